This is an optimization exercise on Yosys and OpenROAD, whose aim is small area, a short achievable clock period and few clock cycles per item, not a production implementation.
The RTL was checked by simulation tests, not by an equivalence proof against the original design.
The runs stand in the order in which they began. Some may have run side by side, so a run need not build on the results above it, and the first need not be the original design.
Some runs may be left out. An edit can pass the tests and still lose a function that they never use.
No activity file was given, so power comes from the tool's default toggle rates.

==> flow/design.v <==
typedef enum logic [1:0] {
    PH_REQ  = 2'd0,
    PH_HDR  = 2'd1,
    PH_BODY = 2'd2,
    PH_ERR  = 2'd3
} t_phase;
typedef enum logic [2:0] {
    FK_NONE    = 3'd0,
    FK_METHOD  = 3'd1,
    FK_PATH    = 3'd2,
    FK_VERSION = 3'd3,
    FK_NAME    = 3'd4,
    FK_VALUE   = 3'd5,
    FK_BODY    = 3'd6
} t_kind;
typedef enum logic [1:0] {
    HP_EMPTY = 2'd0,
    HP_NAME  = 2'd1,
    HP_SKIP  = 2'd2,
    HP_VALUE = 2'd3
} t_hpart;
typedef enum logic [2:0] {
    NS_SKIP   = 3'd0,
    NS_PLUS   = 3'd1,
    NS_MINUS  = 3'd2,
    NS_DIGITS = 3'd3,
    NS_NEG    = 3'd4,
    NS_STOP   = 3'd5,
    NS_OVF    = 3'd6,
    NS_BAD    = 3'd7
} t_nstage;
typedef enum logic [1:0] {
    AO_NONE  = 2'd0,
    AO_CLEAR = 2'd1,
    AO_LOAD  = 2'd2,
    AO_MAC   = 2'd3
} t_accop;
localparam logic [7:0] CH_CR    = 8'h0D;
localparam logic [7:0] CH_LF    = 8'h0A;
localparam logic [7:0] CH_TAB   = 8'h09;
localparam logic [7:0] CH_VT    = 8'h0B;
localparam logic [7:0] CH_FF    = 8'h0C;
localparam logic [7:0] CH_SP    = 8'h20;
localparam logic [7:0] CH_PCT   = 8'h25;
localparam logic [7:0] CH_PLUS  = 8'h2B;
localparam logic [7:0] CH_MINUS = 8'h2D;
localparam logic [7:0] CH_QM    = 8'h3F;
localparam logic [7:0] CH_COLON = 8'h3A;
localparam logic [7:0] CH_0     = 8'h30;
localparam logic [7:0] CH_9     = 8'h39;
localparam logic [3:0] NAME_LEN   = 4'd14;
localparam logic [3:0] MATCH_FAIL = 4'd15;
localparam int unsigned BLEN_W    = 24;
typedef struct packed {
    logic [7:0] data;
    logic       valid;
    t_kind      kind;
    logic       fend;
    logic       drop;
    logic       done;
} t_res;
typedef struct packed {
    t_phase     phase;
    logic [1:0] tok_idx;
    logic       in_tok;
    logic       query;
    logic [1:0] pct;
    logic [7:0] held;
    logic       cr_pend;
    t_hpart     hdr_part;
    logic [3:0] pend_sp;
    logic [3:0] match;
    t_nstage    num_stage;
    logic       len_seen;
} t_pstate;
typedef struct packed {
    t_pstate      s;
    logic [1:0]   n;
    t_res         r1;
    t_res         r0;
    logic [3:0]   spaces;
    t_accop       op;
} t_line;
typedef struct packed {
    logic [3:0]        spaces;
    logic [1:0]        nslots;
    t_res              slot2;
    t_res              slot1;
    t_res              slot0;
    logic              perr;
    logic [BLEN_W-1:0] blen;
} t_bundle;
function automatic t_res mk_res(input logic [7:0] data, input logic valid,
                                input t_kind kind, input logic fend,
                                input logic drop, input logic done);
    mk_res = {data, valid, kind, fend, drop, done};
endfunction
function automatic t_line push_res(input t_line li, input t_res x);
    t_line l;
    l = li;
    if (l.n[0]) begin
        l.r1 = x;
    end else begin
        l.r0 = x;
    end
    l.n = l.n + 2'd1;
    push_res = l;
endfunction
function automatic t_bundle set_slot(input t_bundle bi, input logic [1:0] i, input t_res x);
    t_bundle b;
    b = bi;
    if (i == 2'd0) begin
        b.slot0 = x;
    end else if (i == 2'd1) begin
        b.slot1 = x;
    end else if (i == 2'd2) begin
        b.slot2 = x;
    end
    set_slot = b;
endfunction
function automatic t_res get_slot(input t_bundle b, input logic [1:0] i);
    t_res x;
    if (i == 2'd0) begin
        x = b.slot0;
    end else if (i == 2'd1) begin
        x = b.slot1;
    end else if (i == 2'd2) begin
        x = b.slot2;
    end else begin
        x = '0;
    end
    get_slot = x;
endfunction
function automatic logic is_ws(input logic [7:0] c);
    is_ws = (c == CH_SP) || (c == CH_TAB) || (c == CH_LF) || (c == CH_VT) ||
           (c == CH_FF) || (c == CH_CR);
endfunction
function automatic logic [7:0] to_lower(input logic [7:0] c);
    to_lower = ((c >= 8'h41) && (c <= 8'h5A)) ? (c + 8'h20) : c;
endfunction
function automatic logic [4:0] hex_val(input logic [7:0] c);
    logic [4:0] v;
    v = 5'd0;
    if ((c >= CH_0) && (c <= CH_9)) begin
        v = {1'b1, c[3:0]};
    end else if ((c >= 8'h61) && (c <= 8'h66)) begin
        v = {1'b1, c[3:0] + 4'd9};
    end else if ((c >= 8'h41) && (c <= 8'h46)) begin
        v = {1'b1, c[3:0] + 4'd9};
    end
    hex_val = v;
endfunction
function automatic logic [7:0] hex_pair(input logic [7:0] a, input logic [7:0] b);
    logic [4:0] ha;
    logic [4:0] hb;
    logic [7:0] v;
    ha = hex_val(a);
    hb = hex_val(b);
    v  = 8'd0;
    if (ha[4]) begin
        v = hb[4] ? {ha[3:0], hb[3:0]} : {4'd0, ha[3:0]};
    end else if ((a == CH_PLUS) || (a == CH_MINUS)) begin
        v = hb[4] ? {4'd0, hb[3:0]} : 8'd0;
        if (a == CH_MINUS) begin
            v = 8'd0 - v;
        end
    end
    hex_pair = v;
endfunction
function automatic logic [7:0] name_char(input logic [3:0] i);
    logic [7:0] ch;
    unique case (i)
        4'd0:    ch = 8'h63;
        4'd1:    ch = 8'h6F;
        4'd2:    ch = 8'h6E;
        4'd3:    ch = 8'h74;
        4'd4:    ch = 8'h65;
        4'd5:    ch = 8'h6E;
        4'd6:    ch = 8'h74;
        4'd7:    ch = 8'h2D;
        4'd8:    ch = 8'h6C;
        4'd9:    ch = 8'h65;
        4'd10:   ch = 8'h6E;
        4'd11:   ch = 8'h67;
        4'd12:   ch = 8'h74;
        4'd13:   ch = 8'h68;
        default: ch = 8'h00;
    endcase
    name_char = ch;
endfunction
module hrsp_step
#(
    parameter int LENGTH_BITS = 24,
    parameter int SPACE_HOLD  = 8
) (
    input  logic                i_clk,
    input  logic                i_rst_n,
    input  logic                i_accept,
    input  logic [7:0]          i_byte,
    input  logic                i_restart,
    input  logic                i_cfg_we,
    input  logic [23:0]          i_cfg_data,
    output t_bundle   o_bundle
);
    localparam int HOLD = (SPACE_HOLD > 8) ? 8 : ((SPACE_HOLD < 1) ? 1 : SPACE_HOLD);
    localparam int CW   = (LENGTH_BITS > BLEN_W) ? LENGTH_BITS : BLEN_W;
    t_pstate                r_state, n_state;
    logic [LENGTH_BITS-1:0] r_acc, n_acc;
    logic [LENGTH_BITS-1:0] r_rem, n_rem;
    logic [BLEN_W-1:0]      r_max;
    logic [LENGTH_BITS+3:0] prod;
    logic                   ovf;
    logic [LENGTH_BITS-1:0] rem_dec;
    logic [LENGTH_BITS+BLEN_W-1:0] acc_ext;
    t_pstate                s_base;
    t_line                  l1, l2, le;
    logic [7:0]             first_c;
    function automatic t_line end_token(input t_pstate si);
        t_line   l;
        t_pstate s;
        l = '0;
        s = si;
        if ((s.tok_idx == 2'd1) && (s.pct == 2'd2)) begin
            if (s.held == CH_PLUS) begin
                l = push_res(l, mk_res(CH_SP, 1'b1, FK_PATH, 1'b0, 1'b0, 1'b0));
            end else if (s.held != CH_PCT) begin
                l = push_res(l, mk_res(s.held, 1'b1, FK_PATH, 1'b0, 1'b0, 1'b0));
            end
        end
        if (s.tok_idx != 2'd3) begin
            l = push_res(l, mk_res(8'd0, 1'b0, t_kind'({1'b0, s.tok_idx} + 3'd1),
                                 1'b1, 1'b0, 1'b0));
            s.tok_idx = s.tok_idx + 2'd1;
        end
        s.in_tok = 1'b0;
        s.query  = 1'b0;
        s.pct    = 2'd0;
        l.s      = s;
        end_token = l;
    endfunction
    function automatic t_line line_byte(input t_pstate si, input logic [7:0] c,
                                        input logic ovf_in);
        t_line      l;
        t_pstate    s;
        logic [7:0] lc;
        logic       dig;
        l   = '0;
        s   = si;
        dig = (c >= CH_0) && (c <= CH_9);
        lc  = to_lower(c);
        if (s.phase == PH_REQ) begin
            if (is_ws(c)) begin
                if (s.in_tok) begin
                    l = end_token(s);
                    s = l.s;
                end
            end else begin
                s.in_tok = 1'b1;
                if (s.tok_idx == 2'd1) begin
                    if (!s.query) begin
                        if (c == CH_QM) begin
                            if (s.pct == 2'd2) begin
                                if (s.held == CH_PLUS) begin
                                    l = push_res(l, mk_res(CH_SP, 1'b1, FK_PATH, 1'b0, 1'b0, 1'b0));
                                end else if (s.held != CH_PCT) begin
                                    l = push_res(l, mk_res(s.held, 1'b1, FK_PATH, 1'b0, 1'b0, 1'b0));
                                end
                            end
                            s.pct   = 2'd0;
                            s.query = 1'b1;
                        end else if (s.pct == 2'd1) begin
                            s.held = c;
                            s.pct  = 2'd2;
                        end else if (s.pct == 2'd2) begin
                            l = push_res(l, mk_res(hex_pair(s.held, c), 1'b1, FK_PATH,
                                                   1'b0, 1'b0, 1'b0));
                            s.pct = 2'd0;
                        end else if (c == CH_PCT) begin
                            s.pct = 2'd1;
                        end else if (c == CH_PLUS) begin
                            l = push_res(l, mk_res(CH_SP, 1'b1, FK_PATH, 1'b0, 1'b0, 1'b0));
                        end else begin
                            l = push_res(l, mk_res(c, 1'b1, FK_PATH, 1'b0, 1'b0, 1'b0));
                        end
                    end
                end else if (s.tok_idx != 2'd3) begin
                    l = push_res(l, mk_res(c, 1'b1, t_kind'({1'b0, s.tok_idx} + 3'd1),
                                         1'b0, 1'b0, 1'b0));
                end
            end
        end else if ((s.hdr_part == HP_SKIP) || (s.hdr_part == HP_VALUE)) begin
            if (!((s.hdr_part == HP_SKIP) && ((c == CH_SP) || (c == CH_TAB)))) begin
                s.hdr_part  = HP_VALUE;
                l = push_res(l, mk_res(c, 1'b1, FK_VALUE, 1'b0, 1'b0, 1'b0));
                if (s.match == NAME_LEN) begin
                    unique case (s.num_stage)
                        NS_SKIP: begin
                            if (!is_ws(c)) begin
                                if (c == CH_PLUS) begin
                                    s.num_stage = NS_PLUS;
                                end else if (c == CH_MINUS) begin
                                    s.num_stage = NS_MINUS;
                                end else if (dig) begin
                                    l.op        = AO_LOAD;
                                    s.num_stage = NS_DIGITS;
                                end else begin
                                    s.num_stage = NS_BAD;
                                end
                            end
                        end
                        NS_PLUS: begin
                            if (dig) begin
                                l.op        = AO_LOAD;
                                s.num_stage = NS_DIGITS;
                            end else begin
                                s.num_stage = NS_BAD;
                            end
                        end
                        NS_MINUS: begin
                            s.num_stage = dig ? NS_NEG : NS_BAD;
                        end
                        NS_DIGITS: begin
                            if (!dig) begin
                                s.num_stage = NS_STOP;
                            end else if (ovf_in) begin
                                s.num_stage = NS_OVF;
                            end else begin
                                l.op = AO_MAC;
                            end
                        end
                        default: begin
                        end
                    endcase
                end
            end
        end else begin
            s.hdr_part = HP_NAME;
            if (c == CH_COLON) begin
                s.pend_sp   = 4'd0;
                l = push_res(l, mk_res(8'd0, 1'b0, FK_NAME, 1'b1, 1'b0, 1'b0));
                s.hdr_part  = HP_SKIP;
                if (s.match == NAME_LEN) begin
                    s.len_seen  = 1'b1;
                    l.op        = AO_CLEAR;
                    s.num_stage = NS_SKIP;
                end
            end else if (c == CH_SP) begin
                if (s.pend_sp < 4'(HOLD)) begin
                    s.pend_sp = s.pend_sp + 4'd1;
                end else begin
                    l = push_res(l, mk_res(CH_SP, 1'b1, FK_NAME, 1'b0, 1'b0, 1'b0));
                end
            end else begin
                if (s.pend_sp != 4'd0) begin
                    l.spaces  = s.pend_sp;
                    s.pend_sp = 4'd0;
                    s.match   = MATCH_FAIL;
                end
                if ((s.match < NAME_LEN) && (lc == name_char(s.match))) begin
                    s.match = s.match + 4'd1;
                end else begin
                    s.match = MATCH_FAIL;
                end
                l = push_res(l, mk_res(lc, 1'b1, FK_NAME, 1'b0, 1'b0, 1'b0));
            end
        end
        l.s = s;
        line_byte = l;
    endfunction
    assign prod    = {r_acc, 3'b000} + {2'b00, r_acc, 1'b0} + (LENGTH_BITS+4)'(i_byte[3:0]);
    assign ovf     = (prod[LENGTH_BITS+3:LENGTH_BITS] != 4'd0);
    assign rem_dec = r_rem - LENGTH_BITS'(1);
    assign acc_ext = {{BLEN_W{1'b0}}, r_acc};
    always_comb begin
        s_base         = r_state;
        s_base.cr_pend = 1'b0;
    end
    assign first_c = r_state.cr_pend ? CH_CR : i_byte;
    assign l1      = line_byte(s_base, first_c, ovf);
    assign l2      = line_byte(l1.s, i_byte, ovf);
    assign le      = end_token(s_base);
    t_line      sel_a;
    t_line      sel_b;
    logic       use_a;
    logic       use_b;
    logic [2:0] cnt;
    t_accop     op;
    always_comb begin
        n_state  = r_state;
        n_acc    = r_acc;
        n_rem    = r_rem;
        o_bundle = '0;
        sel_a    = l1;
        sel_b    = l2;
        use_a    = 1'b0;
        use_b    = 1'b0;
        cnt      = 3'd0;
        op       = AO_NONE;
        if (i_restart) begin
            n_state = '0;
            n_acc   = '0;
            n_rem   = '0;
        end else if (r_state.phase == PH_ERR) begin
            n_state = r_state;
        end else if (r_state.phase == PH_BODY) begin
            n_rem = rem_dec;
            if (rem_dec == '0) begin
                o_bundle.slot0 = mk_res(i_byte, 1'b1, FK_BODY, 1'b1, 1'b0, 1'b1);
                o_bundle.blen    = acc_ext[BLEN_W-1:0];
                cnt     = 3'd1;
                n_state = '0;
                n_acc   = '0;
                n_rem   = '0;
            end else begin
                o_bundle.slot0 = mk_res(i_byte, 1'b1, FK_BODY, 1'b0, 1'b0, 1'b0);
                cnt = 3'd1;
            end
        end else if (r_state.cr_pend && (i_byte == CH_LF)) begin
            n_state = s_base;
            if (r_state.phase == PH_REQ) begin
                if (r_state.in_tok) begin
                    sel_a   = le;
                    use_a   = 1'b1;
                    n_state = le.s;
                end
                if (n_state.tok_idx != 2'd3) begin
                    n_state.phase = PH_ERR;
                end else begin
                    n_state.phase    = PH_HDR;
                    n_state.tok_idx  = 2'd0;
                    n_state.in_tok   = 1'b0;
                    n_state.query    = 1'b0;
                    n_state.pct      = 2'd0;
                    n_state.hdr_part = HP_EMPTY;
                    n_state.pend_sp  = 4'd0;
                    n_state.match    = 4'd0;
                end
            end else if (r_state.hdr_part == HP_EMPTY) begin
                if (r_state.len_seen && ((r_state.num_stage == NS_DIGITS) ||
                    (r_state.num_stage == NS_STOP)) && (r_acc != '0)) begin
                    if (CW'(r_acc) > CW'(r_max)) begin
                        n_state.phase = PH_ERR;
                    end else begin
                        n_state.phase = PH_BODY;
                        n_rem         = r_acc;
                    end
                end else if (r_state.len_seen && (r_state.num_stage == NS_OVF)) begin
                    n_state.phase = PH_ERR;
                end else begin
                    o_bundle.slot0 = mk_res(8'd0, 1'b0, FK_NONE, 1'b0, 1'b0, 1'b1);
                    cnt     = 3'd1;
                    n_state = '0;
                    n_acc   = '0;
                    n_rem   = '0;
                end
            end else begin
                if (r_state.hdr_part == HP_NAME) begin
                    o_bundle.slot0 = mk_res(8'd0, 1'b0, FK_NAME, 1'b0, 1'b1, 1'b0);
                end else begin
                    o_bundle.slot0 = mk_res(8'd0, 1'b0, FK_VALUE, 1'b1, 1'b0, 1'b0);
                end
                cnt = 3'd1;
                n_state.hdr_part = HP_EMPTY;
                n_state.pend_sp  = 4'd0;
                n_state.match    = 4'd0;
            end
        end else if (r_state.cr_pend) begin
            use_a = 1'b1;
            if (i_byte == CH_CR) begin
                n_state         = l1.s;
                n_state.cr_pend = 1'b1;
            end else begin
                use_b   = 1'b1;
                n_state = l2.s;
                op      = l2.op;
            end
        end else if (i_byte == CH_CR) begin
            n_state.cr_pend = 1'b1;
        end else begin
            use_a   = 1'b1;
            n_state = l1.s;
            op      = l1.op;
        end
        if (use_a) begin
            o_bundle.spaces = sel_a.spaces;
            for (int k = 0; k < 2; k++) begin
                if (2'(k) < sel_a.n) begin
                    o_bundle = set_slot(o_bundle, cnt[1:0], (k == 0) ? sel_a.r0 : sel_a.r1);
                    cnt = cnt + 3'd1;
                end
            end
        end
        if (use_b) begin
            for (int k = 0; k < 2; k++) begin
                if ((2'(k) < sel_b.n) && (cnt < 3'd3)) begin
                    o_bundle = set_slot(o_bundle, cnt[1:0], (k == 0) ? sel_b.r0 : sel_b.r1);
                    cnt = cnt + 3'd1;
                end
            end
        end
        unique case (op)
            AO_CLEAR: n_acc = '0;
            AO_LOAD:  n_acc = LENGTH_BITS'(i_byte[3:0]);
            AO_MAC:   n_acc = prod[LENGTH_BITS-1:0];
            default:  n_acc = n_acc;
        endcase
        if ((cnt == 3'd0) && (o_bundle.spaces == 4'd0)) begin
            o_bundle.slot0 = '0;
            cnt = 3'd1;
        end
        o_bundle.nslots = cnt[1:0];
        o_bundle.perr   = (n_state.phase == PH_ERR);
    end
    always_ff @(posedge i_clk) begin
        if (!i_rst_n) begin
            r_state <= '0;
            r_acc   <= '0;
            r_rem   <= '0;
        end else if (i_accept) begin
            r_state <= n_state;
            r_acc   <= n_acc;
            r_rem   <= n_rem;
        end
    end
    always_ff @(posedge i_clk) begin
        if (!i_rst_n) begin
            r_max <= 24'd1048576;
        end else if (i_cfg_we) begin
            r_max <= i_cfg_data;
        end
    end
endmodule
module hrsp_seq
(
    input  logic              i_clk,
    input  logic              i_rst_n,
    input  logic              i_accept,
    input  t_bundle i_bundle,
    output logic              o_ready,
    output logic              o_valid,
    input  logic              i_out_ready,
    output t_res              o_res,
    output logic              o_perr,
    output logic [23:0]       o_blen,
    output logic              o_last
);
    t_bundle    r_cur;
    t_bundle    r_nxt;
    logic       r_cur_valid;
    logic       r_nxt_valid;
    logic [3:0] r_sp;
    logic [1:0] r_idx;
    logic is_sp;
    logic fire;
    logic cur_free;
    assign is_sp = (r_sp < r_cur.spaces);
    always_comb begin
        if (is_sp) begin
            o_res  = mk_res(CH_SP, 1'b1, FK_NAME, 1'b0, 1'b0, 1'b0);
            o_last = ((r_sp + 4'd1) == r_cur.spaces) && (r_cur.nslots == 2'd0);
        end else begin
            o_res  = get_slot(r_cur, r_idx);
            o_last = (({1'b0, r_idx} + 3'd1) == {1'b0, r_cur.nslots});
        end
    end
    assign o_perr  = r_cur.perr;
    assign o_blen  = o_res.done ? r_cur.blen : '0;
    assign o_valid = r_cur_valid;
    assign o_ready = !r_nxt_valid;
    assign fire     = r_cur_valid && i_out_ready;
    assign cur_free = !r_cur_valid || (fire && o_last);
    always_ff @(posedge i_clk) begin
        if (!i_rst_n) begin
            r_cur_valid <= 1'b0;
            r_nxt_valid <= 1'b0;
            r_sp        <= 4'd0;
            r_idx       <= 2'd0;
        end else begin
            if (cur_free) begin
                r_sp  <= 4'd0;
                r_idx <= 2'd0;
                if (r_nxt_valid) begin
                    r_cur_valid <= 1'b1;
                    r_nxt_valid <= 1'b0;
                end else begin
                    r_cur_valid <= i_accept;
                end
            end else begin
                if (fire) begin
                    if (is_sp) begin
                        r_sp <= r_sp + 4'd1;
                    end else begin
                        r_idx <= r_idx + 2'd1;
                    end
                end
                if (i_accept) begin
                    r_nxt_valid <= 1'b1;
                end
            end
        end
    end
    always_ff @(posedge i_clk) begin
        if (cur_free) begin
            if (r_nxt_valid) begin
                r_cur <= r_nxt;
            end else if (i_accept) begin
                r_cur <= i_bundle;
            end
        end else if (i_accept) begin
            r_nxt <= i_bundle;
        end
    end
endmodule
module http_request_stream_parser
#(
    parameter int LENGTH_BITS = 24,
    parameter int SPACE_HOLD  = 8
) (
    input  logic          i_clk,
    input  logic          i_rst_n,
    input  logic          in_valid,
    output logic          in_ready,
    input  logic [7:0]    in_byte,
    input  logic          in_restart,
    output logic          out_valid,
    input  logic          out_ready,
    output logic [7:0]    out_byte,
    output logic          out_data_valid,
    output logic [2:0]    field_kind,
    output logic          field_end,
    output logic          drop_line,
    output logic          request_done,
    output logic          parse_error,
    output logic [23:0]   body_length,
    output logic          out_last,
    input  logic          i_cfg_we,
    input  logic [23:0]   i_cfg_data
);
    t_bundle           bundle;
    t_res              res;
    logic              accept;
    logic              seq_ready;
    logic              perr;
    logic              last;
    logic [BLEN_W-1:0] blen;
    assign accept   = in_valid && seq_ready;
    assign in_ready = seq_ready;
    hrsp_step #(
        .LENGTH_BITS (LENGTH_BITS),
        .SPACE_HOLD  (SPACE_HOLD)
    ) u_step (
        .i_clk      (i_clk),
        .i_rst_n    (i_rst_n),
        .i_accept   (accept),
        .i_byte     (in_byte),
        .i_restart  (in_restart),
        .i_cfg_we   (i_cfg_we),
        .i_cfg_data (i_cfg_data),
        .o_bundle   (bundle)
    );
    hrsp_seq u_seq (
        .i_clk       (i_clk),
        .i_rst_n     (i_rst_n),
        .i_accept    (accept),
        .i_bundle    (bundle),
        .o_ready     (seq_ready),
        .o_valid     (out_valid),
        .i_out_ready (out_ready),
        .o_res       (res),
        .o_perr      (perr),
        .o_blen      (blen),
        .o_last      (last)
    );
    assign out_byte       = res.data;
    assign out_data_valid = res.valid;
    assign field_kind     = res.kind;
    assign field_end      = res.fend;
    assign drop_line      = res.drop;
    assign request_done   = res.done;
    assign parse_error    = perr;
    assign body_length    = blen;
    assign out_last       = last;
endmodule
==> flow/run.sh <==
#!/bin/bash
# synth_recipe.tcl (not shown) runs the flow's synth.tcl, then flattens the netlist and writes it again
# the make line also repeats each setting of config.mk as NAME=value (left out here)
make -C /OpenROAD-flow-scripts/flow DESIGN_CONFIG=/design/flow/config.mk WORK_HOME=/design/flow/orfs CLKGATE_MAP_FILE= SYNTH_SCRIPT=/design/flow/synth_recipe.tcl finish
==> flow/config.mk <==
export PLATFORM = sky130hd
export DESIGN_NAME = http_request_stream_parser
export DESIGN_NICKNAME = http_request_stream_parser
export VERILOG_FILES = /design/flow/design.v
export SDC_FILE = /design/flow/constraint.sdc
export NUM_CORES = 4
export LEC_CHECK = 0
export CAP_MARGIN = 20
export CORE_MARGIN = 2
export CORE_UTILIZATION = 40
export SLEW_MARGIN = 20
==> flow/constraint.sdc <==
create_clock -name core_clock -period 7.5 [get_ports {i_clk}]
set_input_delay 1.5000 -clock core_clock [delete_from_list [all_inputs] [get_ports {i_clk}]]
set_output_delay 1.5000 -clock core_clock [all_outputs]
set_load 0.01 [all_outputs]
==> impl_metrics.xml, run 1 <==
<?xml version="1.0" encoding="UTF-8"?>
<metrics>
  <group name="synth">
    <metric name="synth_register_bits" unit="">255</metric>
    <metric name="synth.avg_cell_area" unit="um^2">8.29</metric>
    <metric name="synth_largest_area_cell" unit="">sky130_fd_sc_hd__edfxtp_1</metric>
    <metric name="synth.distinct_cells" unit="">103</metric>
    <metric name="synthTopCellsByArea" unit="">sky130_fd_sc_hd__edfxtp_1, sky130_fd_sc_hd__dfxtp_1, sky130_fd_sc_hd__ha_1</metric>
    <metric name="synth-edff-count" unit="">144</metric>
    <metric name="post-synth-top-area-fraction" unit="%">20.6</metric>
    <metric name="synth.yosys.warnings" unit="">2</metric>
    <metric name="ys_seq_area_share" unit="%">31.3</metric>
    <metric name="ys_dominant_reg_cell" unit="">sky130_fd_sc_hd__edfxtp_1</metric>
    <metric name="synth_area" unit="mm^2">0.0209</metric>
    <metric name="synth_async_sr_flop_share" unit="%">0</metric>
    <metric name="syn_nets" unit="">2707</metric>
    <metric name="syn-instance-count" unit="">2525</metric>
  </group>
  <group name="power_and_ir_drop">
    <metric name="p_leak" unit="uW">0.00961</metric>
    <metric name="power" unit="uW">3440</metric>
    <metric name="worst_ir_drop_vdd" unit="V">0.000171</metric>
    <metric name="cellPowerDensity" unit="mW/mm^2">141</metric>
  </group>
  <group name="sta">
    <metric name="relSlewSlack" unit="%">27.2</metric>
    <metric name="timing.final.max_slew_violations" unit="">0</metric>
    <metric name="clock_skew" unit="ns">0.0162</metric>
    <metric name="tightestPinTransition" unit="ns">1.08</metric>
    <metric name="post-route-min-period" unit="ns">7.10</metric>
    <metric name="grt_setup_unrepaired" unit="">no</metric>
    <metric name="timing.final.crit_share" unit="%">94.7</metric>
    <metric name="setup_violations_final" unit="">0</metric>
    <metric name="hold_violations_final" unit="">0</metric>
    <metric name="max_freq" unit="GHz">0.141</metric>
  </group>
  <group name="finish">
    <metric name="seq_area" unit="mm^2">0.00655</metric>
    <metric name="layout.cells.most_common_list" unit="">sky130_fd_sc_hd__nor2_1, sky130_fd_sc_hd__nand2_1, sky130_fd_sc_hd__a21oi_1, sky130_fd_sc_hd__buf_4, sky130_fd_sc_hd__edfxtp_1</metric>
    <metric name="insertedDiodeCount" unit="">0</metric>
    <metric name="instances_no_fill" unit="">3358</metric>
    <metric name="areaGrowthSynthToFinish" unit="%">16.4</metric>
    <metric name="final_common_cell" unit="">sky130_fd_sc_hd__nor2_1</metric>
    <metric name="nets" unit="">2838</metric>
    <metric name="finalInstanceArea" unit="mm^2">0.0244</metric>
    <metric name="multi_input_logic_area" unit="mm^2">0.0135</metric>
    <metric name="drive_gt1_share" unit="%">13.2</metric>
    <metric name="filler_cell_count" unit="">5106</metric>
  </group>
  <group name="clock_network">
    <metric name="tritoncts" unit="">built</metric>
    <metric name="clk_path_buf_depth" unit="">3</metric>
    <metric name="sink_count" unit="">255</metric>
    <metric name="clock_insertion_delay_at_the_later_pin_of_the_skew_report" unit="ns">0.59</metric>
    <metric name="ctsRootBufferMaster" unit="">sky130_fd_sc_hd__clkbuf_16</metric>
    <metric name="clk_transition_reported_paths" unit="ns">0.06</metric>
    <metric name="cts_inserted_buffers" unit="">30</metric>
    <metric name="cts-htree-levels" unit="">1</metric>
  </group>
  <group name="route">
    <metric name="route.detailed.vias_per_inst" unit="">6.23</metric>
    <metric name="drc_violation_total_after_the_first_tritonroute_iteration" unit="">2336</metric>
    <metric name="first_pass_iters" unit="">6</metric>
    <metric name="vias" unit="">20900</metric>
    <metric name="total_wire_length_after_detailed_routing" unit="um">79600</metric>
    <metric name="average_routed_wire_per_standard_cell" unit="um">23.7</metric>
    <metric name="drt.antenna.violating_nets" unit="">0</metric>
    <metric name="route.detailed.drc" unit="">0</metric>
  </group>
  <group name="worst_setup_path">
    <metric name="reg2reg_from" unit="">u_step.r_state[14]</metric>
    <metric name="crit_type" unit="">in -&gt; reg</metric>
    <metric name="worst-path-stages" unit="">34</metric>
    <metric name="worst_ep_required_time" unit="ns">7.83</metric>
    <metric name="cp.buffers_inverters" unit="">10</metric>
    <metric name="worstReg2RegEnd" unit="">u_seq.r_cur[35]</metric>
    <metric name="cp_max_fanout" unit="">5</metric>
    <metric name="crit_top_cell" unit="">sky130_fd_sc_hd__buf_4</metric>
    <metric name="timing.reg2reg.setup_slack" unit="ns">1.37</metric>
    <metric name="cp_top_delay_family" unit="">simple AND/OR/NAND/NOR gates</metric>
    <metric name="cell_with_the_largest_stage_delay_on_the_worst_path" unit="">sky130_fd_sc_hd__clkdlybuf4s50_1</metric>
    <metric name="r2r_cells" unit="">33</metric>
    <metric name="critical_path_arrival" unit="ns">7.43</metric>
    <metric name="crit_path_max_incr_delay" unit="ns">0.48</metric>
    <metric name="setup.worst_path.start_class" unit="">primary input</metric>
    <metric name="worstSetupEndpointType" unit="">flop</metric>
  </group>
  <group name="place">
    <metric name="place_hpwl" unit="um">60200</metric>
    <metric name="placed_cells" unit="">3303</metric>
    <metric name="port_buffers" unit="">80</metric>
    <metric name="dpl-instance-area" unit="mm^2">0.0233</metric>
    <metric name="gp_congestion" unit="">1.02</metric>
  </group>
  <group name="floorplan">
    <metric name="starting_utilization_of_the_core_area" unit="%">40.7</metric>
    <metric name="floorplan.die.height" unit="um">233</metric>
    <metric name="floorplan.core_area" unit="mm^2">0.0515</metric>
    <metric name="row_cnt" unit="">83</metric>
    <metric name="number_of_top_level_pins" unit="">81</metric>
    <metric name="die_area" unit="mm^2">0.0542</metric>
    <metric name="die_w" unit="um">233</metric>
  </group>
  <group name="flow_run">
    <metric name="maxCapViolations" unit="">0</metric>
  </group>
  <group name="grt">
    <metric name="grt_util_all_layers" unit="%">28.7</metric>
    <metric name="grt_pass1_wl" unit="um">121000</metric>
    <metric name="gr-total-overflow" unit="">0</metric>
    <metric name="number_of_global_route_vias_before_repair" unit="">19700</metric>
    <metric name="initial_antenna_violation_count" unit="">2</metric>
    <metric name="grt_max_degree" unit="">52</metric>
  </group>
  <group name="worst_hold_path">
    <metric name="worstHoldEndpoint" unit="">u_step.r_max[20]</metric>
    <metric name="whs_path_depth" unit="">2</metric>
    <metric name="worst_hold_path_type" unit="">reg -&gt; reg</metric>
    <metric name="timing.hold.worst.start" unit="">u_step.r_max[20]</metric>
  </group>
  <group name="outcome">
    <metric name="run_status" unit="">finished clean</metric>
  </group>
</metrics>
power by group:
group | leakage, uW | internal [uW] | switching [uW]
logic | 0.00683 | 166 | 283
clock network | 0.000454 | 826 | 612
registers | 0.00233 | 1530 | 23.4
through the flow:
step / TNS [ns] / setup WS, ns / util, % / hold slack [ns]
global route: 0 / 0.00573 / 47.3 / 0.509
CTS: 0 / 0.377 / 47.1 / 0.490
global placement: -0.198 / -0.0682 / 45.3 / 0.473
detailed placement: -4.74 / -0.220 / 45.3 / 0.480
floorplan: 0 / 0.00426 / - / 0.459
finish: 0 / 0.399 / 47.3 / 0.488
repair_timing:
action,4_1_cts,5_1_grt
setup buffers,0,1
hold buffers,0,0
resized for setup,0,16
setup endpoints to repair,0,32
worst max-delay path by stage:
| stage | from | endpoint | slack, ns |
|---|---|---|---|
| after global routing | in_byte[0] | u_seq.r_cur[60] | 0.006 |
| after floorplan | in_byte[0] | u_seq.r_cur[35] | 0.004 |
| after detailed placement | in_byte[0] | u_seq.r_cur[60] | -0.22 |
| after CTS | in_byte[0] | u_seq.r_cur[60] | 0.38 |
| after global placement | in_byte[0] | u_seq.r_cur[35] | -0.07 |
| final | in_byte[0] | u_seq.r_cur[35] | 0.40 |
per-layer routing:
layer	vias up	global-route usage [%]	share of wire [%]	wire length, um
li1	9693	-	-	-
met1	10100	41.6	45	36000
met2	987	42.6	42	33600
met3	175	5.72	9.3	7420
met4	2	9.02	3.2	2580
met5	-	0	0.016	13
cell families (layout without fill, tap and decap cells):
logic type / Yosys count / count (layout) / share of synthesized area, %
muxes: 108 / 108 / 5.51
adders and majority gates: 146 / 146 / 8.77
xor gates and xnor gates: 56 / 56 / 2.34
buffers and inverters: 265 / 418 / 4.92
and+or+nand+nor: 948 / 948 / 23.0
AOI/OAI and AO/OA: 747 / 747 / 24.2
DFF: 255 / 255 / 31.3
final cells by class:
cell class	count	share of cell area, %
multi-input combinational	2005	55.4
clock inverter	16	0.529
sequential	255	26.8
tap	680	3.49
inverter	110	1.69
timing repair buffer	254	8.69
clock buffer	38	3.33
state kept, by name, indices dropped and copies added (netlist names):
name,cells
u_seq.r_cur,72
u_step.r_state,31
u_seq.r_nxt_valid,1
u_seq.r_sp,4
u_seq.r_nxt,72
u_seq.r_idx,2
u_step.r_acc,24
u_seq.r_cur_valid,1
u_step.r_max,24
u_step.r_rem,24
synthesized netlist by cell type, drive strengths merged, types with 15 or more instances:
| library cell | count |
|---|---|
| nor2 | 271 |
| nand2 | 215 |
| a21oi | 182 |
| o21ai | 146 |
| edfxtp | 144 |
| ha | 142 |
| clkbuf | 133 |
| dfxtp | 111 |
| inv | 106 |
| and2 | 71 |
| nand3 | 67 |
| mux2 | 59 |
| nor3 | 58 |
| mux2i | 49 |
| a31oi | 47 |
| o31ai | 43 |
| nor2b | 39 |
| xnor2 | 39 |
| nor4 | 37 |
| nand4 | 35 |
| a22o | 31 |
| a21o | 30 |
| a211oi | 29 |
| and3 | 28 |
| o211ai | 25 |
| a22oi | 24 |
| buf | 22 |
| nand2b | 22 |
| o21a | 21 |
| nor3b | 18 |
| xor2 | 17 |
| or2 | 15 |
tightest hold or removal path, stage by stage, from the launching register on:
cell                       delay, ns
sky130_fd_sc_hd__dfxtp_1        0.30
sky130_fd_sc_hd__inv_1          0.06
sky130_fd_sc_hd__o211ai_1       0.08
Testbench counts, summed over its fixed seeds: cycles 43,443, bytes 43,435.
==> run 2: changes to the inputs <==
==> flow/design.v (replaced) <==
module http_request_stream_parser (
    input  logic          i_clk,
    input  logic          i_rst_n,
    input  logic          in_valid,
    output logic          in_ready,
    input  logic [7:0]    in_byte,
    input  logic          in_restart,
    output logic          out_valid,
    input  logic          out_ready,
    output logic [7:0]    out_byte,
    output logic          out_data_valid,
    output logic [2:0]    field_kind,
    output logic          field_end,
    output logic          drop_line,
    output logic          request_done,
    output logic          parse_error,
    output logic [23:0]   body_length,
    output logic          out_last,
    input  logic          i_cfg_we,
    input  logic [23:0]   i_cfg_data
);
    localparam logic [1:0] PH_REQ  = 2'd0;
    localparam logic [1:0] PH_HDR  = 2'd1;
    localparam logic [1:0] PH_BODY = 2'd2;
    localparam logic [1:0] PH_ERR  = 2'd3;
    localparam logic [2:0] FK_NONE    = 3'd0;
    localparam logic [2:0] FK_PATH    = 3'd2;
    localparam logic [2:0] FK_NAME    = 3'd4;
    localparam logic [2:0] FK_VALUE   = 3'd5;
    localparam logic [2:0] FK_BODY    = 3'd6;
    localparam logic [1:0] HP_EMPTY = 2'd0;
    localparam logic [1:0] HP_NAME  = 2'd1;
    localparam logic [1:0] HP_SKIP  = 2'd2;
    localparam logic [1:0] HP_VALUE = 2'd3;
    localparam logic [2:0] NS_NONE  = 3'd0;
    localparam logic [2:0] NS_SKIP  = 3'd1;
    localparam logic [2:0] NS_PLUS  = 3'd2;
    localparam logic [2:0] NS_DIG   = 3'd3;
    localparam logic [2:0] NS_STOP  = 3'd4;
    localparam logic [2:0] NS_OVF   = 3'd5;
    localparam logic [2:0] NS_DEAD  = 3'd6;
    localparam logic [7:0] CH_CR    = 8'h0D;
    localparam logic [7:0] CH_LF    = 8'h0A;
    localparam logic [7:0] CH_TAB   = 8'h09;
    localparam logic [7:0] CH_SP    = 8'h20;
    localparam logic [7:0] CH_PCT   = 8'h25;
    localparam logic [7:0] CH_PLUS  = 8'h2B;
    localparam logic [7:0] CH_MINUS = 8'h2D;
    localparam logic [7:0] CH_QM    = 8'h3F;
    localparam logic [7:0] CH_COLON = 8'h3A;
    localparam logic [3:0] NAME_LEN   = 4'd14;
    localparam logic [3:0] MATCH_FAIL = 4'd15;
    function automatic logic is_ws(input logic [7:0] c);
        is_ws = (c == CH_SP) || (c == CH_TAB) || (c == 8'h0A) || (c == 8'h0B) ||
                (c == 8'h0C) || (c == CH_CR);
    endfunction
    function automatic logic is_dig(input logic [7:0] c);
        is_dig = (c[7:4] == 4'h3) && (c[3:0] <= 4'd9);
    endfunction
    function automatic logic [7:0] to_lower(input logic [7:0] c);
        to_lower = ((c >= 8'h41) && (c <= 8'h5A)) ? (c | 8'h20) : c;
    endfunction
    function automatic logic [4:0] hex_val(input logic [7:0] c);
        logic [4:0] v;
        v = 5'd0;
        if (is_dig(c)) begin
            v = {1'b1, c[3:0]};
        end else if (((c >= 8'h61) && (c <= 8'h66)) || ((c >= 8'h41) && (c <= 8'h46))) begin
            v = {1'b1, c[3:0] + 4'd9};
        end
        hex_val = v;
    endfunction
    function automatic logic [7:0] hex_pair(input logic [7:0] a, input logic [7:0] b);
        logic [4:0] ha;
        logic [4:0] hb;
        logic [7:0] v;
        ha = hex_val(a);
        hb = hex_val(b);
        v  = 8'd0;
        if (ha[4]) begin
            v = hb[4] ? {ha[3:0], hb[3:0]} : {4'd0, ha[3:0]};
        end else if ((a == CH_PLUS) || (a == CH_MINUS)) begin
            v = hb[4] ? {4'd0, hb[3:0]} : 8'd0;
            if (a == CH_MINUS) begin
                v = 8'd0 - v;
            end
        end
        hex_pair = v;
    endfunction
    function automatic logic [7:0] name_char(input logic [3:0] i);
        logic [7:0] ch;
        case (i)
            4'd0:    ch = 8'h63;
            4'd1:    ch = 8'h6F;
            4'd2:    ch = 8'h6E;
            4'd3:    ch = 8'h74;
            4'd4:    ch = 8'h65;
            4'd5:    ch = 8'h6E;
            4'd6:    ch = 8'h74;
            4'd7:    ch = 8'h2D;
            4'd8:    ch = 8'h6C;
            4'd9:    ch = 8'h65;
            4'd10:   ch = 8'h6E;
            4'd11:   ch = 8'h67;
            4'd12:   ch = 8'h74;
            4'd13:   ch = 8'h68;
            default: ch = 8'h00;
        endcase
        name_char = ch;
    endfunction
    logic        r_iv;
    logic        r_ir;
    logic [7:0]  r_ib;
    logic [1:0]  r_phase;
    logic [1:0]  r_tok;
    logic        r_in_tok;
    logic        r_query;
    logic [9:0]  r_rg;
    logic        r_cr;
    logic [2:0]  r_num;
    logic        r_em;      
    logic [23:0] r_acc;
    logic [23:0] r_rem;
    logic [23:0] r_max;
    logic        r_ov;
    logic [7:0]  r_od;
    logic        r_odv;
    logic [2:0]  r_ok;
    logic        r_ofe;
    logic        r_odr;
    logic        r_odn;
    logic        r_ope;
    logic        r_ola;
    logic [1:0]  pct;
    logic [7:0]  held;
    logic [1:0]  hpart;
    logic [3:0]  pend;
    logic [3:0]  match;
    assign pct   = r_rg[9:8];
    assign held  = r_rg[7:0];
    assign hpart = r_rg[9:8];
    assign pend  = r_rg[7:4];
    assign match = r_rg[3:0];
    logic        free, go, fin, consume, fin_early;
    logic        acc_we;
    logic [7:0]  c, e, lc;
    logic [27:0] prod;
    logic        ovf;
    logic        gt;
    logic        flush_ok;
    logic [7:0]  flush_ch;
    logic [1:0]  tok_after;
    logic [1:0]  n_phase;
    logic [1:0]  n_tok;
    logic        n_in_tok;
    logic        n_query;
    logic [9:0]  n_rg;
    logic        n_cr;
    logic [2:0]  n_num;
    logic        acc_load, acc_mac, rem_load, rem_dec;
    logic        b_emit;
    logic [7:0]  b_data;
    logic        b_dv;
    logic [2:0]  b_kind;
    logic        b_fend, b_drop, b_done;
    logic        b_last;
    logic        b_perr1;
    logic        ev_done;
    logic        emits_next;
    assign free    = !r_ov || out_ready;
    assign go      = r_iv && free;
    assign consume = go && fin;
    assign fin_early = !(r_cr && (c != CH_LF)) &&
                       !((r_phase == PH_REQ) && (r_tok == 2'd1) && (pct == 2'd2) &&
                         (r_cr || is_ws(c))) &&
                       !((r_phase == PH_HDR) && !hpart[1] && (pend != 4'd0));
    assign in_ready = !r_iv || (free && fin_early);
    assign c  = r_ib;
    assign e  = r_cr ? CH_CR : r_ib;
    assign lc = to_lower(e);
    assign prod = {1'b0, r_acc, 3'b000} + {3'b000, r_acc, 1'b0} + {24'd0, c[3:0]};
    assign ovf  = (r_acc > 24'd1677721) || ((r_acc == 24'd1677721) && (c[3:0] > 4'd5));
    always_ff @(posedge i_clk) begin
        gt <= (r_acc > r_max);
    end
    assign flush_ok  = (r_tok == 2'd1) && (pct == 2'd2) && (held != CH_PCT);
    assign flush_ch  = (held == CH_PLUS) ? CH_SP : held;
    assign tok_after = (r_in_tok && (r_tok != 2'd3)) ? (r_tok + 2'd1) : r_tok;
    assign acc_we = go && !r_ir && !r_cr && (r_phase == PH_HDR) && hpart[1] &&
                    (match == NAME_LEN) && is_dig(c) &&
                    ((r_num == NS_SKIP) || (r_num == NS_PLUS) || (r_num == NS_DIG));
    always_comb begin
        if (r_phase == PH_REQ) begin
            emits_next = !is_ws(c) && ((tok_after == 2'd0) || (tok_after == 2'd2) ||
                         ((tok_after == 2'd1) && (c != CH_QM) && (c != CH_PCT)));
        end else if ((hpart == HP_SKIP) || (hpart == HP_VALUE)) begin
            emits_next = (c != CH_CR);
        end else begin
            emits_next = (c != CH_CR) && (c != CH_SP);
        end
    end
    always_comb begin
        n_phase  = r_phase;
        n_tok    = r_tok;
        n_in_tok = r_in_tok;
        n_query  = r_query;
        n_rg     = r_rg;
        n_cr     = r_cr;
        n_num    = r_num;
        acc_load = 1'b0;
        acc_mac  = 1'b0;
        rem_load = 1'b0;
        rem_dec  = 1'b0;
        b_emit   = 1'b0;
        b_data   = 8'd0;
        b_dv     = 1'b0;
        b_kind   = FK_NONE;
        b_fend   = 1'b0;
        b_drop   = 1'b0;
        b_done   = 1'b0;
        b_perr1  = 1'b0;
        ev_done  = 1'b1;
        fin      = 1'b1;
        b_last   = 1'b1;
        if (r_ir) begin
            n_phase  = PH_REQ;
            n_tok    = 2'd0;
            n_in_tok = 1'b0;
            n_query  = 1'b0;
            n_rg     = 10'd0;
            n_cr     = 1'b0;
            n_num    = NS_NONE;
        end else if (r_phase == PH_ERR) begin
        end else if (r_phase == PH_BODY) begin
            rem_dec = 1'b1;
            b_emit  = 1'b1;
            b_data  = c;
            b_dv    = 1'b1;
            b_kind  = FK_BODY;
            if (r_rem == 24'd1) begin
                b_fend   = 1'b1;
                b_done   = 1'b1;
                n_phase  = PH_REQ;
                n_tok    = 2'd0;
                n_in_tok = 1'b0;
                n_query  = 1'b0;
                n_rg     = 10'd0;
                n_cr     = 1'b0;
                n_num    = NS_NONE;
            end
        end else if (r_cr && (c == CH_LF)) begin
            if (r_phase == PH_REQ) begin
                if (r_in_tok && flush_ok) begin
                    b_emit    = 1'b1;
                    b_data    = flush_ch;
                    b_dv      = 1'b1;
                    b_kind    = FK_PATH;
                    b_perr1   = 1'b1;
                    n_rg[9:8] = 2'd0;
                    fin       = 1'b0;
                    b_last    = 1'b0;
                end else begin
                    if (r_in_tok && (r_tok != 2'd3)) begin
                        b_emit = 1'b1;
                        b_kind = {1'b0, r_tok} + 3'd1;
                        b_fend = 1'b1;
                    end
                    n_cr = 1'b0;
                    if (tok_after != 2'd3) begin
                        n_phase = PH_ERR;
                    end else begin
                        n_phase  = PH_HDR;
                        n_tok    = 2'd0;
                        n_in_tok = 1'b0;
                        n_query  = 1'b0;
                        n_rg     = 10'd0;
                    end
                end
            end else begin
                n_cr = 1'b0;
                if (hpart == HP_EMPTY) begin
                    if (((r_num == NS_DIG) || (r_num == NS_STOP)) && (r_acc != 24'd0)) begin
                        if (gt) begin
                            n_phase = PH_ERR;
                        end else begin
                            n_phase  = PH_BODY;
                            rem_load = 1'b1;
                        end
                    end else if (r_num == NS_OVF) begin
                        n_phase = PH_ERR;
                    end else begin
                        b_emit   = 1'b1;
                        b_done   = 1'b1;
                        n_phase  = PH_REQ;
                        n_tok    = 2'd0;
                        n_in_tok = 1'b0;
                        n_query  = 1'b0;
                        n_rg     = 10'd0;
                        n_num    = NS_NONE;
                    end
                end else begin
                    b_emit = 1'b1;
                    if (hpart == HP_NAME) begin
                        b_kind = FK_NAME;
                        b_drop = 1'b1;
                    end else begin
                        b_kind = FK_VALUE;
                        b_fend = 1'b1;
                    end
                    n_rg = 10'd0;
                end
            end
        end else if (!r_cr && (c == CH_CR)) begin
            n_cr = 1'b1;
        end else begin
            if (r_phase == PH_REQ) begin
                if (is_ws(e)) begin
                    if (r_in_tok) begin
                        if (flush_ok) begin
                            b_emit    = 1'b1;
                            b_data    = flush_ch;
                            b_dv      = 1'b1;
                            b_kind    = FK_PATH;
                            n_rg[9:8] = 2'd0;
                            ev_done   = 1'b0;
                        end else begin
                            if (r_tok != 2'd3) begin
                                b_emit = 1'b1;
                                b_kind = {1'b0, r_tok} + 3'd1;
                                b_fend = 1'b1;
                            end
                            n_tok     = tok_after;
                            n_in_tok  = 1'b0;
                            n_query   = 1'b0;
                            n_rg[9:8] = 2'd0;
                        end
                    end
                end else begin
                    n_in_tok = 1'b1;
                    if (r_tok == 2'd1) begin
                        if (!r_query) begin
                            if (e == CH_QM) begin
                                if (flush_ok) begin
                                    b_emit = 1'b1;
                                    b_data = flush_ch;
                                    b_dv   = 1'b1;
                                    b_kind = FK_PATH;
                                end
                                n_rg[9:8] = 2'd0;
                                n_query   = 1'b1;
                            end else if (pct == 2'd1) begin
                                n_rg = {2'd2, e};
                            end else if (pct == 2'd2) begin
                                b_emit    = 1'b1;
                                b_data    = hex_pair(held, e);
                                b_dv      = 1'b1;
                                b_kind    = FK_PATH;
                                n_rg[9:8] = 2'd0;
                            end else if (e == CH_PCT) begin
                                n_rg[9:8] = 2'd1;
                            end else begin
                                b_emit = 1'b1;
                                b_data = (e == CH_PLUS) ? CH_SP : e;
                                b_dv   = 1'b1;
                                b_kind = FK_PATH;
                            end
                        end
                    end else if (r_tok != 2'd3) begin
                        b_emit = 1'b1;
                        b_data = e;
                        b_dv   = 1'b1;
                        b_kind = {1'b0, r_tok} + 3'd1;
                    end
                end
            end else if ((hpart == HP_SKIP) || (hpart == HP_VALUE)) begin
                if (!((hpart == HP_SKIP) && ((e == CH_SP) || (e == CH_TAB)))) begin
                    n_rg[9:8] = HP_VALUE;
                    b_emit    = 1'b1;
                    b_data    = e;
                    b_dv      = 1'b1;
                    b_kind    = FK_VALUE;
                    if (match == NAME_LEN) begin
                        case (r_num)
                            NS_SKIP: begin
                                if (!is_ws(e)) begin
                                    if (e == CH_PLUS) begin
                                        n_num = NS_PLUS;
                                    end else if (is_dig(e)) begin
                                        acc_load = 1'b1;
                                        n_num    = NS_DIG;
                                    end else begin
                                        n_num = NS_DEAD;
                                    end
                                end
                            end
                            NS_PLUS: begin
                                if (is_dig(e)) begin
                                    acc_load = 1'b1;
                                    n_num    = NS_DIG;
                                end else begin
                                    n_num = NS_DEAD;
                                end
                            end
                            NS_DIG: begin
                                if (!is_dig(e)) begin
                                    n_num = NS_STOP;
                                end else if (ovf) begin
                                    n_num = NS_OVF;
                                end else begin
                                    acc_mac = 1'b1;
                                end
                            end
                            default: begin
                            end
                        endcase
                    end
                end
            end else begin
                n_rg[9:8] = HP_NAME;
                if (e == CH_COLON) begin
                    b_emit    = 1'b1;
                    b_kind    = FK_NAME;
                    b_fend    = 1'b1;
                    n_rg[9:8] = HP_SKIP;
                    n_rg[7:4] = 4'd0;
                    if (match == NAME_LEN) begin
                        n_num = NS_SKIP;
                    end
                end else if (e == CH_SP) begin
                    if (pend < 4'd8) begin
                        n_rg[7:4] = pend + 4'd1;
                    end else begin
                        b_emit = 1'b1;
                        b_data = CH_SP;
                        b_dv   = 1'b1;
                        b_kind = FK_NAME;
                    end
                end else if (pend != 4'd0) begin
                    b_emit    = 1'b1;
                    b_data    = CH_SP;
                    b_dv      = 1'b1;
                    b_kind    = FK_NAME;
                    n_rg[7:4] = pend - 4'd1;
                    n_rg[3:0] = MATCH_FAIL;
                    ev_done   = 1'b0;
                end else begin
                    if ((match < NAME_LEN) && (lc == name_char(match))) begin
                        n_rg[3:0] = match + 4'd1;
                    end else begin
                        n_rg[3:0] = MATCH_FAIL;
                    end
                    b_emit = 1'b1;
                    b_data = lc;
                    b_dv   = 1'b1;
                    b_kind = FK_NAME;
                end
            end
            if (r_cr) begin
                fin    = 1'b0;
                b_last = ev_done && !emits_next;
                if (ev_done) begin
                    n_cr = 1'b0;
                end
            end else begin
                fin    = ev_done;
                b_last = ev_done;
            end
        end
        if (fin && !b_emit && !r_em) begin
            b_emit = 1'b1;
        end
    end
    always_ff @(posedge i_clk) begin
        if (!i_rst_n) begin
            r_iv <= 1'b0;
        end else if (in_ready) begin
            r_iv <= in_valid;
        end else if (consume) begin
            r_iv <= 1'b0;
        end
    end
    always_ff @(posedge i_clk) begin
        if (in_ready) begin
            r_ib <= in_byte;
            r_ir <= in_restart;
        end
    end
    always_ff @(posedge i_clk) begin
        if (!i_rst_n) begin
            r_phase  <= PH_REQ;
            r_tok    <= 2'd0;
            r_in_tok <= 1'b0;
            r_query  <= 1'b0;
            r_rg     <= 10'd0;
            r_cr     <= 1'b0;
            r_num    <= NS_NONE;
            r_em     <= 1'b0;
        end else if (go) begin
            r_phase  <= n_phase;
            r_tok    <= n_tok;
            r_in_tok <= n_in_tok;
            r_query  <= n_query;
            r_rg     <= n_rg;
            r_cr     <= n_cr;
            r_num    <= n_num;
            r_em     <= fin ? 1'b0 : (r_em || b_emit);
        end
    end
    always_ff @(posedge i_clk) begin
        if (acc_we) begin
            r_acc <= (r_num == NS_DIG) ? prod[23:0] : {20'd0, c[3:0]};
        end
        if (go) begin
            if (rem_load) begin
                r_rem <= r_acc;
            end else if (rem_dec) begin
                r_rem <= r_rem - 24'd1;
            end
        end
    end
    always_ff @(posedge i_clk) begin
        if (!i_rst_n) begin
            r_max <= 24'd1048576;
        end else if (i_cfg_we) begin
            r_max <= i_cfg_data;
        end
    end
    always_ff @(posedge i_clk) begin
        if (!i_rst_n) begin
            r_ov <= 1'b0;
        end else if (free) begin
            r_ov <= go && b_emit;
        end
    end
    always_ff @(posedge i_clk) begin
        if (free) begin
            r_od  <= b_data;
            r_odv <= b_dv;
            r_ok  <= b_kind;
            r_ofe <= b_fend;
            r_odr <= b_drop;
            r_odn <= b_done;
            r_ope <= fin ? (n_phase == PH_ERR) : b_perr1;
            r_ola <= b_last;
        end
    end
    assign out_valid      = r_ov;
    assign out_byte       = r_od;
    assign out_data_valid = r_odv;
    assign field_kind     = r_ok;
    assign field_end      = r_ofe;
    assign drop_line      = r_odr;
    assign request_done   = r_odn;
    assign parse_error    = r_ope;
    assign body_length    = (r_odn && r_odv) ? r_acc : 24'd0;
    assign out_last       = r_ola;
endmodule
==> run 2 against run 1 <==
Core utilization shrank 0.67 points. Non-clock buffer count shrank 161. Final cell count shrank 50%. Die area shrank 48%. Still clean. Sequential cell count shrank 126. Clock power shrank about 40%. Highest routed layer is now met4. First-iteration DRC count shrank 45%. Combinational power shrank about 50%. Via count shrank 50%.
==> impl_metrics.xml, run 2 <==
<?xml version="1.0" encoding="UTF-8"?>
<metrics>
  <group name="worst_setup_path">
    <metric name="cell_with_the_largest_stage_delay_on_the_worst_path" unit="">sky130_fd_sc_hd__edfxtp_1</metric>
    <metric name="crit_type" unit="">reg -&gt; reg</metric>
    <metric name="cp_top_delay_family" unit="">compound AO/OA/AOI/OAI gates</metric>
    <metric name="crit_start" unit="">r_ib[1]</metric>
    <metric name="critical_path_arrival" unit="ns">5.71</metric>
    <metric name="r2r_cells" unit="">16</metric>
    <metric name="reg2reg_from" unit="">r_ib[1]</metric>
    <metric name="setup.worst_path.start_class" unit="">flop</metric>
    <metric name="worst_ep_required_time" unit="ns">7.83</metric>
    <metric name="crit_path_max_incr_delay" unit="ns">0.67</metric>
    <metric name="crit_path_cell_trace" unit="">nand2b_1, inv_1, ha_1, or4_1, o31ai_1, o311a_1, a41oi_1, nor4_2, o211a_1, a21oi_1, nor2b_1, inv_1, ha_1, nand3b_1, o21a_1, a32o_1</metric>
    <metric name="worstSetupEndpointType" unit="">flop</metric>
    <metric name="cp_max_fanout" unit="">18</metric>
    <metric name="timing.reg2reg.setup_slack" unit="ns">2.12</metric>
    <metric name="cp.buffers_inverters" unit="">2</metric>
  </group>
  <group name="route">
    <metric name="route.detailed.drc" unit="">0</metric>
    <metric name="drt.antenna.violating_nets" unit="">0</metric>
    <metric name="vias" unit="">10500</metric>
    <metric name="drc_violation_total_after_the_first_tritonroute_iteration" unit="">1291</metric>
    <metric name="first_pass_iters" unit="">7</metric>
    <metric name="route.detailed.vias_per_inst" unit="">6.18</metric>
    <metric name="total_wire_length_after_detailed_routing" unit="um">36100</metric>
    <metric name="average_routed_wire_per_standard_cell" unit="um">21.3</metric>
  </group>
  <group name="clock_network">
    <metric name="cts-resized-gates" unit="">0</metric>
    <metric name="sink_count" unit="">129</metric>
    <metric name="clk_transition_reported_paths" unit="ns">0.07</metric>
    <metric name="clk_path_buf_depth" unit="">2</metric>
    <metric name="cts_inserted_buffers" unit="">17</metric>
    <metric name="holdBufCountCts" unit="">0</metric>
    <metric name="tritoncts" unit="">built</metric>
    <metric name="clock_insertion_delay_at_the_later_pin_of_the_skew_report" unit="ns">0.44</metric>
    <metric name="ctsRootBufferMaster" unit="">sky130_fd_sc_hd__clkbuf_16</metric>
    <metric name="cts-htree-levels" unit="">4</metric>
    <metric name="post-cts-setup-buffer-count" unit="">0</metric>
  </group>
  <group name="sta">
    <metric name="grt_setup_unrepaired" unit="">no</metric>
    <metric name="relSlewSlack" unit="%">27.4</metric>
    <metric name="setup_violations_final" unit="">0</metric>
    <metric name="timing.final.crit_share" unit="%">71.7</metric>
    <metric name="post-route-min-period" unit="ns">5.38</metric>
    <metric name="clock_skew" unit="ns">0.0150</metric>
    <metric name="timing.final.max_slew_violations" unit="">0</metric>
    <metric name="tightestPinTransition" unit="ns">1.06</metric>
    <metric name="hold_violations_final" unit="">0</metric>
    <metric name="setup-tns-final" unit="ns">0</metric>
    <metric name="max_freq" unit="GHz">0.186</metric>
  </group>
  <group name="synth">
    <metric name="synth.avg_cell_area" unit="um^2">8.37</metric>
    <metric name="synth.yosys.warnings" unit="">1</metric>
    <metric name="synth.distinct_cells" unit="">84</metric>
    <metric name="synth.most_common_cell" unit="">sky130_fd_sc_hd__nor2_1</metric>
    <metric name="synth_area" unit="mm^2">0.0108</metric>
    <metric name="synth-edff-count" unit="">74</metric>
    <metric name="synthTopCellsByArea" unit="">sky130_fd_sc_hd__edfxtp_1, sky130_fd_sc_hd__ha_1, sky130_fd_sc_hd__dfxtp_1</metric>
    <metric name="synth_largest_area_cell" unit="">sky130_fd_sc_hd__edfxtp_1</metric>
    <metric name="synth_register_bits" unit="">129</metric>
    <metric name="netlist_top_cells_count" unit="">sky130_fd_sc_hd__nor2_1, sky130_fd_sc_hd__ha_1, sky130_fd_sc_hd__nand2_1</metric>
    <metric name="synth_async_sr_flop_share" unit="%">0</metric>
    <metric name="post-synth-top-area-fraction" unit="%">20.5</metric>
    <metric name="syn-instance-count" unit="">1296</metric>
    <metric name="syn_nets" unit="">1436</metric>
    <metric name="ys_seq_area_share" unit="%">30.6</metric>
    <metric name="ys_dominant_reg_cell" unit="">sky130_fd_sc_hd__edfxtp_1</metric>
  </group>
  <group name="place">
    <metric name="dpl-instance-area" unit="mm^2">0.0119</metric>
    <metric name="place_hpwl" unit="um">26400</metric>
    <metric name="gp_congestion" unit="">0.979</metric>
    <metric name="port_buffers" unit="">80</metric>
  </group>
  <group name="grt">
    <metric name="grt_max_degree" unit="">55</metric>
    <metric name="grt_pass1_wl" unit="um">55500</metric>
    <metric name="grt_util_all_layers" unit="%">25.1</metric>
    <metric name="number_of_global_route_vias_before_repair" unit="">9688</metric>
    <metric name="gr-total-overflow" unit="">0</metric>
    <metric name="initial_antenna_violation_count" unit="">1</metric>
  </group>
  <group name="finish">
    <metric name="filler_cell_count" unit="">2597</metric>
    <metric name="largestRegisters" unit="">r_acc (24), r_max (24), r_rem (24)</metric>
    <metric name="layout.cells.most_common_list" unit="">sky130_fd_sc_hd__nor2_1, sky130_fd_sc_hd__ha_1, sky130_fd_sc_hd__nand2_1, sky130_fd_sc_hd__a21oi_1, sky130_fd_sc_hd__clkdlybuf4s50_1</metric>
    <metric name="drive_gt1_share" unit="%">6.58</metric>
    <metric name="finalInstanceArea" unit="mm^2">0.0125</metric>
    <metric name="final_common_cell" unit="">sky130_fd_sc_hd__nor2_1</metric>
    <metric name="areaGrowthSynthToFinish" unit="%">15.3</metric>
    <metric name="nets" unit="">1480</metric>
    <metric name="insertedDiodeCount" unit="">0</metric>
  </group>
  <group name="power_and_ir_drop">
    <metric name="power" unit="uW">1890</metric>
    <metric name="p_leak" unit="uW">0.00503</metric>
    <metric name="worst_ir_drop_vdd" unit="V">0.000132</metric>
    <metric name="cellPowerDensity" unit="mW/mm^2">151</metric>
  </group>
  <group name="floorplan">
    <metric name="die_area" unit="mm^2">0.0284</metric>
    <metric name="row_cnt" unit="">60</metric>
    <metric name="number_of_top_level_pins" unit="">81</metric>
    <metric name="floorplan.die.height" unit="um">169</metric>
    <metric name="die_w" unit="um">169</metric>
    <metric name="floorplan.core_area" unit="mm^2">0.0268</metric>
    <metric name="starting_utilization_of_the_core_area" unit="%">40.5</metric>
  </group>
  <group name="worst_hold_path">
    <metric name="whs_path_depth" unit="">2</metric>
    <metric name="worst_hold_path_type" unit="">reg -&gt; reg</metric>
    <metric name="worstHoldEndpoint" unit="">r_max[20]</metric>
    <metric name="timing.hold.worst.start" unit="">r_max[20]</metric>
  </group>
  <group name="outcome">
    <metric name="run_status" unit="">finished clean</metric>
  </group>
  <group name="flow_run">
    <metric name="maxCapViolations" unit="">0</metric>
  </group>
</metrics>
==> run 2: through the flow <==
step / hold slack [ns] / std cells / utilization (%) / setup slack, ns
floorplan: 0.459 / 1296 / - / 3.06
global placement: 0.474 / 1662 / 44.4 / 2.40
finish: 0.498 / 1694 / 46.7 / 2.12
CTS: 0.502 / 1694 / 46.6 / 2.24
detailed placement: 0.486 / 1662 / 44.4 / 2.27
global route: 0.527 / 1694 / 46.7 / 1.92
==> run 2: cells by family (layout without fill, tap and decap cells) <==
| logic type | count (synthesis) | after routing | share of synthesized area (%) |
|---|---|---|---|
| AND/OR/NAND/NOR | 507 | 507 | 24.4 |
| adder cells (fa/ha/maj) | 102 | 102 | 12.0 |
| XOR/XNOR | 44 | 44 | 3.55 |
| flip-flops | 129 | 129 | 30.6 |
| buffers and inverters | 136 | 193 | 4.85 |
| multiplexers | 33 | 33 | 3.07 |
| AO/OA/AOI/OAI | 345 | 345 | 21.5 |
==> run 2: how the worst max path moves through the flow <==
stage | to | slack, ns | cells past startpoint
finish | flop | 2.12 | 16
detailed placement | flop | 2.27 | 16
global route | flop | 1.92 | 16
global placement | in_ready | 2.40 | 6
floorplan | flop | 3.06 | 13
CTS | flop | 2.24 | 16
==> run 2: layout make-up <==
cell class              instances  area (um^2)  area share, %
well taps                     341          427           3.41
flip-flops and latches        129         3320           26.6
multi-input cells            1031         7010           56.0
inverters                      68          255           2.04
clock inverters                12          106          0.850
repair buffers                 93          898           7.18
clock buffers                  20          489           3.91
==> run 2: worst reg2reg max path: cells and delay by family (launching register included) <==
kind,cells,cell delay [ns]
AOI/OAI and AO/OA,7,1.89
DFF,1,0.67
adders and majority gates,2,0.51
and+or+nand+nor,5,1.85
buffers and inverters,2,0.34
==> run 2: where the power goes <==
group	switching, uW	internal [uW]	leakage (uW)
Sequential	31.4	768	0.00124
Clock	380	485	0.000299
Combinational	122	102	0.00349
==> run 2: layer usage <==
layer | vias up | GRT usage, % | routed length (um)
met2 | 509 | 37.8 | 15800
met5 | - | 0 | 0
met1 | 4966 | 36.5 | 16500
met3 | 81 | 3.72 | 2860
met4 | 0 | 9.03 | 992
li1 | 4915 | - | -
Testbench counts for the RTL of run 2, summed over its fixed seeds: cycles 43,451, bytes 43,435.
==> run 3: changes to the inputs <==
--- a/flow/design.v
+++ b/flow/design.v
@@ -70,12 +70,10 @@
         end
         hex_val = v;
     endfunction
-    function automatic logic [7:0] hex_pair(input logic [7:0] a, input logic [7:0] b);
+    function automatic logic [7:0] hex_pair(input logic [7:0] a, input logic [4:0] hb);
         logic [4:0] ha;
-        logic [4:0] hb;
         logic [7:0] v;
         ha = hex_val(a);
-        hb = hex_val(b);
         v  = 8'd0;
         if (ha[4]) begin
             v = hb[4] ? {ha[3:0], hb[3:0]} : {4'd0, ha[3:0]};
@@ -111,6 +109,8 @@
     logic        r_iv;
     logic        r_ir;
     logic [7:0]  r_ib;
+    logic        k_cr, k_lf, k_sp, k_tab, k_ws, k_dig, k_hexl, k_pct, k_plus, k_minus;
+    logic        k_qm, k_colon, k_up;
     logic [1:0]  r_phase;
     logic [1:0]  r_tok;
     logic        r_in_tok;
@@ -122,6 +122,8 @@
     logic [23:0] r_acc;
     logic [23:0] r_rem;
     logic [23:0] r_max;
+    logic        r_sv;
+    logic [16:0] r_sk;
     logic        r_ov;
     logic [7:0]  r_od;
     logic        r_odv;
@@ -168,16 +170,28 @@
     logic        ev_done;
     logic        emits_next;
     assign free    = !r_ov || out_ready;
-    assign go      = r_iv && free;
+    assign go      = r_iv && !r_sv;
     assign consume = go && fin;
-    assign fin_early = !(r_cr && (c != CH_LF)) &&
+    assign fin_early = !(r_cr && !k_lf) &&
                        !((r_phase == PH_REQ) && (r_tok == 2'd1) && (pct == 2'd2) &&
-                         (r_cr || is_ws(c))) &&
+                         (r_cr || k_ws)) &&
                        !((r_phase == PH_HDR) && !hpart[1] && (pend != 4'd0));
-    assign in_ready = !r_iv || (free && fin_early);
+    assign in_ready = !r_iv || (!r_sv && fin_early);
     assign c  = r_ib;
     assign e  = r_cr ? CH_CR : r_ib;
-    assign lc = to_lower(e);
+    assign lc = (!r_cr && k_up) ? (r_ib | 8'h20) : e;
+    logic e_ws, e_sp, e_tab, e_dig, e_pct, e_plus, e_qm, e_colon, e_hex;
+    logic [3:0] e_hv;
+    assign e_ws    = r_cr || k_ws;
+    assign e_sp    = !r_cr && k_sp;
+    assign e_tab   = !r_cr && k_tab;
+    assign e_dig   = !r_cr && k_dig;
+    assign e_pct   = !r_cr && k_pct;
+    assign e_plus  = !r_cr && k_plus;
+    assign e_qm    = !r_cr && k_qm;
+    assign e_colon = !r_cr && k_colon;
+    assign e_hex   = !r_cr && (k_dig || k_hexl);
+    assign e_hv    = k_dig ? r_ib[3:0] : (r_ib[3:0] + 4'd9);
     assign prod = {1'b0, r_acc, 3'b000} + {3'b000, r_acc, 1'b0} + {24'd0, c[3:0]};
     assign ovf  = (r_acc > 24'd1677721) || ((r_acc == 24'd1677721) && (c[3:0] > 4'd5));
     always_ff @(posedge i_clk) begin
@@ -187,16 +201,16 @@
     assign flush_ch  = (held == CH_PLUS) ? CH_SP : held;
     assign tok_after = (r_in_tok && (r_tok != 2'd3)) ? (r_tok + 2'd1) : r_tok;
     assign acc_we = go && !r_ir && !r_cr && (r_phase == PH_HDR) && hpart[1] &&
-                    (match == NAME_LEN) && is_dig(c) &&
+                    (match == NAME_LEN) && k_dig &&
                     ((r_num == NS_SKIP) || (r_num == NS_PLUS) || (r_num == NS_DIG));
     always_comb begin
         if (r_phase == PH_REQ) begin
-            emits_next = !is_ws(c) && ((tok_after == 2'd0) || (tok_after == 2'd2) ||
-                         ((tok_after == 2'd1) && (c != CH_QM) && (c != CH_PCT)));
+            emits_next = !k_ws && ((tok_after == 2'd0) || (tok_after == 2'd2) ||
+                         ((tok_after == 2'd1) && !k_qm && !k_pct));
         end else if ((hpart == HP_SKIP) || (hpart == HP_VALUE)) begin
-            emits_next = (c != CH_CR);
+            emits_next = !k_cr;
         end else begin
-            emits_next = (c != CH_CR) && (c != CH_SP);
+            emits_next = !k_cr && !k_sp;
         end
     end
     always_comb begin
@@ -248,7 +262,7 @@
                 n_cr     = 1'b0;
                 n_num    = NS_NONE;
             end
-        end else if (r_cr && (c == CH_LF)) begin
+        end else if (r_cr && k_lf) begin
             if (r_phase == PH_REQ) begin
                 if (r_in_tok && flush_ok) begin
                     b_emit    = 1'b1;
@@ -310,11 +324,11 @@
                     n_rg = 10'd0;
                 end
             end
-        end else if (!r_cr && (c == CH_CR)) begin
+        end else if (!r_cr && k_cr) begin
             n_cr = 1'b1;
         end else begin
             if (r_phase == PH_REQ) begin
-                if (is_ws(e)) begin
+                if (e_ws) begin
                     if (r_in_tok) begin
                         if (flush_ok) begin
                             b_emit    = 1'b1;
@@ -339,7 +353,7 @@
                     n_in_tok = 1'b1;
                     if (r_tok == 2'd1) begin
                         if (!r_query) begin
-                            if (e == CH_QM) begin
+                            if (e_qm) begin
                                 if (flush_ok) begin
                                     b_emit = 1'b1;
                                     b_data = flush_ch;
@@ -352,15 +366,15 @@
                                 n_rg = {2'd2, e};
                             end else if (pct == 2'd2) begin
                                 b_emit    = 1'b1;
-                                b_data    = hex_pair(held, e);
+                                b_data    = hex_pair(held, {e_hex, e_hv});
                                 b_dv      = 1'b1;
                                 b_kind    = FK_PATH;
                                 n_rg[9:8] = 2'd0;
-                            end else if (e == CH_PCT) begin
+                            end else if (e_pct) begin
                                 n_rg[9:8] = 2'd1;
                             end else begin
                                 b_emit = 1'b1;
-                                b_data = (e == CH_PLUS) ? CH_SP : e;
+                                b_data = e_plus ? CH_SP : e;
                                 b_dv   = 1'b1;
                                 b_kind = FK_PATH;
                             end
@@ -373,7 +387,7 @@
                     end
                 end
             end else if ((hpart == HP_SKIP) || (hpart == HP_VALUE)) begin
-                if (!((hpart == HP_SKIP) && ((e == CH_SP) || (e == CH_TAB)))) begin
+                if (!((hpart == HP_SKIP) && (e_sp || e_tab))) begin
                     n_rg[9:8] = HP_VALUE;
                     b_emit    = 1'b1;
                     b_data    = e;
@@ -382,10 +396,10 @@
                     if (match == NAME_LEN) begin
                         case (r_num)
                             NS_SKIP: begin
-                                if (!is_ws(e)) begin
-                                    if (e == CH_PLUS) begin
+                                if (!e_ws) begin
+                                    if (e_plus) begin
                                         n_num = NS_PLUS;
-                                    end else if (is_dig(e)) begin
+                                    end else if (e_dig) begin
                                         acc_load = 1'b1;
                                         n_num    = NS_DIG;
                                     end else begin
@@ -394,7 +408,7 @@
                                 end
                             end
                             NS_PLUS: begin
-                                if (is_dig(e)) begin
+                                if (e_dig) begin
                                     acc_load = 1'b1;
                                     n_num    = NS_DIG;
                                 end else begin
@@ -402,7 +416,7 @@
                                 end
                             end
                             NS_DIG: begin
-                                if (!is_dig(e)) begin
+                                if (!e_dig) begin
                                     n_num = NS_STOP;
                                 end else if (ovf) begin
                                     n_num = NS_OVF;
@@ -417,7 +431,7 @@
                 end
             end else begin
                 n_rg[9:8] = HP_NAME;
-                if (e == CH_COLON) begin
+                if (e_colon) begin
                     b_emit    = 1'b1;
                     b_kind    = FK_NAME;
                     b_fend    = 1'b1;
@@ -426,7 +440,7 @@
                     if (match == NAME_LEN) begin
                         n_num = NS_SKIP;
                     end
-                end else if (e == CH_SP) begin
+                end else if (e_sp) begin
                     if (pend < 4'd8) begin
                         n_rg[7:4] = pend + 4'd1;
                     end else begin
@@ -481,8 +495,22 @@
     end
     always_ff @(posedge i_clk) begin
         if (in_ready) begin
-            r_ib <= in_byte;
-            r_ir <= in_restart;
+            r_ib    <= in_byte;
+            r_ir    <= in_restart;
+            k_cr    <= (in_byte == CH_CR);
+            k_lf    <= (in_byte == CH_LF);
+            k_sp    <= (in_byte == CH_SP);
+            k_tab   <= (in_byte == CH_TAB);
+            k_ws    <= is_ws(in_byte);
+            k_dig   <= is_dig(in_byte);
+            k_hexl  <= ((in_byte >= 8'h61) && (in_byte <= 8'h66)) ||
+                       ((in_byte >= 8'h41) && (in_byte <= 8'h46));
+            k_pct   <= (in_byte == CH_PCT);
+            k_plus  <= (in_byte == CH_PLUS);
+            k_minus <= (in_byte == CH_MINUS);
+            k_qm    <= (in_byte == CH_QM);
+            k_colon <= (in_byte == CH_COLON);
+            k_up    <= (in_byte >= 8'h41) && (in_byte <= 8'h5A);
         end
     end
     always_ff @(posedge i_clk) begin
@@ -525,23 +553,34 @@
             r_max <= i_cfg_data;
         end
     end
+    logic [16:0] beat;
+    assign beat = {b_data, b_dv, b_kind, b_fend, b_drop, b_done,
+                   fin ? (n_phase == PH_ERR) : b_perr1, b_last};
     always_ff @(posedge i_clk) begin
         if (!i_rst_n) begin
             r_ov <= 1'b0;
-        end else if (free) begin
-            r_ov <= go && b_emit;
+            r_sv <= 1'b0;
+        end else begin
+            if (free) begin
+                r_ov <= r_sv || (go && b_emit);
+            end
+            if (r_sv) begin
+                if (free) begin
+                    r_sv <= 1'b0;
+                end
+            end else if (go && b_emit && !free) begin
+                r_sv <= 1'b1;
+            end
+        end
+    end
+    always_ff @(posedge i_clk) begin
+        if (!r_sv) begin
+            r_sk <= beat;
         end
     end
     always_ff @(posedge i_clk) begin
         if (free) begin
-            r_od  <= b_data;
-            r_odv <= b_dv;
-            r_ok  <= b_kind;
-            r_ofe <= b_fend;
-            r_odr <= b_drop;
-            r_odn <= b_done;
-            r_ope <= fin ? (n_phase == PH_ERR) : b_perr1;
-            r_ola <= b_last;
+            {r_od, r_odv, r_ok, r_ofe, r_odr, r_odn, r_ope, r_ola} <= r_sv ? r_sk : beat;
         end
     end
     assign out_valid      = r_ov;
==> flow/flow/run.sh (new file) <==
#!/bin/bash
# The standard layout, with the combinational logic of the standard synthesis
# re-mapped by ABC (flow/resyn.tcl, flow/resyn.abc) before floorplanning. Every
# flip-flop of the standard synthesis is kept as it is: same instance, name and cell.
set -euo pipefail
R=orfs/results/sky130hd/http_request_stream_parser/base
bash standard.sh synth > std_synth.log 2>&1
cp "$R/1_2_yosys.v" "$R/1_2_yosys_standard.v"
YOSYS=$(command -v yosys || echo /OpenROAD-flow-scripts/tools/install/yosys/bin/yosys)
[ -x "$YOSYS" ] || YOSYS="$FLOW_HOME/../tools/install/yosys/bin/yosys"
export RS_LIB="$FLOW_HOME/platforms/sky130hd/lib/sky130_fd_sc_hd__tt_025C_1v80.lib"
export RS_IN="$R/1_2_yosys_standard.v"
export RS_OUT="$PWD/resyn_out.v"
export RS_ABC="$PWD/flow/resyn.abc"
export RS_DONTUSE="$(sed -n '/DONT_USE_CELLS +=/,/^#/p' "$FLOW_HOME/platforms/sky130hd/config.mk" | grep -oE 'sky130_fd_sc_hd__[A-Za-z0-9_]+' | tr '\n' ' ')"
"$YOSYS" -c flow/resyn.tcl > resyn.log 2>&1
cp "$RS_OUT" "$R/1_2_yosys.v"
rm -f "$R/1_synth.odb" "$R/1_synth.sdc"
bash standard.sh > std_finish.log 2>&1
==> flow/flow/resyn.abc (new file) <==
strash
balance; resub -K 6 -l; rewrite -l; resub -K 6 -N 2 -l; refactor -l; resub -K 8 -l; balance -l; resub -K 8 -N 2 -l; rewrite -l; resub -K 10 -l; rewrite -z -l; resub -K 10 -N 2 -l; balance -l; resub -K 12 -l; refactor -z -l; resub -K 12 -N 2 -l; rewrite -z -l; balance -l
dch -f
map
topo
buffer -p
upsize
dnsize
==> flow/flow/resyn.tcl (new file) <==
# Re-map the combinational logic of a mapped netlist with ABC, keeping every flip-flop
# instance (name, cell type and connections) exactly as it is.
# env: RS_LIB RS_IN RS_OUT RS_ABC RS_DONTUSE
yosys -import
set lib $::env(RS_LIB)
read_liberty -ignore_miss_func $lib
read_verilog $::env(RS_IN)
hierarchy -top http_request_stream_parser
# Sequential cells stay as instances; everything else is inlined and re-mapped.
setattr -mod -set keep_hierarchy 1 sky130_fd_sc_hd__*df* sky130_fd_sc_hd__conb_*
flatten
opt_clean -purge
opt -purge
set dont {}
foreach c [split $::env(RS_DONTUSE) " "] { if {$c ne ""} { lappend dont -dont_use $c } }
abc -liberty $lib {*}$dont -script $::env(RS_ABC)
opt_clean -purge
setundef -zero
hilomap -singleton -hicell sky130_fd_sc_hd__conb_1 HI -locell sky130_fd_sc_hd__conb_1 LO
insbuf -buf sky130_fd_sc_hd__buf_4 A X
opt_clean -purge
yosys rename -hide w:*.*
delete sky130_fd_sc_hd__*
tee -o $::env(RS_OUT).stat stat -liberty $lib
write_verilog -noattr -nohex -nodec $::env(RS_OUT)
==> flow/standard.sh (new file) <==
#!/bin/bash
# synth_recipe.tcl (not shown) runs the flow's synth.tcl, then flattens the netlist and writes it again
# the make line also repeats each setting of config.mk as NAME=value (left out here)
make -C /OpenROAD-flow-scripts/flow DESIGN_CONFIG=/design/flow/config.mk WORK_HOME=/design/flow/orfs CLKGATE_MAP_FILE= SYNTH_SCRIPT=/design/flow/synth_recipe.tcl "${@:-finish}"
--- a/flow/config.mk
+++ b/flow/config.mk
@@ -8,4 +8,5 @@
 export CAP_MARGIN = 20
 export CORE_MARGIN = 2
 export CORE_UTILIZATION = 40
+export SETUP_SLACK_MARGIN = 4.0
 export SLEW_MARGIN = 20
removed: flow/run.sh
==> run 3 against run 2 <==
Critical path depth shrank 7. First-iteration DRC count shrank 13%. Hold slack lost 0.039 ns. Global-route usage is 2.9 points higher. Wire length up 2.7%. Core utilization is 2.3 points higher. Synthesized area is 7.0% lower. Largest cell class unchanged. Via count is 3.3% higher. Power grew 21%.
==> impl_metrics.xml, run 3 <==
<?xml version="1.0" encoding="UTF-8"?>
<metrics>
  <group name="outcome">
    <metric name="run_status" unit="">finished clean</metric>
  </group>
  <group name="grt">
    <metric name="grt_max_degree" unit="">49</metric>
    <metric name="number_of_global_route_vias_before_repair" unit="">10100</metric>
    <metric name="gr-total-overflow" unit="">0</metric>
    <metric name="grt_pass1_wl" unit="um">56700</metric>
    <metric name="initial_antenna_violation_count" unit="">0</metric>
    <metric name="grt_util_all_layers" unit="%">28.0</metric>
  </group>
  <group name="place">
    <metric name="placed_cells" unit="">1821</metric>
    <metric name="gp_congestion" unit="">1.02</metric>
    <metric name="port_buffers" unit="">80</metric>
    <metric name="place_hpwl" unit="um">28000</metric>
  </group>
  <group name="clock_network">
    <metric name="clock_insertion_delay_at_the_later_pin_of_the_skew_report" unit="ns">0.43</metric>
    <metric name="clk_transition_reported_paths" unit="ns">0.07</metric>
    <metric name="clk_path_buf_depth" unit="">2</metric>
    <metric name="tritoncts" unit="">built</metric>
    <metric name="cts-htree-levels" unit="">4</metric>
    <metric name="sink_count" unit="">159</metric>
    <metric name="ctsRootBufferMaster" unit="">sky130_fd_sc_hd__clkbuf_16</metric>
    <metric name="cts_inserted_buffers" unit="">17</metric>
  </group>
  <group name="worst_hold_path">
    <metric name="worst_hold_path_type" unit="">reg -&gt; reg</metric>
  </group>
  <group name="floorplan">
    <metric name="number_of_top_level_pins" unit="">81</metric>
    <metric name="row_cnt" unit="">58</metric>
    <metric name="starting_utilization_of_the_core_area" unit="%">40.4</metric>
    <metric name="die_w" unit="um">163</metric>
    <metric name="floorplan.die.height" unit="um">163</metric>
    <metric name="die_area" unit="mm^2">0.0265</metric>
    <metric name="floorplan.core_area" unit="mm^2">0.0250</metric>
  </group>
  <group name="sta">
    <metric name="clock_skew" unit="ns">0.0123</metric>
    <metric name="setup_violations_final" unit="">0</metric>
    <metric name="grt_setup_unrepaired" unit="">no</metric>
    <metric name="tightestPinTransition" unit="ns">0.836</metric>
    <metric name="setup-tns-final" unit="ns">0</metric>
    <metric name="relSlewSlack" unit="%">44.1</metric>
    <metric name="timing.final.crit_share" unit="%">46.2</metric>
    <metric name="max_freq" unit="GHz">0.289</metric>
    <metric name="hold_violations_final" unit="">0</metric>
    <metric name="timing.final.max_slew_violations" unit="">0</metric>
    <metric name="post-route-min-period" unit="ns">3.46</metric>
  </group>
  <group name="route">
    <metric name="drt.antenna.violating_nets" unit="">0</metric>
    <metric name="first_pass_iters" unit="">8</metric>
    <metric name="vias" unit="">10800</metric>
    <metric name="total_wire_length_after_detailed_routing" unit="um">37100</metric>
    <metric name="route.detailed.drc" unit="">0</metric>
    <metric name="average_routed_wire_per_standard_cell" unit="um">19.8</metric>
    <metric name="drc_violation_total_after_the_first_tritonroute_iteration" unit="">1126</metric>
    <metric name="route.detailed.vias_per_inst" unit="">5.78</metric>
  </group>
  <group name="finish">
    <metric name="drive_gt1_share" unit="%">8.11</metric>
    <metric name="seq_area" unit="mm^2">0.00406</metric>
    <metric name="largestRegisters" unit="">r_acc (24), r_max (24), r_rem (24)</metric>
    <metric name="instances_no_fill" unit="">1872</metric>
    <metric name="filler_cell_count" unit="">2548</metric>
    <metric name="layout.core_utilization" unit="%">49.0</metric>
    <metric name="multi_input_logic_area" unit="mm^2">0.00537</metric>
    <metric name="layout.cells.most_common_list" unit="">sky130_fd_sc_hd__nor2_1, sky130_fd_sc_hd__nand2_1, sky130_fd_sc_hd__inv_1, sky130_fd_sc_hd__o21ai_0, sky130_fd_sc_hd__a21oi_1</metric>
    <metric name="areaGrowthSynthToFinish" unit="%">21.2</metric>
    <metric name="final_common_cell" unit="">sky130_fd_sc_hd__nor2_1</metric>
    <metric name="nets" unit="">1566</metric>
  </group>
  <group name="power_and_ir_drop">
    <metric name="cellPowerDensity" unit="mW/mm^2">187</metric>
    <metric name="worst_ir_drop_vdd" unit="V">0.000117</metric>
    <metric name="p_leak" unit="uW">0.00499</metric>
    <metric name="power" unit="uW">2280</metric>
  </group>
  <group name="worst_setup_path">
    <metric name="worstSetupEndpointType" unit="">output pin</metric>
    <metric name="cp_max_fanout" unit="">6</metric>
    <metric name="setup.worst_path.start_class" unit="">flop</metric>
    <metric name="critical_path_arrival" unit="ns">1.96</metric>
    <metric name="crit_type" unit="">reg -&gt; out</metric>
    <metric name="worst_ep_required_time" unit="ns">6.00</metric>
  </group>
  <group name="synth">
    <metric name="syn-instance-count" unit="">1421</metric>
    <metric name="synth.avg_cell_area" unit="um^2">7.10</metric>
    <metric name="synth.yosys.warnings" unit="">1</metric>
    <metric name="synth_area" unit="mm^2">0.0101</metric>
    <metric name="syn_nets" unit="">1459</metric>
  </group>
  <group name="flow_run">
    <metric name="maxCapViolations" unit="">0</metric>
  </group>
</metrics>
## run 3: repair_timing
action                     4_1_cts  5_1_grt
cloned                           2        0
setup buffers                    9        7
hold buffers                     0        0
pin swaps                        3        3
resized for setup               32       20
setup endpoints to repair       34       35
## run 3: final cells by class
cell class                 instances  area share, %
multi-input combinational       1042           43.9
sequential                       159           33.2
timing repair buffer             105           8.16
inverter                         202           6.39
clock buffer                      24           4.39
tap                              330           3.38
clock inverter                     8          0.512
timing repair inverter             1         0.0410
antenna                            1         0.0205
## run 3: final timing paths
check,start,endpoint,slack (ns),depth (start not counted)
setup / recovery,r_phase[0],in_ready,4.04,9
hold / removal,r_sk[9],r_sk[9],0.46,2
setup reg to reg,r_cr,r_od[5],4.19,15
hold reg to reg,r_sk[9],r_sk[9],0.46,2
## run 3: power by group
| group | leakage (uW) | total [uW] | internal (uW) | switching, uW |
|---|---|---|---|---|
| clock | 0.000298 | 900 | 510 | 391 |
| sequential | 0.00148 | 1010 | 964 | 42.2 |
| combinational | 0.00322 | 378 | 140 | 237 |
| total | 0.00499 | 2280 | 1610 | 671 |
## run 3: per-layer routing
| metal | vias up | part of all wire (%) | wire (um) | global-route usage [%] |
|---|---|---|---|---|
| met1 | 5062 | 43 | 15900 | 36.1 |
| met4 | 2 | 4.3 | 1600 | 11.7 |
| met2 | 490 | 45 | 16800 | 45.6 |
| li1 | 5154 | - | - | - |
| met3 | 104 | 7.3 | 2710 | 5.63 |
| met5 | - | 0.12 | 45 | 1.33 |
## run 3: critical path, cell delays in order (launching register included)
cell and delay (ns):
sky130_fd_sc_hd__dfxtp_4 0.38, sky130_fd_sc_hd__nor2_4 0.13, sky130_fd_sc_hd__buf_6 0.14, sky130_fd_sc_hd__nor2_2 0.05, sky130_fd_sc_hd__inv_1 0.09, sky130_fd_sc_hd__nor2_2 0.06, sky130_fd_sc_hd__a221oi_2 0.25, sky130_fd_sc_hd__inv_2 0.10
sky130_fd_sc_hd__nand2_8 0.09, sky130_fd_sc_hd__clkdlybuf4s15_2 0.22
## run 3: stage by stage
step                hold WS (ns)  worst slack (ns)  area, um^2
floorplan                  0.415              4.07       10100
global placement           0.445              2.91       11300
detailed placement         0.440              2.87       11300
CTS                        0.462              4.04       12100
global route               0.497              3.97       12200
finish                     0.459              4.04       12200
Testbench counts for the RTL of run 3, summed over its fixed seeds: cycles 43,451, bytes 43,435.
==> run 4: changes to the inputs <==
--- a/flow/flow/run.sh
+++ b/flow/flow/run.sh
@@ -1,7 +1,10 @@
 #!/bin/bash
-# The standard layout, with the combinational logic of the standard synthesis
-# re-mapped by ABC (flow/resyn.tcl, flow/resyn.abc) before floorplanning. Every
-# flip-flop of the standard synthesis is kept as it is: same instance, name and cell.
+# The standard layout, with these changes:
+#  - the combinational logic of the standard synthesis is re-mapped by ABC
+#    (flow/resyn.tcl, flow/resyn.abc) before floorplanning; every flip-flop of the
+#    standard synthesis is kept as it is (same instance, name and cell);
+#  - every port still gets its own buffer, but a plain buf_1 instead of a delay buffer;
+#  - clock tree: clkbuf_8 buffers, no dummy loads.
 set -euo pipefail
 R=orfs/results/sky130hd/http_request_stream_parser/base
 bash standard.sh synth > std_synth.log 2>&1
@@ -16,4 +19,7 @@
 "$YOSYS" -c flow/resyn.tcl > resyn.log 2>&1
 cp "$RS_OUT" "$R/1_2_yosys.v"
 rm -f "$R/1_synth.odb" "$R/1_synth.sdc"
-bash standard.sh > std_finish.log 2>&1
+bash standard.sh \
+  "BUFFER_PORTS_ARGS=-buffer_cell sky130_fd_sc_hd__buf_1" \
+  "CTS_ARGS=-sink_clustering_enable -repair_clock_nets -buf_list sky130_fd_sc_hd__clkbuf_8 -dont_use_dummy_load" \
+  finish > std_finish.log 2>&1
--- a/flow/config.mk
+++ b/flow/config.mk
@@ -7,6 +7,6 @@
 export LEC_CHECK = 0
 export CAP_MARGIN = 20
 export CORE_MARGIN = 2
-export CORE_UTILIZATION = 40
-export SETUP_SLACK_MARGIN = 4.0
+export CORE_UTILIZATION = 50
+export SETUP_SLACK_MARGIN = 4.5
 export SLEW_MARGIN = 20
==> run 4 against run 3 <==
First-iteration DRC count rose by 17%. Wire length rose by 1.7%. Still clean on timing, DRC and antenna. Hold slack worse by 0.0083 ns. Critical path depth is the same. Clock power decreased by 45%. Die area decreased by 20%. Sequential cell count stayed put. Sequential share of layout area fell by 1.0 points. Synthesized area unchanged.
==> impl_metrics.xml, run 4 <==
<?xml version="1.0" encoding="UTF-8"?>
<metrics>
  <group name="outcome">
    <metric name="run_status" unit="">finished clean</metric>
  </group>
  <group name="floorplan">
    <metric name="die_w" unit="um">146</metric>
    <metric name="starting_utilization_of_the_core_area" unit="%">51.3</metric>
    <metric name="floorplan.core_area" unit="mm^2">0.0197</metric>
    <metric name="number_of_top_level_pins" unit="">81</metric>
    <metric name="die_area" unit="mm^2">0.0213</metric>
    <metric name="row_cnt" unit="">51</metric>
    <metric name="floorplan.die.height" unit="um">146</metric>
  </group>
  <group name="synth">
    <metric name="syn-instance-count" unit="">1421</metric>
    <metric name="synth.yosys.warnings" unit="">1</metric>
    <metric name="synth_area" unit="mm^2">0.0101</metric>
    <metric name="synth.avg_cell_area" unit="um^2">7.10</metric>
    <metric name="syn_nets" unit="">1459</metric>
  </group>
  <group name="clock_network">
    <metric name="cts-htree-levels" unit="">4</metric>
    <metric name="ctsRootBufferMaster" unit="">sky130_fd_sc_hd__clkbuf_8</metric>
    <metric name="clk_path_buf_depth" unit="">2</metric>
    <metric name="clk_transition_reported_paths" unit="ns">0.08</metric>
    <metric name="holdBufCountCts" unit="">0</metric>
    <metric name="cts_inserted_buffers" unit="">17</metric>
    <metric name="sink_count" unit="">159</metric>
    <metric name="tritoncts" unit="">built</metric>
    <metric name="clock_insertion_delay_at_the_later_pin_of_the_skew_report" unit="ns">0.50</metric>
  </group>
  <group name="sta">
    <metric name="final.hold.worst_slack" unit="ns">0.450</metric>
    <metric name="grt_setup_unrepaired" unit="">yes</metric>
    <metric name="hold_violations_final" unit="">0</metric>
    <metric name="clock_skew" unit="ns">0.0416</metric>
    <metric name="timing.final.crit_share" unit="%">43.4</metric>
    <metric name="setup_violations_final" unit="">0</metric>
    <metric name="setup-tns-final" unit="ns">0</metric>
    <metric name="max_freq" unit="GHz">0.307</metric>
    <metric name="tightestPinTransition" unit="ns">0.851</metric>
    <metric name="relSlewSlack" unit="%">43.3</metric>
    <metric name="timing.final.max_slew_violations" unit="">0</metric>
    <metric name="post-route-min-period" unit="ns">3.26</metric>
  </group>
  <group name="place">
    <metric name="placed_cells" unit="">1756</metric>
    <metric name="place_hpwl" unit="um">26200</metric>
    <metric name="gp_congestion" unit="">1.04</metric>
    <metric name="port_buffers" unit="">80</metric>
  </group>
  <group name="worst_hold_path">
    <metric name="whs_path_depth" unit="">2</metric>
    <metric name="worst_hold_path_type" unit="">reg -&gt; reg</metric>
    <metric name="timing.hold.worst.start" unit="">r_sk[9]</metric>
    <metric name="worstHoldEndpoint" unit="">r_sk[9]</metric>
  </group>
  <group name="finish">
    <metric name="seq_area" unit="mm^2">0.00407</metric>
    <metric name="layout.core_utilization" unit="%">64.2</metric>
    <metric name="layout.cells.most_common_list" unit="">sky130_fd_sc_hd__nor2_1, sky130_fd_sc_hd__nand2_1, sky130_fd_sc_hd__inv_1, sky130_fd_sc_hd__o21ai_0, sky130_fd_sc_hd__a21oi_1</metric>
    <metric name="multi_input_logic_area" unit="mm^2">0.00589</metric>
    <metric name="areaGrowthSynthToFinish" unit="%">25.1</metric>
    <metric name="filler_cell_count" unit="">1776</metric>
    <metric name="largestRegisters" unit="">r_acc (24), r_max (24), r_rem (24)</metric>
    <metric name="insertedDiodeCount" unit="">0</metric>
    <metric name="instances_no_fill" unit="">1883</metric>
    <metric name="nets" unit="">1658</metric>
    <metric name="drive_gt1_share" unit="%">19.0</metric>
    <metric name="final_common_cell" unit="">sky130_fd_sc_hd__nor2_1</metric>
  </group>
  <group name="worst_setup_path">
    <metric name="reg2reg_from" unit="">r_acc[0]</metric>
    <metric name="worstSetupEndpointType" unit="">output pin</metric>
    <metric name="worstReg2RegEnd" unit="">r_acc[23]</metric>
    <metric name="timing.reg2reg.setup_slack" unit="ns">4.35</metric>
    <metric name="cp_top_delay_family" unit="">buffers and inverters</metric>
    <metric name="crit_path_cell_trace" unit="">nor2_4, buf_6, nor2_4, inv_2, nor2_2, a221oi_2, inv_2, nand2_8, buf_6</metric>
    <metric name="cp.buffers_inverters" unit="">4</metric>
    <metric name="crit_type" unit="">reg -&gt; out</metric>
    <metric name="cell_with_the_largest_stage_delay_on_the_worst_path" unit="">sky130_fd_sc_hd__dfxtp_4</metric>
    <metric name="worst_ep_required_time" unit="ns">6.00</metric>
    <metric name="critical_path_arrival" unit="ns">1.76</metric>
    <metric name="r2r_cells" unit="">15</metric>
    <metric name="setup.worst_path.start_class" unit="">flop</metric>
    <metric name="cp_max_fanout" unit="">4</metric>
    <metric name="crit_path_max_incr_delay" unit="ns">0.36</metric>
  </group>
  <group name="power_and_ir_drop">
    <metric name="cellPowerDensity" unit="mW/mm^2">152</metric>
    <metric name="worst_ir_drop_vdd" unit="V">0.000122</metric>
    <metric name="power" unit="uW">1920</metric>
    <metric name="p_leak" unit="uW">0.00516</metric>
  </group>
  <group name="route">
    <metric name="route.detailed.vias_per_inst" unit="">6.07</metric>
    <metric name="average_routed_wire_per_standard_cell" unit="um">20.0</metric>
    <metric name="first_pass_iters" unit="">6</metric>
    <metric name="drt.antenna.violating_nets" unit="">0</metric>
    <metric name="route.detailed.drc" unit="">0</metric>
    <metric name="total_wire_length_after_detailed_routing" unit="um">37700</metric>
    <metric name="drc_violation_total_after_the_first_tritonroute_iteration" unit="">1318</metric>
    <metric name="vias" unit="">11400</metric>
  </group>
  <group name="grt">
    <metric name="number_of_global_route_vias_before_repair" unit="">9997</metric>
    <metric name="initial_antenna_violation_count" unit="">1</metric>
    <metric name="grt_max_degree" unit="">49</metric>
    <metric name="grt_util_all_layers" unit="%">32.9</metric>
    <metric name="grt_pass1_wl" unit="um">54900</metric>
    <metric name="gr-total-overflow" unit="">0</metric>
  </group>
  <group name="flow_run">
    <metric name="maxCapViolations" unit="">0</metric>
  </group>
</metrics>
[run 4: per-stage QoR]
stage | setup WS, ns | area [um^2]
final | 4.24 | 12600
after global routing | 4.19 | 12600
after CTS | 4.24 | 11500
after detailed placement | 3.93 | 10800
after global placement | 3.94 | 10800
after floorplan | 4.52 | 10100
[run 4: worst max-delay path by stage]
stage,start,endpoint,slack [ns],cells past startpoint
global placement,r_phase[0],in_ready,3.94,9
floorplan,r_phase[1],in_ready,4.52,8
global route,r_phase[0],in_ready,4.19,9
detailed placement,r_phase[0],in_ready,3.93,9
finish,r_phase[0],in_ready,4.24,9
CTS,r_rg[5],in_ready,4.24,8
[run 4: worst reg2reg max path: stages, from the launching register on]
cell and delay, ns:
sky130_fd_sc_hd__edfxtp_1 0.50, sky130_fd_sc_hd__buf_6 0.17, sky130_fd_sc_hd__and2_4 0.14, sky130_fd_sc_hd__o21bai_1 0.18, sky130_fd_sc_hd__nand2_1 0.16, sky130_fd_sc_hd__a31oi_4 0.27, sky130_fd_sc_hd__o211ai_2 0.15, sky130_fd_sc_hd__a21oi_2 0.25
sky130_fd_sc_hd__o21bai_1 0.14, sky130_fd_sc_hd__nand4_1 0.12, sky130_fd_sc_hd__nand2_2 0.10, sky130_fd_sc_hd__a31oi_4 0.22, sky130_fd_sc_hd__o22ai_4 0.14, sky130_fd_sc_hd__a21oi_1 0.16, sky130_fd_sc_hd__o22ai_1 0.08, sky130_fd_sc_hd__and3_1 0.14
[run 4: what timing repair did]
item	in CTS	in global routing
setup endpoints to repair	73	63
gates cloned	1	5
endpoints found under the hold margin	0	0
resized for setup	64	167
setup buffers	37	67
pin swaps	10	54
[run 4: area by class of cell]
type / count / share of cell area, %
timing repair inverter: 2 / 0.0991
clock buffer: 17 / 1.85
timing repair buffer: 193 / 10.0
multi-input combinational: 1045 / 46.7
inverter: 202 / 6.45
sequential: 159 / 32.2
tap: 265 / 2.63
[run 4: per-layer routing]
metal  vias to the layer above  global-route usage (%)  routed length [um]
met5                         -                       0                   0
met4                         0                    11.3                1290
met3                       112                    8.97                4650
met2                       691                    47.1               15800
met1                      5287                    47.9               16000
li1                       5337                       -                   -
[run 4: report_power, final]
part	internal (uW)	total [uW]	switching, uW
combinational	145	410	265
sequential	965	1010	42.7
clock	200	498	298
total	1310	1920	606
==> run 5: changes to the inputs <==
--- a/flow/config.mk
+++ b/flow/config.mk
@@ -10,3 +10,4 @@
 export CORE_UTILIZATION = 50
 export SETUP_SLACK_MARGIN = 4.5
 export SLEW_MARGIN = 20
+export TNS_END_PERCENT = 0
==> run 5 against run 4 <==
Worst setup slack lost 0.015 ns. Still clean on timing, DRC and antenna. Sequential power about the same. First-iteration DRC count fell by 3.2%. Wire length shrank 3.2%. Die area did not move. Via count fell by 3.4%. Critical endpoint unchanged. Register-to-register slack got worse by 0.03 ns.
==> impl_metrics.xml, run 5 <==
<?xml version="1.0" encoding="UTF-8"?>
<metrics>
  <group name="finish">
    <metric name="areaGrowthSynthToFinish" unit="%">14.5</metric>
    <metric name="layout.cells.most_common_list" unit="">sky130_fd_sc_hd__nor2_1, sky130_fd_sc_hd__nand2_1, sky130_fd_sc_hd__inv_1, sky130_fd_sc_hd__o21ai_0, sky130_fd_sc_hd__a21oi_1</metric>
    <metric name="final_common_cell" unit="">sky130_fd_sc_hd__nor2_1</metric>
    <metric name="insertedDiodeCount" unit="">0</metric>
    <metric name="drive_gt1_share" unit="%">10.1</metric>
    <metric name="layout.core_utilization" unit="%">58.8</metric>
    <metric name="nets" unit="">1594</metric>
    <metric name="instances_no_fill" unit="">1819</metric>
    <metric name="largestRegisters" unit="">r_acc (24), r_max (24), r_rem (24)</metric>
  </group>
  <group name="route">
    <metric name="drc_violation_total_after_the_first_tritonroute_iteration" unit="">1276</metric>
    <metric name="drt.antenna.violating_nets" unit="">0</metric>
    <metric name="total_wire_length_after_detailed_routing" unit="um">36500</metric>
    <metric name="route.detailed.drc" unit="">0</metric>
    <metric name="average_routed_wire_per_standard_cell" unit="um">20.1</metric>
    <metric name="route.detailed.vias_per_inst" unit="">6.07</metric>
    <metric name="vias" unit="">11000</metric>
    <metric name="first_pass_iters" unit="">6</metric>
  </group>
  <group name="synth">
    <metric name="syn-instance-count" unit="">1421</metric>
    <metric name="syn_nets" unit="">1459</metric>
    <metric name="synth.yosys.warnings" unit="">1</metric>
    <metric name="synth_area" unit="mm^2">0.0101</metric>
    <metric name="synth.avg_cell_area" unit="um^2">7.10</metric>
  </group>
  <group name="clock_network">
    <metric name="tritoncts" unit="">built</metric>
    <metric name="cts-htree-levels" unit="">4</metric>
    <metric name="clock_insertion_delay_at_the_later_pin_of_the_skew_report" unit="ns">0.48</metric>
    <metric name="ctsRootBufferMaster" unit="">sky130_fd_sc_hd__clkbuf_8</metric>
    <metric name="clk_path_buf_depth" unit="">2</metric>
    <metric name="sink_count" unit="">159</metric>
    <metric name="clk_transition_reported_paths" unit="ns">0.08</metric>
    <metric name="cts_inserted_buffers" unit="">17</metric>
  </group>
  <group name="worst_setup_path">
    <metric name="setup.worst_path.start_class" unit="">flop</metric>
    <metric name="critical_path_arrival" unit="ns">1.77</metric>
    <metric name="reg2reg_from" unit="">r_acc[12]</metric>
    <metric name="cp_max_fanout" unit="">2</metric>
    <metric name="worst_ep_required_time" unit="ns">6.00</metric>
    <metric name="crit_start" unit="">r_rg[5]</metric>
    <metric name="worstSetupEndpointType" unit="">output pin</metric>
    <metric name="crit_type" unit="">reg -&gt; out</metric>
  </group>
  <group name="sta">
    <metric name="timing.final.crit_share" unit="%">43.6</metric>
    <metric name="final.hold.worst_slack" unit="ns">0.459</metric>
    <metric name="max_freq" unit="GHz">0.306</metric>
    <metric name="setup-tns-final" unit="ns">0</metric>
    <metric name="tightestPinTransition" unit="ns">0.866</metric>
    <metric name="setup_violations_final" unit="">0</metric>
    <metric name="hold_violations_final" unit="">0</metric>
    <metric name="post-route-min-period" unit="ns">3.27</metric>
    <metric name="relSlewSlack" unit="%">42.2</metric>
    <metric name="timing.final.max_slew_violations" unit="">0</metric>
    <metric name="grt_setup_unrepaired" unit="">yes</metric>
    <metric name="clock_skew" unit="ns">0.0373</metric>
  </group>
  <group name="floorplan">
    <metric name="starting_utilization_of_the_core_area" unit="%">51.3</metric>
    <metric name="die_area" unit="mm^2">0.0213</metric>
    <metric name="row_cnt" unit="">51</metric>
    <metric name="die_w" unit="um">146</metric>
    <metric name="floorplan.die.height" unit="um">146</metric>
    <metric name="number_of_top_level_pins" unit="">81</metric>
    <metric name="floorplan.core_area" unit="mm^2">0.0197</metric>
  </group>
  <group name="grt">
    <metric name="number_of_global_route_vias_before_repair" unit="">9668</metric>
    <metric name="grt_util_all_layers" unit="%">33.7</metric>
    <metric name="initial_antenna_violation_count" unit="">0</metric>
    <metric name="grt_max_degree" unit="">49</metric>
    <metric name="gr-total-overflow" unit="">0</metric>
    <metric name="grt_pass1_wl" unit="um">56000</metric>
  </group>
  <group name="place">
    <metric name="gp_congestion" unit="">1.04</metric>
    <metric name="port_buffers" unit="">80</metric>
    <metric name="place_hpwl" unit="um">26900</metric>
    <metric name="placed_cells" unit="">1757</metric>
  </group>
  <group name="worst_hold_path">
    <metric name="worst_hold_path_type" unit="">reg -&gt; reg</metric>
    <metric name="timing.hold.worst.start" unit="">r_sk[9]</metric>
  </group>
  <group name="outcome">
    <metric name="run_status" unit="">finished clean</metric>
  </group>
  <group name="flow_run">
    <metric name="maxCapViolations" unit="">0</metric>
  </group>
  <group name="power_and_ir_drop">
    <metric name="power" unit="uW">1860</metric>
    <metric name="cellPowerDensity" unit="mW/mm^2">161</metric>
    <metric name="worst_ir_drop_vdd" unit="V">0.000103</metric>
    <metric name="p_leak" unit="uW">0.00475</metric>
  </group>
</metrics>
run 5: timing repair:
item | 4_1_cts | 5_1_grt
setup endpoints to repair | 83 | 122
gates cloned | 1 | 0
setup buffers | 21 | 23
gates resized for setup | 41 | 33
hold buffers | 0 | 0
hold endpoints to repair | 0 | 0
pin swaps | 8 | 10
run 5: area by class of cell:
class / count / area (um^2)
Multi-Input combinational cell: 1042 / 5420
Fill cell: 1922 / 8100
Timing Repair Buffer: 134 / 731
Tap cell: 265 / 332
Inverter: 202 / 777
Sequential cell: 159 / 4060
Clock buffer: 17 / 234
run 5: stage by stage:
step / cell area, um^2 / worst slack [ns]
after floorplan: 10100 / 3.87
after global placement: 10700 / 3.49
after detailed placement: 10700 / 3.44
after CTS: 11300 / 4.20
after global routing: 11600 / 4.17
final: 11600 / 4.23
run 5: path summary, 6_finish.rpt:
kind / endpoint / slack (ns) / cells past startpoint
worst max-delay path: in_ready / 4.23 / 8
worst max register to register: flop / 4.32 / 15
worst min-delay path: r_sk[9] / 0.46 / 2
worst min register to register: r_sk[9] / 0.46 / 2
run 5: power by group:
group | internal [uW] | switching [uW] | leakage [uW] | total (uW)
registers | 965 | 41.0 | 0.00148 | 1010
clock network | 200 | 291 | 0.000122 | 491
logic | 119 | 242 | 0.00315 | 361
run 5: metal layers:
metal / vias up / wire length, um / track usage (%)
li1: 5196 / - / -
met3: 75 / 3800 / 6.94
met5: - / 0 / 0
met1: 5141 / 16600 / 51.4
met4: 0 / 839 / 9.17
met2: 623 / 15300 / 48.4
run 5: critical path, stage by stage, from the launching register on:
cell and delay (ns):
sky130_fd_sc_hd__dfxtp_2 0.33, sky130_fd_sc_hd__inv_2 0.07, sky130_fd_sc_hd__nand2_4 0.06, sky130_fd_sc_hd__nor3_4 0.22, sky130_fd_sc_hd__nor2_2 0.09, sky130_fd_sc_hd__a221oi_2 0.24
sky130_fd_sc_hd__inv_2 0.10, sky130_fd_sc_hd__nand2_8 0.09, sky130_fd_sc_hd__buf_6 0.10
==> run 6: changes to the inputs <==
--- a/flow/design.v
+++ b/flow/design.v
@@ -203,6 +203,13 @@
     assign acc_we = go && !r_ir && !r_cr && (r_phase == PH_HDR) && hpart[1] &&
                     (match == NAME_LEN) && k_dig &&
                     ((r_num == NS_SKIP) || (r_num == NS_PLUS) || (r_num == NS_DIG));
+    logic name_hit;
+    always_comb begin
+        name_hit = 1'b0;
+        for (int i = 0; i < 14; i++) begin
+            name_hit = name_hit || ((match == 4'(i)) && (lc == name_char(4'(i))));
+        end
+    end
     always_comb begin
         if (r_phase == PH_REQ) begin
             emits_next = !k_ws && ((tok_after == 2'd0) || (tok_after == 2'd2) ||
@@ -458,7 +465,7 @@
                     n_rg[3:0] = MATCH_FAIL;
                     ev_done   = 1'b0;
                 end else begin
-                    if ((match < NAME_LEN) && (lc == name_char(match))) begin
+                    if (name_hit) begin
                         n_rg[3:0] = match + 4'd1;
                     end else begin
                         n_rg[3:0] = MATCH_FAIL;
==> run 6 against run 5 <==
Still clean. Maximum frequency up 1.4%. Global-route usage up 0.47 points. First-iteration DRC count fell by 11%. Sequential power down 6%. Largest cell class unchanged.
==> impl_metrics.xml, run 6 <==
<?xml version="1.0" encoding="UTF-8"?>
<metrics>
  <group name="sta">
    <metric name="relSlewSlack" unit="%">36.7</metric>
    <metric name="hold_violations_final" unit="">0</metric>
    <metric name="setup_violations_final" unit="">0</metric>
    <metric name="timing.final.crit_share" unit="%">43.0</metric>
    <metric name="setup-tns-final" unit="ns">0</metric>
    <metric name="clock_skew" unit="ns">0.0250</metric>
    <metric name="crit_path_setup_slack_layout" unit="ns">4.27</metric>
    <metric name="timing.final.max_slew_violations" unit="">0</metric>
    <metric name="tightestPinTransition" unit="ns">0.936</metric>
    <metric name="final.hold.worst_slack" unit="ns">0.465</metric>
    <metric name="grt_setup_unrepaired" unit="">yes</metric>
    <metric name="post-route-min-period" unit="ns">3.23</metric>
    <metric name="max_freq" unit="GHz">0.310</metric>
  </group>
  <group name="floorplan">
    <metric name="die_area" unit="mm^2">0.0212</metric>
    <metric name="floorplan.core_area" unit="mm^2">0.0195</metric>
    <metric name="number_of_top_level_pins" unit="">81</metric>
    <metric name="row_cnt" unit="">51</metric>
    <metric name="floorplan.die.height" unit="um">146</metric>
    <metric name="starting_utilization_of_the_core_area" unit="%">51.3</metric>
    <metric name="die_w" unit="um">146</metric>
  </group>
  <group name="synth">
    <metric name="synth.yosys.warnings" unit="">1</metric>
    <metric name="syn_nets" unit="">1459</metric>
    <metric name="syn-instance-count" unit="">1421</metric>
    <metric name="synth_area" unit="mm^2">0.0100</metric>
    <metric name="synth.avg_cell_area" unit="um^2">7.04</metric>
  </group>
  <group name="clock_network">
    <metric name="sink_count" unit="">152</metric>
    <metric name="clk_transition_reported_paths" unit="ns">0.09</metric>
    <metric name="ctsRootBufferMaster" unit="">sky130_fd_sc_hd__clkbuf_8</metric>
    <metric name="cts-htree-levels" unit="">4</metric>
    <metric name="cts_inserted_buffers" unit="">17</metric>
    <metric name="tritoncts" unit="">built</metric>
    <metric name="clk_path_buf_depth" unit="">2</metric>
    <metric name="clock_insertion_delay_at_the_later_pin_of_the_skew_report" unit="ns">0.45</metric>
  </group>
  <group name="worst_setup_path">
    <metric name="crit_start" unit="">r_rg[6]</metric>
    <metric name="crit_path_max_incr_delay" unit="ns">0.57</metric>
    <metric name="crit_path_cell_trace" unit="">nor3_4, inv_2, nand2_4, o2111ai_4, nand2_4, buf_6</metric>
    <metric name="worst_setup_path_endpoint" unit="">in_ready</metric>
    <metric name="timing.reg2reg.setup_slack" unit="ns">4.29</metric>
    <metric name="cell_with_the_largest_stage_delay_on_the_worst_path" unit="">sky130_fd_sc_hd__dfxtp_1</metric>
    <metric name="worst_ep_required_time" unit="ns">6.00</metric>
    <metric name="crit_type" unit="">reg -&gt; out</metric>
    <metric name="crit_top_cell" unit="">sky130_fd_sc_hd__nand2_4</metric>
    <metric name="critical_path_arrival" unit="ns">1.73</metric>
    <metric name="setup.worst_path.start_class" unit="">flop</metric>
    <metric name="worstReg2RegEnd" unit="">r_acc[23]</metric>
    <metric name="reg2reg_from" unit="">r_acc[4]</metric>
    <metric name="cp_max_fanout" unit="">6</metric>
    <metric name="r2r_cells" unit="">18</metric>
    <metric name="worstSetupEndpointType" unit="">output pin</metric>
  </group>
  <group name="finish">
    <metric name="seq_area" unit="mm^2">0.00393</metric>
    <metric name="areaGrowthSynthToFinish" unit="%">15.6</metric>
    <metric name="layout.core_utilization" unit="%">59.3</metric>
    <metric name="nets" unit="">1609</metric>
    <metric name="filler_cell_count" unit="">1910</metric>
    <metric name="insertedDiodeCount" unit="">0</metric>
    <metric name="drive_gt1_share" unit="%">11.5</metric>
    <metric name="layout.cells.most_common_list" unit="">sky130_fd_sc_hd__nor2_1, sky130_fd_sc_hd__inv_1, sky130_fd_sc_hd__nand2_1, sky130_fd_sc_hd__a21oi_1, sky130_fd_sc_hd__o21ai_0</metric>
    <metric name="largestRegisters" unit="">r_acc (24), r_max (24), r_rem (24)</metric>
    <metric name="multi_input_logic_area" unit="mm^2">0.00542</metric>
    <metric name="final_common_cell" unit="">sky130_fd_sc_hd__nor2_1</metric>
  </group>
  <group name="place">
    <metric name="gp_congestion" unit="">1.05</metric>
    <metric name="place_hpwl" unit="um">27400</metric>
    <metric name="placement.setup.worst_slack" unit="ns">3.51</metric>
    <metric name="port_buffers" unit="">80</metric>
  </group>
  <group name="worst_hold_path">
    <metric name="whs_path_depth" unit="">2</metric>
    <metric name="worst_hold_path_type" unit="">reg -&gt; reg</metric>
  </group>
  <group name="power_and_ir_drop">
    <metric name="worst_ir_drop_vdd" unit="V">0.000132</metric>
    <metric name="p_leak" unit="uW">0.00475</metric>
    <metric name="cellPowerDensity" unit="mW/mm^2">148</metric>
  </group>
  <group name="route">
    <metric name="first_pass_iters" unit="">7</metric>
    <metric name="vias" unit="">11100</metric>
    <metric name="total_wire_length_after_detailed_routing" unit="um">37000</metric>
    <metric name="drt.antenna.violating_nets" unit="">0</metric>
    <metric name="route.detailed.vias_per_inst" unit="">6.04</metric>
    <metric name="average_routed_wire_per_standard_cell" unit="um">20.2</metric>
    <metric name="route.detailed.drc" unit="">0</metric>
    <metric name="drc_violation_total_after_the_first_tritonroute_iteration" unit="">1132</metric>
  </group>
  <group name="grt">
    <metric name="initial_antenna_violation_count" unit="">0</metric>
    <metric name="grt_pass1_wl" unit="um">56700</metric>
    <metric name="gr-total-overflow" unit="">0</metric>
    <metric name="grt_max_degree" unit="">49</metric>
    <metric name="grt_util_all_layers" unit="%">34.2</metric>
    <metric name="number_of_global_route_vias_before_repair" unit="">10400</metric>
  </group>
  <group name="flow_run">
    <metric name="maxCapViolations" unit="">0</metric>
  </group>
  <group name="outcome">
    <metric name="run_status" unit="">finished clean</metric>
  </group>
</metrics>
run 6: changes by cell type in the layout (fill, tap and decap cells not counted), moves of 5 or more:
cell	before	now
sky130_fd_sc_hd__o21ai_0	131	100
sky130_fd_sc_hd__nand2_1	188	170
sky130_fd_sc_hd__inv_1	187	202
sky130_fd_sc_hd__inv_2	9	20
sky130_fd_sc_hd__a221oi_1	14	4
sky130_fd_sc_hd__a21oi_1	123	132
sky130_fd_sc_hd__nand3_1	36	45
sky130_fd_sc_hd__dfxtp_1	66	59
sky130_fd_sc_hd__nor2_1	277	283
sky130_fd_sc_hd__nor3_1	31	37
sky130_fd_sc_hd__o21ai_1	4	10
sky130_fd_sc_hd__a211oi_1	5	10
sky130_fd_sc_hd__nand3_2	0	5
sky130_fd_sc_hd__o32ai_1	3	8
run 6: routing by layer:
layer | up-vias | GRT usage [%] | wire [um]
li1 | 5216 | - | -
met1 | 5104 | 41.3 | 14100
met2 | 606 | 56.3 | 17300
met3 | 149 | 6.33 | 3040
met4 | 0 | 22.3 | 2570
met5 | - | 0 | 0
run 6: power by group:
group          internal, uW  switching (uW)  total [uW]
clock                   200             284         485
sequential              919            34.1         953
combinational          90.2             191         281
run 6: area by class of cell:
type / instances / area share [%]
Inverter: 229 / 7.58
Tap cell: 265 / 2.86
Clock buffer: 17 / 2.02
Multi-Input combinational cell: 1031 / 46.8
Sequential cell: 152 / 33.9
Timing Repair Buffer: 140 / 6.84
run 6: repair_timing:
action                     in CTS  in global routing
setup buffers                  40                 11
hold endpoints to repair        0                  0
pin swaps                      15                  9
hold buffers                    0                  0
resized for setup              51                 12
setup endpoints to repair     118                122
gates cloned                    2                  1
run 6: worst min-delay path by stage:
| stage | from | to | slack [ns] |
|---|---|---|---|
| floorplan | r_sk[10] | r_sk[10] | 0.42 |
| global placement | r_sk[2] | r_sk[2] | 0.45 |
| detailed placement | r_sk[2] | r_sk[2] | 0.45 |
| CTS | r_sk[2] | r_sk[2] | 0.47 |
| global route | r_sk[9] | r_sk[9] | 0.51 |
| finish | r_sk[2] | r_sk[2] | 0.47 |
run 6: through the flow:
stage	cell area, um^2	total power, uW	std cells
floorplan	10000	1110	1421
global placement	10700	1220	1763
detailed placement	10700	1220	1763
CTS	11400	1710	1822
global route	11600	1790	1834
finish	11600	1720	1834
run 6: worst max-delay path: cells and delay by family (launching register included):
family | cells | cell delay, ns
and+or+nand+nor | 3 | 0.24
DFF | 1 | 0.57
buffers and inverters | 2 | 0.23
AOI/OAI and AO/OA | 1 | 0.25
Testbench counts for the RTL of run 6, summed over its fixed seeds: cycles 43,451, bytes 43,435.
==> run 7: changes to the inputs <==
--- a/flow/design.v
+++ b/flow/design.v
@@ -203,13 +203,6 @@
     assign acc_we = go && !r_ir && !r_cr && (r_phase == PH_HDR) && hpart[1] &&
                     (match == NAME_LEN) && k_dig &&
                     ((r_num == NS_SKIP) || (r_num == NS_PLUS) || (r_num == NS_DIG));
-    logic name_hit;
-    always_comb begin
-        name_hit = 1'b0;
-        for (int i = 0; i < 14; i++) begin
-            name_hit = name_hit || ((match == 4'(i)) && (lc == name_char(4'(i))));
-        end
-    end
     always_comb begin
         if (r_phase == PH_REQ) begin
             emits_next = !k_ws && ((tok_after == 2'd0) || (tok_after == 2'd2) ||
@@ -465,7 +458,7 @@
                     n_rg[3:0] = MATCH_FAIL;
                     ev_done   = 1'b0;
                 end else begin
-                    if (name_hit) begin
+                    if ((match < NAME_LEN) && (lc == name_char(match))) begin
                         n_rg[3:0] = match + 4'd1;
                     end else begin
                         n_rg[3:0] = MATCH_FAIL;
--- a/flow/flow/run.sh
+++ b/flow/flow/run.sh
@@ -4,7 +4,8 @@
 #    (flow/resyn.tcl, flow/resyn.abc) before floorplanning; every flip-flop of the
 #    standard synthesis is kept as it is (same instance, name and cell);
 #  - every port still gets its own buffer, but a plain buf_1 instead of a delay buffer;
-#  - clock tree: clkbuf_8 buffers, no dummy loads.
+#  - clock tree: clkbuf_8 buffers under a clkbuf_16 root, clusters of up to 30 sinks,
+#    no dummy loads.
 set -euo pipefail
 R=orfs/results/sky130hd/http_request_stream_parser/base
 bash standard.sh synth > std_synth.log 2>&1
@@ -21,5 +22,5 @@
 rm -f "$R/1_synth.odb" "$R/1_synth.sdc"
 bash standard.sh \
   "BUFFER_PORTS_ARGS=-buffer_cell sky130_fd_sc_hd__buf_1" \
-  "CTS_ARGS=-sink_clustering_enable -repair_clock_nets -buf_list sky130_fd_sc_hd__clkbuf_8 -dont_use_dummy_load" \
+  "CTS_ARGS=-sink_clustering_enable -repair_clock_nets -buf_list sky130_fd_sc_hd__clkbuf_8 -root_buf sky130_fd_sc_hd__clkbuf_16 -dont_use_dummy_load -sink_clustering_size 30 -sink_clustering_max_diameter 100" \
   finish > std_finish.log 2>&1
==> run 7 against run 6 <==
Clock-buffer cell count is the same. Final area rose by 1.4%. Non-clock buffer count is 7 higher. Power rose by 9.4%. Sequential power grew 6%. Register-to-register slack better by 0.12 ns. Wire length barely moved. Final cell count about the same. Combinational power up 31%. Synthesized area rose by 0.76%. Critical endpoint unchanged.
==> impl_metrics.xml, run 7 <==
<?xml version="1.0" encoding="UTF-8"?>
<metrics>
  <group name="outcome">
    <metric name="run_status" unit="">finished clean</metric>
  </group>
  <group name="synth">
    <metric name="synth.yosys.warnings" unit="">1</metric>
    <metric name="synth_area" unit="mm^2">0.0101</metric>
    <metric name="synth.avg_cell_area" unit="um^2">7.10</metric>
    <metric name="syn_nets" unit="">1459</metric>
    <metric name="syn-instance-count" unit="">1421</metric>
  </group>
  <group name="floorplan">
    <metric name="floorplan.die.height" unit="um">146</metric>
    <metric name="die_area" unit="mm^2">0.0213</metric>
    <metric name="die_w" unit="um">146</metric>
    <metric name="row_cnt" unit="">51</metric>
    <metric name="floorplan.core_area" unit="mm^2">0.0197</metric>
    <metric name="number_of_top_level_pins" unit="">81</metric>
    <metric name="starting_utilization_of_the_core_area" unit="%">51.3</metric>
  </group>
  <group name="route">
    <metric name="vias" unit="">11100</metric>
    <metric name="route.detailed.drc" unit="">0</metric>
    <metric name="total_wire_length_after_detailed_routing" unit="um">37000</metric>
    <metric name="average_routed_wire_per_standard_cell" unit="um">20.2</metric>
    <metric name="drc_violation_total_after_the_first_tritonroute_iteration" unit="">1312</metric>
    <metric name="route.detailed.vias_per_inst" unit="">6.07</metric>
    <metric name="first_pass_iters" unit="">6</metric>
    <metric name="drt.antenna.violating_nets" unit="">0</metric>
  </group>
  <group name="sta">
    <metric name="tightestPinTransition" unit="ns">0.873</metric>
    <metric name="timing.final.max_slew_violations" unit="">0</metric>
    <metric name="grt_setup_unrepaired" unit="">yes</metric>
    <metric name="relSlewSlack" unit="%">41.8</metric>
    <metric name="hold_violations_final" unit="">0</metric>
    <metric name="setup_violations_final" unit="">0</metric>
    <metric name="max_freq" unit="GHz">0.313</metric>
    <metric name="post-route-min-period" unit="ns">3.20</metric>
    <metric name="timing.final.crit_share" unit="%">42.6</metric>
    <metric name="clock_skew" unit="ns">0.0402</metric>
    <metric name="setup-tns-final" unit="ns">0</metric>
  </group>
  <group name="clock_network">
    <metric name="sink_count" unit="">159</metric>
    <metric name="cts_inserted_buffers" unit="">17</metric>
    <metric name="clk_path_buf_depth" unit="">2</metric>
    <metric name="clock_insertion_delay_at_the_later_pin_of_the_skew_report" unit="ns">0.40</metric>
    <metric name="tritoncts" unit="">built</metric>
    <metric name="cts-htree-levels" unit="">4</metric>
    <metric name="holdBufCountCts" unit="">0</metric>
    <metric name="ctsRootBufferMaster" unit="">sky130_fd_sc_hd__clkbuf_16</metric>
    <metric name="clk_transition_reported_paths" unit="ns">0.08</metric>
  </group>
  <group name="power_and_ir_drop">
    <metric name="worst_ir_drop_vdd" unit="V">0.000117</metric>
    <metric name="cellPowerDensity" unit="mW/mm^2">160</metric>
    <metric name="p_leak" unit="uW">0.00481</metric>
  </group>
  <group name="grt">
    <metric name="grt_util_all_layers" unit="%">33.8</metric>
    <metric name="number_of_global_route_vias_before_repair" unit="">9701</metric>
    <metric name="gr-total-overflow" unit="">0</metric>
    <metric name="initial_antenna_violation_count" unit="">0</metric>
    <metric name="grt_max_degree" unit="">49</metric>
    <metric name="grt_pass1_wl" unit="um">56000</metric>
  </group>
  <group name="worst_setup_path">
    <metric name="worst_ep_required_time" unit="ns">6.00</metric>
    <metric name="critical_path_arrival" unit="ns">1.70</metric>
    <metric name="r2r_cells" unit="">14</metric>
    <metric name="crit_type" unit="">reg -&gt; out</metric>
    <metric name="timing.reg2reg.setup_slack" unit="ns">4.41</metric>
    <metric name="worstSetupEndpointType" unit="">output pin</metric>
    <metric name="cp_max_fanout" unit="">5</metric>
    <metric name="reg2reg_from" unit="">r_acc[7]</metric>
    <metric name="worst_setup_path_endpoint" unit="">in_ready</metric>
    <metric name="crit_start" unit="">r_phase[0]</metric>
    <metric name="setup.worst_path.start_class" unit="">flop</metric>
  </group>
  <group name="finish">
    <metric name="largestRegisters" unit="">r_acc (24), r_max (24), r_rem (24)</metric>
    <metric name="drive_gt1_share" unit="%">12.0</metric>
    <metric name="instances_no_fill" unit="">1833</metric>
    <metric name="nets" unit="">1608</metric>
    <metric name="insertedDiodeCount" unit="">0</metric>
    <metric name="final_common_cell" unit="">sky130_fd_sc_hd__nor2_1</metric>
    <metric name="areaGrowthSynthToFinish" unit="%">16.4</metric>
    <metric name="layout.core_utilization" unit="%">59.8</metric>
    <metric name="layout.cells.most_common_list" unit="">sky130_fd_sc_hd__nor2_1, sky130_fd_sc_hd__inv_1, sky130_fd_sc_hd__nand2_1, sky130_fd_sc_hd__o21ai_0, sky130_fd_sc_hd__a21oi_1</metric>
  </group>
  <group name="flow_run">
    <metric name="maxCapViolations" unit="">0</metric>
  </group>
  <group name="place">
    <metric name="placed_cells" unit="">1757</metric>
    <metric name="place_hpwl" unit="um">26900</metric>
    <metric name="gp_congestion" unit="">1.04</metric>
    <metric name="port_buffers" unit="">80</metric>
  </group>
  <group name="worst_hold_path">
    <metric name="whs_path_depth" unit="">2</metric>
    <metric name="worst_hold_path_type" unit="">reg -&gt; reg</metric>
  </group>
</metrics>
==> run 7: routing by layer <==
metal	wire length, um	vias to the layer above	track usage (%)
li1	-	5223	-
met3	4220	93	7.00
met5	0	-	0
met1	16300	5127	51.2
met2	15400	688	48.2
met4	1030	0	10.3
==> run 7: worst min path at each step <==
stage              from  slack [ns]       end
2_1_floorplan   r_sk[9]        0.41   r_sk[9]
3_5_place_dp    r_sk[9]        0.44   r_sk[9]
4_1_cts         r_sk[9]        0.46   r_sk[9]
6_report        r_sk[9]        0.46   r_sk[9]
3_3_place_gp    r_sk[9]        0.43   r_sk[9]
5_1_grt        r_sk[16]        0.50  r_sk[16]
==> run 7: repair_timing <==
item / in CTS / in global routing
cloned: 1 / 1
setup buffers: 24 / 33
pin swaps: 8 / 19
gates resized for setup: 42 / 57
setup endpoints to repair: 83 / 122
==> run 7: where the power goes <==
part	internal, uW	switching (uW)
Combinational	122	245
Sequential	965	40.8
Clock	215	293
==> run 7: critical path: stages (launching register included) <==
cell	delay [ns]
sky130_fd_sc_hd__dfxtp_4	0.36
sky130_fd_sc_hd__nor2_4	0.11
sky130_fd_sc_hd__buf_6	0.14
sky130_fd_sc_hd__nor2_4	0.06
sky130_fd_sc_hd__inv_2	0.06
sky130_fd_sc_hd__nor2_2	0.04
sky130_fd_sc_hd__a221oi_2	0.24
sky130_fd_sc_hd__inv_2	0.10
sky130_fd_sc_hd__nand2_8	0.09
sky130_fd_sc_hd__buf_6	0.11
==> run 7: through the flow <==
stage,total power (uW),worst slack [ns],cell area (um^2),hold slack (ns)
after global placement,1330,3.49,10700,0.435
after detailed placement,1330,3.44,10700,0.437
after CTS,1860,4.29,11300,0.457
after global routing,1950,4.24,11700,0.496
after floorplan,1210,3.87,10100,0.415
final,1880,4.30,11700,0.457
==> run 7: area by class of cell <==
| class | count | area [um^2] |
|---|---|---|
| repair buffers | 147 | 832 |
| repair inverters | 1 | 7.51 |
| multi-input cells | 1042 | 5490 |
| clock buffers | 17 | 245 |
| fillers | 1899 | 7910 |
| inverters | 202 | 781 |
| well taps | 265 | 332 |
| flip-flops and latches | 159 | 4060 |
Testbench counts for the RTL of run 7, summed over its fixed seeds: cycles 43,451, bytes 43,435.
==> run 8: changes to the inputs <==
--- a/flow/design.v
+++ b/flow/design.v
@@ -119,11 +119,13 @@
     logic        r_cr;
     logic [2:0]  r_num;
     logic        r_em;      
+    logic        r_pct2;    
+    logic        r_hsp;     
     logic [23:0] r_acc;
     logic [23:0] r_rem;
     logic [23:0] r_max;
     logic        r_sv;
-    logic [16:0] r_sk;
+    logic [17:0] r_sk;
     logic        r_ov;
     logic [7:0]  r_od;
     logic        r_odv;
@@ -133,6 +135,7 @@
     logic        r_odn;
     logic        r_ope;
     logic        r_ola;
+    logic        r_obl;     
     logic [1:0]  pct;
     logic [7:0]  held;
     logic [1:0]  hpart;
@@ -172,10 +175,7 @@
     assign free    = !r_ov || out_ready;
     assign go      = r_iv && !r_sv;
     assign consume = go && fin;
-    assign fin_early = !(r_cr && !k_lf) &&
-                       !((r_phase == PH_REQ) && (r_tok == 2'd1) && (pct == 2'd2) &&
-                         (r_cr || k_ws)) &&
-                       !((r_phase == PH_HDR) && !hpart[1] && (pend != 4'd0));
+    assign fin_early = !(r_cr && !k_lf) && !(r_pct2 && (r_cr || k_ws)) && !r_hsp;
     assign in_ready = !r_iv || (!r_sv && fin_early);
     assign c  = r_ib;
     assign e  = r_cr ? CH_CR : r_ib;
@@ -523,7 +523,11 @@
             r_cr     <= 1'b0;
             r_num    <= NS_NONE;
             r_em     <= 1'b0;
+            r_pct2   <= 1'b0;
+            r_hsp    <= 1'b0;
         end else if (go) begin
+            r_pct2   <= (n_phase == PH_REQ) && (n_tok == 2'd1) && (n_rg[9:8] == 2'd2);
+            r_hsp    <= (n_phase == PH_HDR) && !n_rg[9] && (n_rg[7:4] != 4'd0);
             r_phase  <= n_phase;
             r_tok    <= n_tok;
             r_in_tok <= n_in_tok;
@@ -553,8 +557,8 @@
             r_max <= i_cfg_data;
         end
     end
-    logic [16:0] beat;
-    assign beat = {b_data, b_dv, b_kind, b_fend, b_drop, b_done,
+    logic [17:0] beat;
+    assign beat = {b_done && b_dv, b_data, b_dv, b_kind, b_fend, b_drop, b_done,
                    fin ? (n_phase == PH_ERR) : b_perr1, b_last};
     always_ff @(posedge i_clk) begin
         if (!i_rst_n) begin
@@ -580,7 +584,7 @@
     end
     always_ff @(posedge i_clk) begin
         if (free) begin
-            {r_od, r_odv, r_ok, r_ofe, r_odr, r_odn, r_ope, r_ola} <= r_sv ? r_sk : beat;
+            {r_obl, r_od, r_odv, r_ok, r_ofe, r_odr, r_odn, r_ope, r_ola} <= r_sv ? r_sk : beat;
         end
     end
     assign out_valid      = r_ov;
@@ -591,6 +595,6 @@
     assign drop_line      = r_odr;
     assign request_done   = r_odn;
     assign parse_error    = r_ope;
-    assign body_length    = (r_odn && r_odv) ? r_acc : 24'd0;
+    assign body_length    = r_obl ? r_acc : 24'd0;
     assign out_last       = r_ola;
 endmodule
==> run 8 against run 7 <==
Still clean. Hold slack improved by 0.0099 ns. Worst setup slack gained 0.046 ns. Final cell count increased by 4.6%. Via count up 4.0%. Sequential cell count rose by 4. Sequential share of layout area decreased by 0.79 points. Register-to-register slack got worse by 0.03 ns. Die area is 6.2% higher. Critical path type unchanged. Largest cell class unchanged. Highest routed layer unchanged.
==> impl_metrics.xml, run 8 <==
<?xml version="1.0" encoding="UTF-8"?>
<metrics>
  <group name="route">
    <metric name="vias" unit="">11600</metric>
    <metric name="first_pass_iters" unit="">6</metric>
    <metric name="average_routed_wire_per_standard_cell" unit="um">19.5</metric>
    <metric name="drt.antenna.violating_nets" unit="">0</metric>
    <metric name="route.detailed.drc" unit="">0</metric>
    <metric name="drc_violation_total_after_the_first_tritonroute_iteration" unit="">1308</metric>
    <metric name="total_wire_length_after_detailed_routing" unit="um">37400</metric>
    <metric name="route.detailed.vias_per_inst" unit="">6.04</metric>
  </group>
  <group name="power_and_ir_drop">
    <metric name="total_switching_power" unit="uW">572</metric>
    <metric name="worst_ir_drop_vdd" unit="V">0.000107</metric>
    <metric name="p_leak" unit="uW">0.00493</metric>
    <metric name="p_sw_share" unit="%">30.4</metric>
    <metric name="seq_power_share" unit="%">54.4</metric>
    <metric name="cellPowerDensity" unit="mW/mm^2">153</metric>
    <metric name="cellInternalPower" unit="uW">1310</metric>
    <metric name="comb_power_share" unit="%">18.5</metric>
    <metric name="pwr-share-clk" unit="%">27.1</metric>
  </group>
  <group name="clock_network">
    <metric name="holdBufCountCts" unit="">0</metric>
    <metric name="cts_inserted_buffers" unit="">17</metric>
    <metric name="clk_transition_reported_paths" unit="ns">0.07</metric>
    <metric name="cts-htree-levels" unit="">4</metric>
    <metric name="ctsRootBufferMaster" unit="">sky130_fd_sc_hd__clkbuf_16</metric>
    <metric name="clock_insertion_delay_at_the_later_pin_of_the_skew_report" unit="ns">0.39</metric>
    <metric name="clk_path_buf_depth" unit="">2</metric>
    <metric name="tritoncts" unit="">built</metric>
    <metric name="sink_count" unit="">163</metric>
  </group>
  <group name="sta">
    <metric name="setup-tns-final" unit="ns">0</metric>
    <metric name="post-route-min-period" unit="ns">3.15</metric>
    <metric name="grt_setup_unrepaired" unit="">yes</metric>
    <metric name="setup_violations_final" unit="">0</metric>
    <metric name="clock_skew" unit="ns">0.0331</metric>
    <metric name="tightestPinTransition" unit="ns">0.903</metric>
    <metric name="hold_violations_final" unit="">0</metric>
    <metric name="crit_path_setup_slack_layout" unit="ns">4.35</metric>
    <metric name="max_freq" unit="GHz">0.317</metric>
    <metric name="timing.final.crit_share" unit="%">42.0</metric>
    <metric name="timing.final.max_slew_violations" unit="">0</metric>
    <metric name="relSlewSlack" unit="%">39.8</metric>
  </group>
  <group name="place">
    <metric name="placed_cells" unit="">1857</metric>
    <metric name="port_buffers" unit="">80</metric>
    <metric name="gp_congestion" unit="">1.05</metric>
    <metric name="placement.setup.worst_slack" unit="ns">3.55</metric>
    <metric name="dpl-instance-area" unit="mm^2">0.0114</metric>
    <metric name="place_hpwl" unit="um">27800</metric>
  </group>
  <group name="outcome">
    <metric name="run_status" unit="">finished clean</metric>
  </group>
  <group name="worst_setup_path">
    <metric name="crit_start" unit="">k_ws</metric>
    <metric name="cp_max_fanout" unit="">11</metric>
    <metric name="worst_setup_path_endpoint" unit="">in_ready</metric>
    <metric name="worst_ep_required_time" unit="ns">6.00</metric>
    <metric name="reg2reg_from" unit="">r_rg[6]</metric>
    <metric name="timing.reg2reg.setup_slack" unit="ns">4.38</metric>
    <metric name="setup.worst_path.start_class" unit="">flop</metric>
    <metric name="worstSetupEndpointType" unit="">output pin</metric>
    <metric name="crit_type" unit="">reg -&gt; out</metric>
    <metric name="r2r_cells" unit="">17</metric>
    <metric name="critical_path_arrival" unit="ns">1.65</metric>
  </group>
  <group name="finish">
    <metric name="instances_no_fill" unit="">1918</metric>
    <metric name="final_common_cell" unit="">sky130_fd_sc_hd__nor2_1</metric>
    <metric name="largestRegisters" unit="">r_acc (24), r_max (24), r_rem (24)</metric>
    <metric name="nets" unit="">1683</metric>
    <metric name="drive_gt1_share" unit="%">11.3</metric>
    <metric name="insertedDiodeCount" unit="">0</metric>
    <metric name="filler_cell_count" unit="">2041</metric>
    <metric name="finalInstanceArea" unit="mm^2">0.0123</metric>
    <metric name="multi_input_logic_area" unit="mm^2">0.00596</metric>
    <metric name="layout.cells.most_common_list" unit="">sky130_fd_sc_hd__nor2_1, sky130_fd_sc_hd__inv_1, sky130_fd_sc_hd__nand2_1, sky130_fd_sc_hd__a21oi_1, sky130_fd_sc_hd__o21ai_0</metric>
    <metric name="seq_area" unit="mm^2">0.00415</metric>
    <metric name="areaGrowthSynthToFinish" unit="%">14.6</metric>
  </group>
  <group name="grt">
    <metric name="initial_antenna_violation_count" unit="">0</metric>
    <metric name="grt_pass1_wl" unit="um">56300</metric>
    <metric name="grt_util_all_layers" unit="%">32.5</metric>
    <metric name="gr-total-overflow" unit="">0</metric>
    <metric name="grt_max_degree" unit="">49</metric>
    <metric name="number_of_global_route_vias_before_repair" unit="">10000</metric>
  </group>
  <group name="synth">
    <metric name="synth.avg_cell_area" unit="um^2">7.09</metric>
    <metric name="synth.yosys.warnings" unit="">1</metric>
    <metric name="synth_area" unit="mm^2">0.0107</metric>
    <metric name="syn-instance-count" unit="">1513</metric>
    <metric name="syn_nets" unit="">1551</metric>
  </group>
  <group name="floorplan">
    <metric name="floorplan.die.height" unit="um">151</metric>
    <metric name="floorplan.core_area" unit="mm^2">0.0210</metric>
    <metric name="starting_utilization_of_the_core_area" unit="%">51.1</metric>
    <metric name="die_w" unit="um">151</metric>
    <metric name="die_area" unit="mm^2">0.0227</metric>
    <metric name="number_of_top_level_pins" unit="">81</metric>
    <metric name="row_cnt" unit="">53</metric>
  </group>
  <group name="flow_run">
    <metric name="maxCapViolations" unit="">0</metric>
  </group>
  <group name="worst_hold_path">
    <metric name="worst_hold_path_type" unit="">reg -&gt; reg</metric>
  </group>
</metrics>
run 8: critical path, stage by stage, from the launching register on:
cell and delay (ns):
sky130_fd_sc_hd__edfxtp_1 0.52, sky130_fd_sc_hd__nor2_8 0.19, sky130_fd_sc_hd__o221ai_4 0.14, sky130_fd_sc_hd__nand2_4 0.11, sky130_fd_sc_hd__buf_12 0.14, sky130_fd_sc_hd__buf_2 0.14
run 8: power by group through the flow:
stage | Combinational [uW] | Sequential [uW] | Clock, uW
3_5_place_dp | 304 | 1040 | 0
3_3_place_gp | 304 | 1040 | 0
2_1_floorplan | 194 | 1040 | 0
6_report | 348 | 1020 | 511
4_1_cts | 308 | 1020 | 516
5_1_grt | 378 | 1030 | 547
run 8: metrics by stage:
step                      hold slack (ns)  power [uW]  util (%)
after floorplan                     0.418        1230         -
after global placement              0.431        1350      54.1
after detailed placement            0.450        1350      54.1
after CTS                           0.467        1850      56.1
after global routing                0.493        1950      58.5
final                               0.466        1880      58.5
run 8: how the worst min path moves through the flow:
stage                   from  slack [ns]  cells after the start  endpoint
detailed placement  r_sk[10]        0.45                      2  r_sk[10]
global route        r_sk[10]        0.49                      2  r_sk[10]
finish               r_sk[2]        0.47                      2   r_sk[2]
global placement     r_sk[2]        0.43                      2   r_sk[2]
CTS                 r_sk[10]        0.47                      2  r_sk[10]
floorplan           r_sk[10]        0.42                      2  r_sk[10]
run 8: metal layers:
| metal | global-route usage (%) | vias to the layer above | part of all wire [%] |
|---|---|---|---|
| li1 | - | 5490 | - |
| met1 | 49.3 | 5332 | 45 |
| met2 | 47.5 | 679 | 42 |
| met3 | 6.24 | 75 | 11 |
| met4 | 7.64 | 0 | 2.0 |
| met5 | 0 | - | 0 |
run 8: area by class of cell:
type / instances / area share, %
Timing Repair inverter: 2 / 0.102
Tap cell: 275 / 2.80
Multi-Input combinational cell: 1120 / 48.4
Timing Repair Buffer: 128 / 6.03
Inverter: 213 / 6.87
Sequential cell: 163 / 33.8
Clock buffer: 17 / 1.99
run 8: repair_timing:
action | in CTS | in global routing
gates resized for setup | 25 | 57
setup buffers | 5 | 36
cloned | 2 | 1
pin swaps | 2 | 21
hold endpoints to repair | 0 | 0
setup endpoints to repair | 106 | 108
Testbench counts for the RTL of run 8, summed over its fixed seeds: cycles 43,451, bytes 43,435.

## re-timing with driven ports
Ports are ideal in the flow. The routed layouts listed here were re-timed in OpenROAD. Step 1: set_driving_cell puts a clkbuf_16 on i_clk and a buf_2 on each other input, an assumption about the parent block. Step 2, shift: input delay + t, output delay - t, t = (earliest + latest rising clock arrival at the registers) / 2. This alone moves slack from input paths to output paths. Three values: no drivers, after step 1, after step 2; two values: the first two.
| run | t, ns | setup WS [ns] | worst hold slack (ns) | worst register clock-pin slew, ns | worst slew at a driven data input, ns |
|---|---|---|---|---|---|
| run 1 | 0.641 | 0.399 / 0.435 / -0.207 | 0.488 / 0.488 / 0.488 | 0.07 / 0.07 | 0.05 |
| run 2 | 0.478 | 2.120 / 2.120 / 2.120 | 0.498 / 0.498 / 0.498 | 0.07 / 0.07 | 0.04 |
| run 3 | 0.476 | 4.036 / 3.988 / 3.760 | 0.459 / 0.459 / 0.459 | 0.07 / 0.07 | 0.06 |
| run 4 | 0.519 | 4.242 / 4.199 / 4.074 | 0.450 / 0.450 / 0.450 | 0.10 / 0.10 | 0.03 |
| run 5 | 0.503 | 4.227 / 4.183 / 3.981 | 0.459 / 0.459 / 0.459 | 0.10 / 0.10 | 0.04 |
| run 6 | 0.484 | 4.272 / 4.227 / 4.294 | 0.465 / 0.465 / 0.465 | 0.09 / 0.09 | 0.03 |
| run 7 | 0.428 | 4.302 / 4.253 / 4.049 | 0.457 / 0.457 / 0.457 | 0.10 / 0.10 | 0.05 |
| run 8 | 0.427 | 4.348 / 4.298 / 4.181 | 0.466 / 0.466 / 0.466 | 0.10 / 0.10 | 0.04 |
With both steps, setup timing fails in run 1, where it was met with ideal ports. The setup slack of run 1, which loses most, moves by +0.036 ns with the drivers and by -0.606 ns with both steps.
